Background: an optimization exercise with open tools, aiming at a short achievable clock period and few clock cycles per item. Do not read the settings as production practice. At most, simulation tests tie the RTL to the original design; equivalence was not proved. Runs are listed by start time; runs that overlapped did not see each other's results, and the first one shown may already differ from the original design. Not every run is shown, and edits may drop behaviour that the tests do not exercise. No functional check of the RTL was part of runs 2 and 3.

===== design.v =====
`timescale 1ns/1ps
module ascon_round (
    input  wire [319:0] state_i,
    input  wire [7:0]   round_const_i,
    output wire [319:0] state_o
);
    reg [63:0] x0, x1, x2, x3, x4;
    reg [63:0] t0, t1, t2, t3, t4;
    always @(*) begin
        x0 = state_i[319:256];
        x1 = state_i[255:192];
        x2 = state_i[191:128] ^ {56'd0, round_const_i};
        x3 = state_i[127:64];
        x4 = state_i[63:0];
        x0 = x0 ^ x4;
        x4 = x4 ^ x3;
        x2 = x2 ^ x1;
        t0 = ~x0 & x1;
        t1 = ~x1 & x2;
        t2 = ~x2 & x3;
        t3 = ~x3 & x4;
        t4 = ~x4 & x0;
        x0 = x0 ^ t1;
        x1 = x1 ^ t2;
        x2 = x2 ^ t3;
        x3 = x3 ^ t4;
        x4 = x4 ^ t0;
        x1 = x1 ^ x0;
        x0 = x0 ^ x4;
        x3 = x3 ^ x2;
        x2 = ~x2;
    end
    assign state_o[319:256] = x0 ^ {x0[18:0], x0[63:19]} ^ {x0[27:0], x0[63:28]};
    assign state_o[255:192] = x1 ^ {x1[60:0], x1[63:61]} ^ {x1[38:0], x1[63:39]};
    assign state_o[191:128] = x2 ^ {x2[0],    x2[63:1]}  ^ {x2[5:0],  x2[63:6]};
    assign state_o[127:64]  = x3 ^ {x3[9:0],  x3[63:10]} ^ {x3[16:0], x3[63:17]};
    assign state_o[63:0]    = x4 ^ {x4[6:0],  x4[63:7]}  ^ {x4[40:0], x4[63:41]};
endmodule
`timescale 1ns/1ps
module keystream_engine (
    input  wire         clk_core_slow_i,
    input  wire         rst_ni,
    input  wire         load_i,
    input  wire [319:0] absorb_state_i,
    output wire [319:0] state_o,
    output wire         busy_o
);
    localparam [319:0] STATE_INIT = {
        64'h32def87181d97180,
        64'h5e08195f024d70a5,
        64'h470c5742d5b5e50e,
        64'hc9c0ab2425b50d55,
        64'h8dc8253a813db70c
    };
    localparam ENG_IDLE = 1'b0;
    localparam ENG_RUN  = 1'b1;
    reg         eng_state_q;
    reg [2:0]   rnd_cnt_q;
    reg [319:0] state_q;
    reg [7:0]   round_const;
    wire [319:0] round_state;
    always @(*) begin
        case (rnd_cnt_q)
            3'd0:    round_const = 8'h96;
            3'd1:    round_const = 8'h87;
            3'd2:    round_const = 8'h78;
            3'd3:    round_const = 8'h69;
            3'd4:    round_const = 8'h5a;
            3'd5:    round_const = 8'h4b;
            default: round_const = 8'h00;
        endcase
    end
    ascon_round i_ascon_round (
        .state_i       (state_q),
        .round_const_i (round_const),
        .state_o       (round_state)
    );
    always @(posedge clk_core_slow_i or negedge rst_ni) begin
        if (!rst_ni) begin
            eng_state_q <= ENG_IDLE;
            rnd_cnt_q   <= 3'd0;
            state_q     <= STATE_INIT;
        end else begin
            case (eng_state_q)
                ENG_IDLE: begin
                    if (load_i) begin
                        state_q     <= absorb_state_i;
                        rnd_cnt_q   <= 3'd0;
                        eng_state_q <= ENG_RUN;
                    end
                end
                default: begin
                    state_q <= round_state;
                    if (rnd_cnt_q == 3'd5) begin
                        rnd_cnt_q   <= 3'd0;
                        eng_state_q <= ENG_IDLE;
                    end else begin
                        rnd_cnt_q <= rnd_cnt_q + 3'd1;
                    end
                end
            endcase
        end
    end
    assign state_o = state_q;
    assign busy_o  = (eng_state_q == ENG_RUN);
endmodule
`timescale 1ns/1ps
module patch_pipeline (
    input  wire         clk_core_slow_i,
    input  wire         rst_ni,
    input  wire         shift_i,
    input  wire [319:0] patch_i,
    input  wire [1:0]   sel_patch_i,
    input  wire [15:0]  addr_i,
    output reg  [319:0] patch_o,
    output reg          redirect_hit_o,
    output reg  [15:0]  redirect_addr_o,
    output wire         redirect_tag_o
);
    localparam NUM_REDIRECTS = 11;
    reg [319:0] patch_if_q;
    reg [319:0] patch_id_q;
    reg [319:0] patch_ex_q;
    always @(posedge clk_core_slow_i or negedge rst_ni) begin
        if (!rst_ni) begin
            patch_if_q <= 320'd0;
            patch_id_q <= 320'd0;
            patch_ex_q <= 320'd0;
        end else if (shift_i) begin
            patch_if_q <= patch_i;
            patch_id_q <= patch_if_q;
            patch_ex_q <= patch_id_q;
        end
    end
    always @(*) begin
        case (sel_patch_i)
            2'd1:    patch_o = patch_if_q;
            2'd2:    patch_o = patch_id_q;
            2'd3:    patch_o = patch_ex_q;
            default: patch_o = 320'd0;
        endcase
    end
    integer i;
    always @(*) begin
        redirect_hit_o  = 1'b0;
        redirect_addr_o = 16'd0;
        for (i = NUM_REDIRECTS - 1; i >= 0; i = i - 1) begin
            if (patch_id_q[307 - 28*i -: 14] == addr_i[15:2]) begin
                redirect_hit_o  = 1'b1;
                redirect_addr_o = {patch_id_q[293 - 28*i -: 14], 2'b00};
            end
        end
    end
    assign redirect_tag_o = (patch_id_q[319:308] == 12'hfff);
endmodule
`timescale 1ns/1ps
module fetch_decryptor (
    input  wire         clk_core_slow_i,
    input  wire         rst_ni,
    input  wire [31:0]  req_cipher_i,
    input  wire         req_init_state_i,
    input  wire         req_apply_patch_i,
    input  wire         req_valid_i,
    output wire         req_ready_o,
    output wire [31:0]  rsp_plain_o,
    output wire         rsp_redirect_hit_o,
    output wire [15:0]  rsp_redirect_addr_o,
    output wire         rsp_redirect_tag_o,
    output wire         rsp_valid_o,
    input  wire         rsp_ready_i,
    input  wire [319:0] state_i,
    input  wire         busy_i,
    input  wire [319:0] patch_i,
    input  wire         redirect_hit_i,
    input  wire [15:0]  redirect_addr_i,
    input  wire         redirect_tag_i,
    output wire         accept_o,
    output wire [319:0] absorb_state_o
);
    localparam [319:0] STATE_INIT = {
        64'h32def87181d97180,
        64'h5e08195f024d70a5,
        64'h470c5742d5b5e50e,
        64'hc9c0ab2425b50d55,
        64'h8dc8253a813db70c
    };
    wire [319:0] base_state;
    wire [319:0] patched_state;
    wire [31:0]  plain;
    reg  [31:0]  plain_q;
    reg          redirect_hit_q;
    reg  [15:0]  redirect_addr_q;
    reg          redirect_tag_q;
    reg          rsp_valid_q;
    assign base_state    = req_init_state_i ? STATE_INIT : state_i;
    assign patched_state = req_apply_patch_i ? (base_state ^ patch_i) : base_state;
    assign plain = patched_state[319:288] ^ req_cipher_i;
    assign absorb_state_o = {req_cipher_i, patched_state[287:0]};
    assign req_ready_o = !busy_i && (!rsp_valid_q || rsp_ready_i);
    assign accept_o    = req_valid_i && req_ready_o;
    always @(posedge clk_core_slow_i or negedge rst_ni) begin
        if (!rst_ni) begin
            rsp_valid_q <= 1'b0;
        end else if (accept_o) begin
            rsp_valid_q <= 1'b1;
        end else if (rsp_ready_i) begin
            rsp_valid_q <= 1'b0;
        end
    end
    always @(posedge clk_core_slow_i) begin
        if (accept_o) begin
            plain_q         <= plain;
            redirect_hit_q  <= redirect_hit_i;
            redirect_addr_q <= redirect_addr_i;
            redirect_tag_q  <= redirect_tag_i;
        end
    end
    assign rsp_plain_o         = plain_q;
    assign rsp_redirect_hit_o  = redirect_hit_q;
    assign rsp_redirect_addr_o = redirect_addr_q;
    assign rsp_redirect_tag_o  = redirect_tag_q;
    assign rsp_valid_o         = rsp_valid_q;
endmodule
`timescale 1ns/1ps
module ascon_fetch (
    input  wire         clk_core_slow_i,
    input  wire         rst_ni,
    input  wire [15:0]  req_addr_i,
    input  wire [31:0]  req_cipher_i,
    input  wire [319:0] req_patch_i,
    input  wire         req_init_state_i,
    input  wire         req_apply_patch_i,
    input  wire [1:0]   req_sel_patch_i,
    input  wire         req_valid_i,
    output wire         req_ready_o,
    output wire [31:0]  rsp_plain_o,
    output wire         rsp_redirect_hit_o,
    output wire [15:0]  rsp_redirect_addr_o,
    output wire         rsp_redirect_tag_o,
    output wire         rsp_valid_o,
    input  wire         rsp_ready_i
);
    wire         accept;
    wire         engine_busy;
    wire [319:0] engine_state;
    wire [319:0] absorb_state;
    wire [319:0] sel_patch;
    wire         redirect_hit;
    wire [15:0]  redirect_addr;
    wire         redirect_tag;
    patch_pipeline i_patch_pipeline (
        .clk_core_slow_i (clk_core_slow_i),
        .rst_ni          (rst_ni),
        .shift_i         (accept),
        .patch_i         (req_patch_i),
        .sel_patch_i     (req_sel_patch_i),
        .addr_i          (req_addr_i),
        .patch_o         (sel_patch),
        .redirect_hit_o  (redirect_hit),
        .redirect_addr_o (redirect_addr),
        .redirect_tag_o  (redirect_tag)
    );
    keystream_engine i_keystream_engine (
        .clk_core_slow_i (clk_core_slow_i),
        .rst_ni          (rst_ni),
        .load_i          (accept),
        .absorb_state_i  (absorb_state),
        .state_o         (engine_state),
        .busy_o          (engine_busy)
    );
    fetch_decryptor i_fetch_decryptor (
        .clk_core_slow_i     (clk_core_slow_i),
        .rst_ni              (rst_ni),
        .req_cipher_i        (req_cipher_i),
        .req_init_state_i    (req_init_state_i),
        .req_apply_patch_i   (req_apply_patch_i),
        .req_valid_i         (req_valid_i),
        .req_ready_o         (req_ready_o),
        .rsp_plain_o         (rsp_plain_o),
        .rsp_redirect_hit_o  (rsp_redirect_hit_o),
        .rsp_redirect_addr_o (rsp_redirect_addr_o),
        .rsp_redirect_tag_o  (rsp_redirect_tag_o),
        .rsp_valid_o         (rsp_valid_o),
        .rsp_ready_i         (rsp_ready_i),
        .state_i             (engine_state),
        .busy_i              (engine_busy),
        .patch_i             (sel_patch),
        .redirect_hit_i      (redirect_hit),
        .redirect_addr_i     (redirect_addr),
        .redirect_tag_i      (redirect_tag),
        .accept_o            (accept),
        .absorb_state_o      (absorb_state)
    );
endmodule

===== run.sh =====
#!/bin/bash
# synth_recipe.tcl (not shown) runs the flow's synth.tcl, then flattens the netlist and writes it again
# the make line also repeats each setting of config.mk as NAME=value (left out here)
make -C /OpenROAD-flow-scripts/flow DESIGN_CONFIG=/design/flow/config.mk WORK_HOME=/design/flow/orfs CLKGATE_MAP_FILE= SYNTH_SCRIPT=/design/flow/synth_recipe.tcl finish

===== config.mk =====
export PLATFORM = sky130hd
export DESIGN_NAME = ascon_fetch
export DESIGN_NICKNAME = ascon_fetch
export VERILOG_FILES = /design/flow/design.v
export SDC_FILE = /design/flow/constraint.sdc
export NUM_CORES = 4
export LEC_CHECK = 0
export CAP_MARGIN = 20
export CORE_MARGIN = 2
export CORE_UTILIZATION = 40
export SLEW_MARGIN = 20

===== constraint.sdc =====
create_clock -name core_clock -period 6.0 [get_ports {clk_core_slow_i}]
set_input_delay 1.2000 -clock core_clock [delete_from_list [all_inputs] [get_ports {clk_core_slow_i}]]
set_output_delay 1.2000 -clock core_clock [all_outputs]
set_load 0.01 [all_outputs]

==> impl_metrics.tcl, run 1 <==
set metrics [dict create \
    drv_cap 0 \
    final_net_count 10500 \
    clkSinkCount 1333 \
    ys_types 70 \
    cts_resized 0 \
    yosys.area_share.adder_pct 2.34 \
    finalHoldViolCount 0 \
    synth_enable_flop_cells 48 \
    dr.pass1.iters 8 \
    rsz0062_at_grt "false" \
    post_cts_buffers 0 \
    reg2reg_from "i_keystream_engine.rnd_cnt_q[2]$_DFFE_PN0P_" \
    cts-root-buf "clkbuf_16" \
    critPathKind "in2reg" \
    final_util_pct 46.7 \
    regToRegEndpoint "i_keystream_engine.state_q[66]$_DFFE_PN1P_" \
    multi_input_area_um2 45400 \
    fmax_mhz 216 \
    routedWlPerCell_um 30.7 \
    grt_pass1_wl_mm 541 \
    synthCells 9782 \
    fill_cells 19700 \
    post-route-drc-count 0 \
    min_period_ns 4.63 \
    portBuffers 423 \
    drive_above_1_share_pct 9.66 \
    fin_tns_setup_ns 0 \
    syn_area_per_cell_um2 8.40 \
    routed_via_density 5.66 \
    final_cells 12800 \
    clockBufferDepth 3 \
    critPathMaxFanout 13 \
    required_ns 6.69 \
    dpl_worst_slack_ns 0.855 \
    async_reset_ff_share_pct 96.4 \
    core-area_um2 204000 \
    yosysSeqAreaShare_pct 41.1 \
    wirelength_met1_mm 166 \
    synth_xor_area_share_pct 14.9 \
    r2r_cells 10 \
    wl_met2_mm 166 \
    maxSlewHeadroom_pct 12.6 \
    overflow 0 \
    synth_top_area_share_pct 34.7 \
    grtUsageTotal_pct 36.8 \
    post-route-period-util_pct 77.2 \
    hold_buffers 0 \
    yosys.area_share.simple_pct 19.1 \
    fp.dieArea_um2 209000 \
    timing.final.max_slew_violations 0 \
    ys_ff_latch 1333 \
    worstSetupStartpointType "primary input" \
    cts_tree "done" \
    die_x_um 457 \
    grt_pass1_vias 68100 \
    cts_max_level 4 \
    start_util_pct 40.2 \
    routed_wl_mm 392 \
    ant_nets 0 \
    yosys.area.top_type "dfrtp_1" \
    clkTransAtPathRegs_ns 0.05 \
    synth_area_um2 82200 \
    finClkSkew_ns 0.0336 \
    seq_area_um2 33800 \
    finalWorstSetupSlack_ns 1.37 \
    ios 428 \
    die_h_um 457 \
    dr.first_iter.drc_count 8998 \
    synth_comb_area_leader "simple AND/OR/NAND/NOR gates" \
    hp-class "in2async" \
    globalplace.congestion 1.02 \
    wl_met3_mm 30.4 \
    ff2ff_setup_slack_ns 1.98 \
    dp_hpwl_mm 300 \
    tightest_slew_ns 1.30 \
    row_count 166 \
    ys_top_cells_by_area "dfrtp_1 (35%), nand2_1 (16%), xnor2_1 (9.1%)" \
    syn_to_final_growth_pct 16.1 \
    grt_max_degree 212 \
    yosysMostFrequentCell "nand2_1" \
    yosysWarnings 4 \
    synth_mux_area_share_pct 6.26 \
    cp.arrival_ns 5.32 \
    top_layer "met5" \
    routed-via-count 72300 \
    cts_made_buffers 165 \
    synth_compound_area_share_pct 12.4 \
    dp_cells 12500 \
    grt_antenna_before_repair 20 \
    clock_latency_ns 0.84 \
    outcome "complete, no violations" \
    setup_violations 0 \
    synthTopCellsByCount "nand2_1 (3549), dfrtp_1 (1140), xnor2_1 (855)" \
    endpoint_kind "register" \
    synthFlopType "dfrtp_1" \
]
-- cells by family (layout without fill, tap and decap cells) --
kind of cell             after synthesis  after routing
multiplexers                         476            476
adder cells (fa/ha/maj)              159            159
AND/OR/NAND/NOR                     4075           4075
AO/OA/AOI/OAI                       1620           1620
other                                  1             15
buffers and inverters                805           1103
XOR/XNOR                            1313           1313
flip-flops                          1333           1333
-- worst max path at each step --
stage | from | slack, ns | to | cells after the start
after floorplan | rsp_ready_i | 1.85 | i_fetch_decryptor.plain_q[0]$_DFFE_PP_ | 7
after global placement | req_addr_i[2] | 0.91 | i_fetch_decryptor.redirect_addr_q[12]$_DFFE_PP_ | 9
after detailed placement | req_addr_i[2] | 0.86 | i_fetch_decryptor.redirect_addr_q[3]$_DFFE_PP_ | 9
after CTS | req_addr_i[2] | 1.68 | i_fetch_decryptor.redirect_addr_q[3]$_DFFE_PP_ | 9
after global routing | req_addr_i[2] | 1.47 | i_fetch_decryptor.redirect_addr_q[3]$_DFFE_PP_ | 9
final | req_addr_i[2] | 1.37 | i_fetch_decryptor.redirect_addr_q[3]$_DFFE_PP_ | 9
-- critical path, cell delays in order --
cell and delay [ns]:
clkdlybuf4s50_1 0.90, xor2_1 0.34, nor4_1 0.39, nand4_1 0.41, nor2_2 0.71, a221oi_1 0.18
o311ai_1 0.76, buf_4 0.23, o221a_1 0.17
-- metal layers --
metal  vias to the layer above  GRT usage (%)
li1                      32500              -
met1                     36100           50.0
met2                      3085           53.7
met3                       623           7.39
met4                        12           22.8
met5                         -              0
-- sequential cells by signal, indices dropped and copies added (netlist names) --
signal	flops
i_fetch_decryptor.redirect_tag_q	1
i_patch_pipeline.patch_if_q	320
i_keystream_engine.state_q	320
i_patch_pipeline.patch_id_q	320
i_fetch_decryptor.plain_q	32
i_keystream_engine.eng_state_q	1
i_fetch_decryptor.rsp_valid_q	1
i_fetch_decryptor.redirect_hit_q	1
i_fetch_decryptor.redirect_addr_q	14
i_keystream_engine.rnd_cnt_q	3
i_patch_pipeline.patch_ex_q	320
-- cell type report --
class	count	share of cell area [%]
clock buffer	233	5.00
antenna	13	0.0341
clock inverter	71	1.15
inverter	188	0.758
sequential	1333	35.4
tap	2688	3.53
timing repair buffer	611	6.45
multi-input combinational	7645	47.6
-- layout by cell type (no fill, tap or decap), drive strengths merged, types with 12 or more instances in the layout --
cell and count:
nand4 22, o21ai 816, inv 196, o211ai 12, xnor2 859, mux2 303
clkinv 35, nand2 3549, o22ai 24, xor2 401, diode 13, nand2b 24
clkdlybuf4s50 416, a221oi 120, bufinv 22, edfxtp 48, a22o 128, a21oi 204
nor3 13, buf 195, a22oi 215, mux2i 173, nor2 407, clkbuf 233
dfrtp 1140, dfstp 145, maj3 27, nor4 25, ha 132, xnor3 51
o211a 60
-- per-stage QoR --
| stage | hold WS (ns) | instance area [µm²] |
|---|---|---|
| finish | 0.278 | 95400 |
| global route | 0.304 | 95300 |
| CTS | 0.337 | 95300 |
| detailed placement | 0.457 | 89400 |
| global placement | 0.451 | 89300 |
| floorplan | 0.440 | 82200 |
Testbench counts, summed over its fixed seeds: cycles 16,760, items 2,400.
Power of run 1 is left out: the tool's default activity adds up to more than one toggle a clock period on the data nets, which glitch-free logic cannot reach.
==> run 2, diff against run 1 <==
--- a/design.v
+++ b/design.v
@@ -41,67 +41,35 @@
     input  wire         clk_core_slow_i,
     input  wire         rst_ni,
-    input  wire         load_i,
-    input  wire [319:0] absorb_state_i,
-    output wire [319:0] state_o,
-    output wire         busy_o
-);
-    localparam [319:0] STATE_INIT = {
-        64'h32def87181d97180,
-        64'h5e08195f024d70a5,
-        64'h470c5742d5b5e50e,
-        64'hc9c0ab2425b50d55,
-        64'h8dc8253a813db70c
-    };
-    localparam ENG_IDLE = 1'b0;
-    localparam ENG_RUN  = 1'b1;
-    reg         eng_state_q;
-    reg [2:0]   rnd_cnt_q;
-    reg [319:0] state_q;
-    reg [7:0]   round_const;
-    wire [319:0] round_state;
-    always @(*) begin
-        case (rnd_cnt_q)
-            3'd0:    round_const = 8'h96;
-            3'd1:    round_const = 8'h87;
-            3'd2:    round_const = 8'h78;
-            3'd3:    round_const = 8'h69;
-            3'd4:    round_const = 8'h5a;
-            3'd5:    round_const = 8'h4b;
-            default: round_const = 8'h00;
-        endcase
-    end
-    ascon_round i_ascon_round (
-        .state_i       (state_q),
-        .round_const_i (round_const),
-        .state_o       (round_state)
-    );
+    input  wire         start_i,       
+    input  wire         keep_i,        
+    input  wire [287:0] mix_i,         
+    input  wire [31:0]  cipher_i,
+    output wire [319:0] state_o,       
+    output wire         busy_o         
+);
+    reg  [319:0] state_q;
+    reg  [319:0] half_q;
+    reg          busy_q;
+    wire [319:0] absorb = {cipher_i, (state_q[287:0] & {288{keep_i}}) ^ mix_i};
+    wire [319:0] a0, a1, a2, b0, b1, b2;
+    ascon_round i_a0 (.state_i(absorb), .round_const_i(8'h96), .state_o(a0));
+    ascon_round i_a1 (.state_i(a0),     .round_const_i(8'h87), .state_o(a1));
+    ascon_round i_a2 (.state_i(a1),     .round_const_i(8'h78), .state_o(a2));
+    ascon_round i_b0 (.state_i(half_q), .round_const_i(8'h69), .state_o(b0));
+    ascon_round i_b1 (.state_i(b0),     .round_const_i(8'h5a), .state_o(b1));
+    ascon_round i_b2 (.state_i(b1),     .round_const_i(8'h4b), .state_o(b2));
     always @(posedge clk_core_slow_i or negedge rst_ni) begin
         if (!rst_ni) begin
-            eng_state_q <= ENG_IDLE;
-            rnd_cnt_q   <= 3'd0;
-            state_q     <= STATE_INIT;
+            busy_q <= 1'b0;
         end else begin
-            case (eng_state_q)
-                ENG_IDLE: begin
-                    if (load_i) begin
-                        state_q     <= absorb_state_i;
-                        rnd_cnt_q   <= 3'd0;
-                        eng_state_q <= ENG_RUN;
-                    end
-                end
-                default: begin
-                    state_q <= round_state;
-                    if (rnd_cnt_q == 3'd5) begin
-                        rnd_cnt_q   <= 3'd0;
-                        eng_state_q <= ENG_IDLE;
-                    end else begin
-                        rnd_cnt_q <= rnd_cnt_q + 3'd1;
-                    end
-                end
-            endcase
-        end
+            busy_q <= start_i;
+        end
+    end
+    always @(posedge clk_core_slow_i) begin
+        half_q <= a2;
+        if (busy_q) state_q <= b2;
     end
     assign state_o = state_q;
-    assign busy_o  = (eng_state_q == ENG_RUN);
+    assign busy_o  = busy_q;
 endmodule
 `timescale 1ns/1ps
@@ -176,5 +144,8 @@
     input  wire         redirect_tag_i,
     output wire         accept_o,
-    output wire [319:0] absorb_state_o
+    output wire         start_o,
+    output wire         keep_o,
+    output wire [287:0] mix_o,
+    output wire [31:0]  cipher_o
 );
     localparam [319:0] STATE_INIT = {
@@ -185,7 +156,13 @@
         64'h8dc8253a813db70c
     };
-    wire [319:0] base_state;
-    wire [319:0] patched_state;
-    wire [31:0]  plain;
+    reg          fresh_q;      
+    reg          v1_q;
+    reg          keep1_q;
+    reg  [287:0] mix1_q;
+    reg  [31:0]  cipher1_q;
+    reg  [31:0]  mixc1_q;      
+    reg          hit1_q;
+    reg  [15:0]  raddr1_q;
+    reg          tag1_q;
     reg  [31:0]  plain_q;
     reg          redirect_hit_q;
@@ -193,27 +170,45 @@
     reg          redirect_tag_q;
     reg          rsp_valid_q;
-    assign base_state    = req_init_state_i ? STATE_INIT : state_i;
-    assign patched_state = req_apply_patch_i ? (base_state ^ patch_i) : base_state;
-    assign plain = patched_state[319:288] ^ req_cipher_i;
-    assign absorb_state_o = {req_cipher_i, patched_state[287:0]};
-    assign req_ready_o = !busy_i && (!rsp_valid_q || rsp_ready_i);
+    wire         advance = !rsp_valid_q || rsp_ready_i;
+    wire         init    = req_init_state_i || fresh_q;
+    wire [319:0] mix     = (req_apply_patch_i ? patch_i : 320'd0) ^ (init ? STATE_INIT : 320'd0);
+    assign start_o     = v1_q && !busy_i && advance;
+    assign req_ready_o = advance && (!v1_q || !busy_i);
     assign accept_o    = req_valid_i && req_ready_o;
     always @(posedge clk_core_slow_i or negedge rst_ni) begin
         if (!rst_ni) begin
+            fresh_q     <= 1'b1;
+            v1_q        <= 1'b0;
             rsp_valid_q <= 1'b0;
-        end else if (accept_o) begin
-            rsp_valid_q <= 1'b1;
-        end else if (rsp_ready_i) begin
-            rsp_valid_q <= 1'b0;
+        end else begin
+            if (accept_o) fresh_q <= 1'b0;
+            if (accept_o)     v1_q <= 1'b1;
+            else if (start_o) v1_q <= 1'b0;
+            if (start_o)          rsp_valid_q <= 1'b1;
+            else if (rsp_ready_i) rsp_valid_q <= 1'b0;
         end
     end
     always @(posedge clk_core_slow_i) begin
         if (accept_o) begin
-            plain_q         <= plain;
-            redirect_hit_q  <= redirect_hit_i;
-            redirect_addr_q <= redirect_addr_i;
-            redirect_tag_q  <= redirect_tag_i;
-        end
-    end
+            keep1_q   <= !init;
+            mix1_q    <= mix[287:0];
+            cipher1_q <= req_cipher_i;
+            mixc1_q   <= mix[319:288] ^ req_cipher_i;
+            hit1_q    <= redirect_hit_i;
+            raddr1_q  <= redirect_addr_i;
+            tag1_q    <= redirect_tag_i;
+        end
+    end
+    always @(posedge clk_core_slow_i) begin
+        if (start_o) begin
+            plain_q         <= (state_i[319:288] & {32{keep1_q}}) ^ mixc1_q;
+            redirect_hit_q  <= hit1_q;
+            redirect_addr_q <= raddr1_q;
+            redirect_tag_q  <= tag1_q;
+        end
+    end
+    assign keep_o   = keep1_q;
+    assign mix_o    = mix1_q;
+    assign cipher_o = cipher1_q;
     assign rsp_plain_o         = plain_q;
     assign rsp_redirect_hit_o  = redirect_hit_q;
@@ -242,7 +237,10 @@
 );
     wire         accept;
+    wire         start;
+    wire         keep;
+    wire [287:0] mix;
+    wire [31:0]  cipher;
+    wire [319:0] engine_state;
     wire         engine_busy;
-    wire [319:0] engine_state;
-    wire [319:0] absorb_state;
     wire [319:0] sel_patch;
     wire         redirect_hit;
@@ -264,6 +262,8 @@
         .clk_core_slow_i (clk_core_slow_i),
         .rst_ni          (rst_ni),
-        .load_i          (accept),
-        .absorb_state_i  (absorb_state),
+        .start_i         (start),
+        .keep_i          (keep),
+        .mix_i           (mix),
+        .cipher_i        (cipher),
         .state_o         (engine_state),
         .busy_o          (engine_busy)
@@ -290,5 +290,8 @@
         .redirect_tag_i      (redirect_tag),
         .accept_o            (accept),
-        .absorb_state_o      (absorb_state)
+        .start_o             (start),
+        .keep_o              (keep),
+        .mix_o               (mix),
+        .cipher_o            (cipher)
     );
 endmodule
==> impl_metrics.tcl, run 2 <==
set metrics [dict create \
    ys_ff_latch 2021 \
    post-route-drc-count 0 \
    yosys.area.top_type "xnor2_1" \
    syn_area_per_cell_um2 11.2 \
    die_h_um 664 \
    rsz0062_at_grt "true" \
    cts_made_buffers 222 \
    grtUsageTotal_pct 45.3 \
    worstSetupStartpointType "register" \
    cp-endpoint "i_keystream_engine.state_q[32]$_DFFE_PP_" \
    final_net_count 22000 \
    ys_top_cells_by_area "xnor2_1 (23%), dfrtp_1 (14%), edfxtp_1 (13%)" \
    clockBufferDepth 4 \
    yosysWarnings 4 \
    cts_max_level 4 \
    cp-startpoint "i_keystream_engine.half_q[70]$_DFF_P_" \
    ios 428 \
    finalHoldViolCount 0 \
    tightest_slew_ns 1.17 \
    grt_pass1_wl_mm 1310 \
    routed_wl_mm 1030 \
    clkSinkCount 2021 \
    syn_to_final_growth_pct 44.0 \
    dp_cells 26100 \
    final_common_cell "buf_4" \
    cp.arrival_ns 6.84 \
    maxSlewHeadroom_pct 22.2 \
    required_ns 6.67 \
    synthTopCellsByCount "xnor2_1 (4479), xor2_1 (1838), mux2_2 (1300)" \
    ant_nets 0 \
    dpl_worst_slack_ns -1.23 \
    drv_cap 0 \
    fp.dieArea_um2 441000 \
    finClkSkew_ns 0.157 \
    synth_enable_flop_cells 737 \
    drive_above_1_share_pct 42.4 \
    fmax_mhz 162 \
    timing.final.max_slew_violations 0 \
    multi_input_area_um2 133000 \
    globalplace.congestion 1.16 \
    cts_tree "done" \
    core-area_um2 434000 \
    outcome "complete, but fails checks" \
    critPathMaxFanout 4 \
    reg2reg_from "i_keystream_engine.half_q[70]$_DFF_P_" \
    synth_top_area_share_pct 22.5 \
    grt_max_degree 178 \
    grt_antenna_before_repair 68 \
    min_period_ns 6.16 \
    fill_cells 37400 \
    regToRegEndpoint "i_keystream_engine.state_q[32]$_DFFE_PP_" \
    final_cell_mix "buf_4 (4459), xnor2_1 (3631), xor2_1 (1431), mux2_2 (1298), dfrtp_1 (962)" \
    dr.pass1.iters 6 \
    row_count 242 \
    dr.first_iter.drc_count 17400 \
    routedWlPerCell_um 38.4 \
    hp-class "in2async" \
    ff2ff_setup_slack_ns -0.16 \
    synth_area_um2 174000 \
    start_util_pct 40.1 \
    portBuffers 423 \
    routed_via_density 5.41 \
    grt_pass1_vias 140000 \
    finalWorstSetupSlack_ns -0.165 \
    die_x_um 664 \
    critPathKind "reg2reg" \
    clock_latency_ns 1.01 \
    async_reset_ff_share_pct 47.7 \
    yosysMostFrequentCell "xnor2_1" \
    endpoint_kind "register" \
    ys_types 102 \
    final_cells 26900 \
    setup_violations 83 \
    clkTransAtPathRegs_ns 0.06 \
    r2r_cells 20 \
    dp_hpwl_mm 896 \
    synthFlopType "dfrtp_1" \
    seq_area_um2 52700 \
    synthCells 15600 \
    failed_checks "setup timing" \
    routed-via-count 145000 \
    yosysSeqAreaShare_pct 30.2 \
    cts-root-buf "clkbuf_16" \
    hold_buffers 0 \
    post-route-period-util_pct 103 \
    overflow 0 \
]
-- run 2: cell type report --
type | instances | area share, %
multi-input cells | 12500 | 53.1
flip-flops and latches | 2021 | 21.0
repair buffers | 5472 | 19.0
well taps | 5734 | 2.86
clock buffers | 285 | 2.43
inverters | 649 | 0.975
clock inverters | 129 | 0.564
diodes | 32 | 0.0319
-- run 2: logic make-up (layout without fill, tap and decap cells) --
| logic type | Yosys count | count (layout) | synth area share (%) |
|---|---|---|---|
| other | 1 | 34 | 0.00215 |
| multiplexers | 1670 | 1670 | 10.5 |
| buffers and inverters | 1027 | 6535 | 2.47 |
| AND/OR/NAND/NOR | 1945 | 1945 | 5.17 |
| XOR/XNOR | 7143 | 7143 | 41.6 |
| AO/OA/AOI/OAI | 723 | 723 | 2.89 |
| adder cells (fa/ha/maj) | 1049 | 1049 | 7.13 |
| flip-flops | 2021 | 2021 | 30.2 |
-- run 2: worst min path at each step --
stage | endpoint | startpoint | slack [ns]
2_1_floorplan | i_fetch_decryptor.redirect_addr_q[10]$_DFFE_PP_ | i_fetch_decryptor.raddr1_q[10]$_DFFE_PP_ | 0.40
3_3_place_gp | i_fetch_decryptor.redirect_addr_q[2]$_DFFE_PP_ | i_fetch_decryptor.raddr1_q[2]$_DFFE_PP_ | 0.40
3_5_place_dp | i_fetch_decryptor.redirect_addr_q[14]$_DFFE_PP_ | i_fetch_decryptor.raddr1_q[14]$_DFFE_PP_ | 0.41
4_1_cts | i_patch_pipeline.patch_if_q[204]$_DFFE_PN0P_ | rst_ni | 0.22
5_1_grt | i_patch_pipeline.patch_if_q[204]$_DFFE_PN0P_ | rst_ni | 0.27
6_report | i_patch_pipeline.patch_if_q[204]$_DFFE_PN0P_ | rst_ni | 0.18
-- run 2: worst max-delay path: stages, from the launching register on --
cell	delay, ns
dfxtp_1	0.64
inv_1	0.10
ha_1	0.23
xnor2_2	0.39
xnor2_1	0.22
buf_4	0.21
xnor2_1	0.15
xnor2_1	0.57
buf_4	0.26
inv_1	0.05
ha_1	0.32
xnor2_1	0.39
xnor3_1	0.63
xor2_1	0.20
buf_4	0.18
xnor2_1	0.21
nor2_1	0.08
xnor2_1	0.32
buf_4	0.21
xnor2_1	0.14
xnor2_1	0.41
-- run 2: repair_timing --
action,4_1_cts,5_1_grt
pin swaps,355,576
endpoints found under the setup margin,363,373
cloned,5,4
resized for setup,1394,1152
setup buffers,141,175
hold endpoints to repair,0,0
-- run 2: metrics by stage --
| stage | util [%] | cell area [µm²] | hold WS (ns) | TNS, ns |
|---|---|---|---|---|
| finish | 57.8 | 251000 | 0.181 | -3.27 |
| detailed placement | 51.5 | 224000 | 0.407 | -184.92 |
| global route | 57.8 | 251000 | 0.272 | -5.15 |
| floorplan | - | 174000 | 0.400 | -164.07 |
| global placement | 51.5 | 224000 | 0.404 | -188.51 |
| CTS | 55.7 | 242000 | 0.217 | -0.769 |
-- run 2: metal layers --
metal / global-route usage [%] / vias up / part of all wire, %
met5: 0 / - / 0.051
met4: 40.0 / 18 / 11
met3: 10.6 / 2342 / 9.2
met2: 67.5 / 7767 / 42
met1: 54.8 / 72900 / 37
li1: - / 62200 / -
Power of run 2 is left out for the same reason.
==> run 3, diff against run 2 <==
--- a/config.mk
+++ b/config.mk
@@ -8,4 +8,5 @@
 export CAP_MARGIN = 20
 export CORE_MARGIN = 2
-export CORE_UTILIZATION = 40
+export CORE_UTILIZATION = 55
+export SETUP_SLACK_MARGIN = 1.5
 export SLEW_MARGIN = 20
==> impl_metrics.tcl, run 3 <==
set metrics [dict create \
    outcome "aborted with a tool error" \
    haltStage "global routing (5_1_grt)" \
    stop_error "[ERROR GRT-0116] Global routing finished with congestion. Check the congestion regions in the DRC Viewer." \
    yosys.area.top_type "xnor2_1" \
    ys_types 102 \
    row_count 206 \
    syn_area_per_cell_um2 11.2 \
    grt_max_degree 173 \
    ys_top_cells_by_area "xnor2_1 (23%), dfrtp_1 (14%), edfxtp_1 (13%)" \
    grt_pass1_vias 168000 \
    grt_pass1_wl_mm 1490 \
    start_util_pct 55.3 \
    synth_area_um2 174000 \
    globalplace.congestion 1.26 \
    clockBufferDepth 4 \
    dp_hpwl_mm 794 \
    yosysMostFrequentCell "xnor2_1" \
    cts_max_level 4 \
    cts-root-buf "clkbuf_16" \
    synthFlopType "dfrtp_1" \
    synthTopCellsByCount "xnor2_1 (4479), xor2_1 (1838), mux2_2 (1300)" \
    synthCells 15600 \
    grtUsageTotal_pct 68.2 \
    die_h_um 567 \
    overflow 63 \
    portBuffers 423 \
    synth_enable_flop_cells 737 \
    ys_ff_latch 2021 \
    clkSinkCount 2021 \
    ios 428 \
    die_x_um 567 \
    yosysSeqAreaShare_pct 30.2 \
    cts_made_buffers 207 \
    synth_top_area_share_pct 22.5 \
    async_reset_ff_share_pct 47.7 \
    hold_buffers 0 \
    yosysWarnings 4 \
]
## run 3: cell counts after synthesis
No cell type changed its count.
## run 3: timing repair
item / CTS
setup endpoints to repair: 654
gates cloned: 5
pin swaps: 133
setup buffers: 66
gates resized for setup: 500
## run 3: cells by family after synthesis
group	after synthesis	share of synthesized area (%)
adders and majority gates	1049	7.13
buffers and inverters	1027	2.47
and+or+nand+nor	1945	5.17
DFF	2021	30.2
xor gates and xnor gates	7143	41.6
other	1	0.00215
AOI/OAI and AO/OA	723	2.89
muxes	1670	10.5
## run 3: per-stage QoR
stage | cells | util (%) | setup slack, ns | cell area [µm²]
2_1_floorplan | 15600 | - | -0.583 | 174000
3_3_place_gp | 23800 | 67.8 | -0.402 | 214000
3_5_place_dp | 23800 | 67.8 | -0.563 | 214000
4_1_cts | 24200 | 71.4 | 0.152 | 225000
## run 3: worst max path at each step
| stage | end | slack, ns | depth (start not counted) | startpoint |
|---|---|---|---|---|
| 2_1_floorplan | i_patch_pipeline.patch_id_q[233]$_DFFE_PN0P_ | -0.58 | 7 | i_keystream_engine.busy_q$_DFF_PN0_ |
| 3_5_place_dp | i_keystream_engine.half_q[72]$_DFF_P_ | -0.56 | 23 | i_fetch_decryptor.keep1_q$_DFFE_PP_ |
| 4_1_cts | i_keystream_engine.half_q[261]$_DFF_P_ | 0.15 | 29 | i_fetch_decryptor.keep1_q$_DFFE_PP_ |
| 3_3_place_gp | i_keystream_engine.half_q[149]$_DFF_P_ | -0.40 | 23 | i_fetch_decryptor.keep1_q$_DFFE_PP_ |
## run 3: metal layers
layer / overflow / global-route usage, %
met5: 0 / 10.3
met4: 31 / 70.4
met3: 1 / 47.2
met2: 31 / 86.6
met1: 0 / 70.4
==> run 4, diff against run 3 <==
--- a/design.v
+++ b/design.v
@@ -5,35 +5,25 @@
     output wire [319:0] state_o
 );
-    reg [63:0] x0, x1, x2, x3, x4;
-    reg [63:0] t0, t1, t2, t3, t4;
+    wire [63:0] x0 = state_i[319:256];
+    wire [63:0] x1 = state_i[255:192];
+    wire [63:0] x2 = state_i[191:128] ^ {56'd0, round_const_i};
+    wire [63:0] x3 = state_i[127:64];
+    wire [63:0] x4 = state_i[63:0];
+    reg  [63:0] y0, y1, y2, y3, y4;
+    integer b;
     always @(*) begin
-        x0 = state_i[319:256];
-        x1 = state_i[255:192];
-        x2 = state_i[191:128] ^ {56'd0, round_const_i};
-        x3 = state_i[127:64];
-        x4 = state_i[63:0];
-        x0 = x0 ^ x4;
-        x4 = x4 ^ x3;
-        x2 = x2 ^ x1;
-        t0 = ~x0 & x1;
-        t1 = ~x1 & x2;
-        t2 = ~x2 & x3;
-        t3 = ~x3 & x4;
-        t4 = ~x4 & x0;
-        x0 = x0 ^ t1;
-        x1 = x1 ^ t2;
-        x2 = x2 ^ t3;
-        x3 = x3 ^ t4;
-        x4 = x4 ^ t0;
-        x1 = x1 ^ x0;
-        x0 = x0 ^ x4;
-        x3 = x3 ^ x2;
-        x2 = ~x2;
-    end
-    assign state_o[319:256] = x0 ^ {x0[18:0], x0[63:19]} ^ {x0[27:0], x0[63:28]};
-    assign state_o[255:192] = x1 ^ {x1[60:0], x1[63:61]} ^ {x1[38:0], x1[63:39]};
-    assign state_o[191:128] = x2 ^ {x2[0],    x2[63:1]}  ^ {x2[5:0],  x2[63:6]};
-    assign state_o[127:64]  = x3 ^ {x3[9:0],  x3[63:10]} ^ {x3[16:0], x3[63:17]};
-    assign state_o[63:0]    = x4 ^ {x4[6:0],  x4[63:7]}  ^ {x4[40:0], x4[63:41]};
+        for (b = 0; b < 64; b = b + 1) begin
+            y0[b] = x1[b] ? ~(x4[b] ^ x3[b]) : (x3[b] ^ x2[b] ^ x0[b]);
+            y1[b] = x4[b] ^ x0[b] ^ (x3[b] ? ~(x2[b] & x1[b]) : (x2[b] | x1[b]));
+            y2[b] = ~(x2[b] ^ x1[b] ^ (x4[b] & ~x3[b]));
+            y3[b] = x2[b] ^ x1[b] ^ (x0[b] | (x4[b] ^ x3[b]));
+            y4[b] = x1[b] ? ~(x3[b] ^ x0[b]) : (x4[b] ^ x3[b]);
+        end
+    end
+    assign state_o[319:256] = y0 ^ {y0[18:0], y0[63:19]} ^ {y0[27:0], y0[63:28]};
+    assign state_o[255:192] = y1 ^ {y1[60:0], y1[63:61]} ^ {y1[38:0], y1[63:39]};
+    assign state_o[191:128] = y2 ^ {y2[0],    y2[63:1]}  ^ {y2[5:0],  y2[63:6]};
+    assign state_o[127:64]  = y3 ^ {y3[9:0],  y3[63:10]} ^ {y3[16:0], y3[63:17]};
+    assign state_o[63:0]    = y4 ^ {y4[6:0],  y4[63:7]}  ^ {y4[40:0], y4[63:41]};
 endmodule
 `timescale 1ns/1ps
@@ -48,15 +38,23 @@
     output wire         busy_o         
 );
-    reg  [319:0] state_q;
+    reg  [319:0] absorb_q;
     reg  [319:0] half_q;
     reg          busy_q;
-    wire [319:0] absorb = {cipher_i, (state_q[287:0] & {288{keep_i}}) ^ mix_i};
     wire [319:0] a0, a1, a2, b0, b1, b2;
-    ascon_round i_a0 (.state_i(absorb), .round_const_i(8'h96), .state_o(a0));
-    ascon_round i_a1 (.state_i(a0),     .round_const_i(8'h87), .state_o(a1));
-    ascon_round i_a2 (.state_i(a1),     .round_const_i(8'h78), .state_o(a2));
-    ascon_round i_b0 (.state_i(half_q), .round_const_i(8'h69), .state_o(b0));
-    ascon_round i_b1 (.state_i(b0),     .round_const_i(8'h5a), .state_o(b1));
-    ascon_round i_b2 (.state_i(b1),     .round_const_i(8'h4b), .state_o(b2));
+    ascon_round i_a0 (.state_i(absorb_q), .round_const_i(8'h96), .state_o(a0));
+    ascon_round i_a1 (.state_i(a0),       .round_const_i(8'h87), .state_o(a1));
+    ascon_round i_a2 (.state_i(a1),       .round_const_i(8'h78), .state_o(a2));
+    ascon_round i_b0 (.state_i(half_q),   .round_const_i(8'h69), .state_o(b0));
+    ascon_round i_b1 (.state_i(b0),       .round_const_i(8'h5a), .state_o(b1));
+    ascon_round i_b2 (.state_i(b1),       .round_const_i(8'h4b), .state_o(b2));
+    wire [287:0] sel1 = start_i ? ({288{keep_i}} ^ mix_i) : absorb_q[287:0];
+    wire [287:0] sel0 = start_i ? mix_i : absorb_q[287:0];
+    wire [287:0] next_lo;
+    genvar i;
+    generate
+        for (i = 0; i < 288; i = i + 1) begin : g_mix
+            assign next_lo[i] = b2[i] ? sel1[i] : sel0[i];
+        end
+    endgenerate
     always @(posedge clk_core_slow_i or negedge rst_ni) begin
         if (!rst_ni) begin
@@ -67,8 +65,9 @@
     end
     always @(posedge clk_core_slow_i) begin
+        absorb_q[287:0] <= next_lo;
+        if (start_i) absorb_q[319:288] <= cipher_i;
         half_q <= a2;
-        if (busy_q) state_q <= b2;
     end
-    assign state_o = state_q;
+    assign state_o = b2;
     assign busy_o  = busy_q;
 endmodule
@@ -200,7 +199,16 @@
         end
     end
+    wire [31:0] psel1 = start_o ? ({32{keep1_q}} ^ mixc1_q) : plain_q;
+    wire [31:0] psel0 = start_o ? mixc1_q : plain_q;
+    wire [31:0] plain_d;
+    genvar i;
+    generate
+        for (i = 0; i < 32; i = i + 1) begin : g_plain
+            assign plain_d[i] = state_i[288 + i] ? psel1[i] : psel0[i];
+        end
+    endgenerate
     always @(posedge clk_core_slow_i) begin
+        plain_q <= plain_d;
         if (start_o) begin
-            plain_q         <= (state_i[319:288] & {32{keep1_q}}) ^ mixc1_q;
             redirect_hit_q  <= hit1_q;
             redirect_addr_q <= raddr1_q;
==> flow/run.sh (new file) <==
#!/bin/bash
# Standard layout, with synthesis's adder extraction (extract_fa) turned off:
# the permutation's XOR/AND pairs otherwise become half/full adder cells,
# which ABC cannot restructure. Registers are the standard synthesis's.
set -o pipefail
bash standard.sh ADDER_MAP_FILE= finish > flow_make.log 2>&1
==> standard.sh (new file) <==
#!/bin/bash
# synth_recipe.tcl (not shown) runs the flow's synth.tcl, then flattens the netlist and writes it again
# the make line also repeats each setting of config.mk as NAME=value (left out here)
make -C /OpenROAD-flow-scripts/flow DESIGN_CONFIG=/design/flow/config.mk WORK_HOME=/design/flow/orfs CLKGATE_MAP_FILE= SYNTH_SCRIPT=/design/flow/synth_recipe.tcl "${@:-finish}"
--- a/config.mk
+++ b/config.mk
@@ -8,5 +8,5 @@
 export CAP_MARGIN = 20
 export CORE_MARGIN = 2
-export CORE_UTILIZATION = 55
+export CORE_UTILIZATION = 45
 export SETUP_SLACK_MARGIN = 1.5
 export SLEW_MARGIN = 20
removed: run.sh
==> impl_metrics.tcl, run 4 <==
set metrics [dict create \
    endpoint_kind "register" \
    synth_top_area_share_pct 20.2 \
    yosys.area_share.simple_pct 15.3 \
    syn_to_final_growth_pct 61.7 \
    ios 428 \
    dr.first_iter.drc_count 22900 \
    routed_via_density 5.74 \
    synth_enable_flop_cells 737 \
    maxSlewHeadroom_pct 21.3 \
    grt_pass1_wl_mm 1270 \
    dr.pass1.iters 9 \
    dpl_worst_slack_ns -0.231 \
    r2r_cells 23 \
    critPathMaxFanout 6 \
    post-route-drc-count 0 \
    critPathKind "reg2reg" \
    cts_tree "done" \
    cts_made_buffers 224 \
    synthFlopType "dfrtp_1" \
    finalWorstSetupSlack_ns 0.606 \
    ys_ff_latch 2021 \
    grt_max_degree 223 \
    post-route-period-util_pct 89.9 \
    dp_hpwl_mm 824 \
    hp-class "in2async" \
    yosys.area_share.adder_pct 0 \
    fmax_mhz 185 \
    overflow 0 \
    timing.final.max_slew_violations 0 \
    met2_usage_pct 70.0 \
    routed-via-count 165000 \
    routed_wl_mm 1030 \
    clkTransAtPathRegs_ns 0.07 \
    clockBufferDepth 4 \
    hold_buffers 0 \
    yosysMostFrequentCell "nand2_1" \
    drv_cap 0 \
    globalplace.congestion 1.13 \
    cts_max_level 4 \
    portBuffers 423 \
    timing.hold.ws_ns 0.102 \
    die_x_um 623 \
    die_h_um 623 \
    final_cells 28800 \
    busiest_layer "met2" \
    finalHoldViolCount 0 \
    grt_antenna_before_repair 73 \
    cp.arrival_ns 6.11 \
    syn_area_per_cell_um2 9.73 \
    row_count 227 \
    grtUsageTotal_pct 49.3 \
    yosys.area.top_type "xnor2_1" \
    yosysSeqAreaShare_pct 30.6 \
    async_reset_ff_share_pct 47.7 \
    core-area_um2 382000 \
    ys_top_cells_by_area "xnor2_1 (20%), dfrtp_1 (14%), edfxtp_1 (13%)" \
    use_met1_pct 59.6 \
    grt_pass1_vias 142000 \
    synth_comb_area_leader "XOR/XNOR gates" \
    required_ns 6.72 \
    final_net_count 23900 \
    drive_above_1_share_pct 48.1 \
    ys_types 70 \
    outcome "complete, no violations" \
    cts-root-buf "clkbuf_16" \
    gr-usage-met3_pct 13.7 \
    synth_compound_area_share_pct 3.22 \
    routedWlPerCell_um 35.9 \
    synthTopCellsByCount "nand2_1 (4001), xnor2_1 (3975), xor2_1 (1834)" \
    dp_cells 26200 \
    fp.dieArea_um2 388000 \
    final_common_cell "buf_4" \
    finClkSkew_ns 0.151 \
    clock_latency_ns 1.07 \
    start_util_pct 45.2 \
    synth_xor_area_share_pct 43.4 \
    min_period_ns 5.39 \
    worstSetupStartpointType "register" \
    tightest_slew_ns 1.18 \
    synthCells 17700 \
    final_cell_mix "buf_4 (3931), nand2_1 (3898), xnor2_1 (2093), xnor2_2 (1594), buf_6 (1250)" \
    synth_area_um2 172000 \
    setup_violations 0 \
    synth_mux_area_share_pct 6.18 \
    rsz0062_at_grt "true" \
    ant_nets 0 \
    clkSinkCount 2021 \
    yosysWarnings 4 \
]
run 4: changes by cell type after synthesis, moves of 139 or more:
cell     delta
ha_1      -757
inv_1     -504
maj3_1    -269
mux2_2    -975
mux2i_1   +328
nand2_1  +2985
nor2_1    +405
nor2b_1   +194
nor3_1    +336
o21ai_0   +238
xnor2_1   -504
xnor2_2   +139
run 4: what timing repair did:
action | CTS | global route
setup buffers | 205 | 1908
endpoints found under the setup margin | 643 | 648
gates resized for setup | 837 | 6469
pin swaps | 165 | 2165
run 4: layout make-up:
class                   count  area (µm²)
fillers                 26800      103000
clock buffers             293        6270
diodes                    106         265
well taps                5038        6300
inverters                 143         547
clock inverters           123        1490
multi-input cells       15100      155000
repair buffers           6017       55900
flip-flops and latches   2021       53200
run 4: cell families (layout without fill, tap and decap cells):
family	Yosys count	after routing
AOI/OAI and AO/OA	930	930
xor gates and xnor gates	6971	6971
buffers and inverters	626	6576
DFF	2021	2021
muxes	1023	1023
other	1	108
and+or+nand+nor	6145	6145
run 4: per-layer routing:
metal | vias to the layer above | share of wire [%]
met5 | - | 0.016
met4 | 28 | 13
met3 | 3755 | 12
met2 | 11900 | 40
met1 | 81000 | 34
li1 | 68800 | -
run 4: path summary, 6_finish.rpt:
| kind | slack (ns) | startpoint | endpoint |
|---|---|---|---|
| hold / removal | 0.10 | rst_ni | i_patch_pipeline.patch_if_q[319]$_DFFE_PN0P_ |
| max in group asynchronous | 4.36 | rst_ni | i_patch_pipeline.patch_ex_q[46]$_DFFE_PN0P_ |
| hold reg to reg | 0.41 | i_fetch_decryptor.cipher1_q[7]$_DFFE_PP_ | i_keystream_engine.absorb_q[295]$_DFFE_PP_ |
| min in group core_clock | 0.41 | i_fetch_decryptor.cipher1_q[7]$_DFFE_PP_ | i_keystream_engine.absorb_q[295]$_DFFE_PP_ |
| setup / recovery | 0.61 | i_keystream_engine.half_q[85]$_DFF_P_ | i_keystream_engine.absorb_q[32]$_DFFE_PP_ |
| setup reg to reg | 0.61 | i_keystream_engine.half_q[85]$_DFF_P_ | i_keystream_engine.absorb_q[32]$_DFFE_PP_ |
run 4: stage by stage:
step / setup TNS [ns] / utilization (%) / instance area (µm²)
6_report: 0 / 73.0 / 279000
5_1_grt: 0 / 73.0 / 279000
4_1_cts: 0 / 58.9 / 225000
3_5_place_dp: -0.429 / 54.9 / 210000
3_3_place_gp: -0.718 / 54.9 / 210000
2_1_floorplan: -399.98 / - / 172000
run 4: critical path: stages (launching register included):
cell and delay (ns):
dfxtp_2 0.35, buf_12 0.17, and3_4 0.22, nor2_2 0.04
xnor2_1 0.12, buf_4 0.17, buf_4 0.14, xnor3_2 0.39
buf_4 0.17, mux2i_2 0.24, xnor2_2 0.17, buf_4 0.21
xnor2_1 0.17, xnor2_1 0.19, buf_4 0.23, buf_4 0.18
mux2i_4 0.10, xnor2_4 0.57, buf_6 0.20, xor2_1 0.21
xnor2_1 0.22, buf_4 0.18, nand2_1 0.12, xnor2_1 0.19
Testbench counts for the RTL of run 4, summed over its fixed seeds: cycles 4,808, items 2,400.
Power of run 4 is left out for the same reason.
==> run 5, diff against run 4 <==
--- a/design.v
+++ b/design.v
@@ -32,6 +32,6 @@
     input  wire         rst_ni,
     input  wire         start_i,       
-    input  wire         keep_i,        
-    input  wire [287:0] mix_i,         
+    input  wire [287:0] mix1_i,        
+    input  wire [287:0] mix0_i,        
     input  wire [31:0]  cipher_i,
     output wire [319:0] state_o,       
@@ -48,6 +48,6 @@
     ascon_round i_b1 (.state_i(b0),       .round_const_i(8'h5a), .state_o(b1));
     ascon_round i_b2 (.state_i(b1),       .round_const_i(8'h4b), .state_o(b2));
-    wire [287:0] sel1 = start_i ? ({288{keep_i}} ^ mix_i) : absorb_q[287:0];
-    wire [287:0] sel0 = start_i ? mix_i : absorb_q[287:0];
+    wire [287:0] sel1 = start_i ? mix1_i : absorb_q[287:0];
+    wire [287:0] sel0 = start_i ? mix0_i : absorb_q[287:0];
     wire [287:0] next_lo;
     genvar i;
@@ -144,6 +144,6 @@
     output wire         accept_o,
     output wire         start_o,
-    output wire         keep_o,
-    output wire [287:0] mix_o,
+    output wire [287:0] mix1_o,
+    output wire [287:0] mix0_o,
     output wire [31:0]  cipher_o
 );
@@ -157,8 +157,9 @@
     reg          fresh_q;      
     reg          v1_q;
-    reg          keep1_q;
-    reg  [287:0] mix1_q;
+    reg  [287:0] mixs1_q;
+    reg  [287:0] mixs0_q;
+    reg  [31:0]  plains1_q;
     reg  [31:0]  cipher1_q;
-    reg  [31:0]  mixc1_q;      
+    reg  [31:0]  plains0_q;
     reg          hit1_q;
     reg  [15:0]  raddr1_q;
@@ -190,8 +191,9 @@
     always @(posedge clk_core_slow_i) begin
         if (accept_o) begin
-            keep1_q   <= !init;
-            mix1_q    <= mix[287:0];
+            mixs1_q   <= {288{!init}} ^ mix[287:0];
+            mixs0_q   <= mix[287:0];
             cipher1_q <= req_cipher_i;
-            mixc1_q   <= mix[319:288] ^ req_cipher_i;
+            plains1_q <= {32{!init}} ^ mix[319:288] ^ req_cipher_i;
+            plains0_q <= mix[319:288] ^ req_cipher_i;
             hit1_q    <= redirect_hit_i;
             raddr1_q  <= redirect_addr_i;
@@ -199,6 +201,6 @@
         end
     end
-    wire [31:0] psel1 = start_o ? ({32{keep1_q}} ^ mixc1_q) : plain_q;
-    wire [31:0] psel0 = start_o ? mixc1_q : plain_q;
+    wire [31:0] psel1 = start_o ? plains1_q : plain_q;
+    wire [31:0] psel0 = start_o ? plains0_q : plain_q;
     wire [31:0] plain_d;
     genvar i;
@@ -216,6 +218,6 @@
         end
     end
-    assign keep_o   = keep1_q;
-    assign mix_o    = mix1_q;
+    assign mix1_o   = mixs1_q;
+    assign mix0_o   = mixs0_q;
     assign cipher_o = cipher1_q;
     assign rsp_plain_o         = plain_q;
@@ -246,6 +248,6 @@
     wire         accept;
     wire         start;
-    wire         keep;
-    wire [287:0] mix;
+    wire [287:0] mix1;
+    wire [287:0] mix0;
     wire [31:0]  cipher;
     wire [319:0] engine_state;
@@ -271,6 +273,6 @@
         .rst_ni          (rst_ni),
         .start_i         (start),
-        .keep_i          (keep),
-        .mix_i           (mix),
+        .mix1_i          (mix1),
+        .mix0_i          (mix0),
         .cipher_i        (cipher),
         .state_o         (engine_state),
@@ -299,6 +301,6 @@
         .accept_o            (accept),
         .start_o             (start),
-        .keep_o              (keep),
-        .mix_o               (mix),
+        .mix1_o              (mix1),
+        .mix0_o              (mix0),
         .cipher_o            (cipher)
     );
--- a/config.mk
+++ b/config.mk
@@ -10,3 +10,3 @@
 export CORE_UTILIZATION = 45
 export SETUP_SLACK_MARGIN = 1.5
-export SLEW_MARGIN = 20
+export SLEW_MARGIN = 40
==> impl_metrics.tcl, run 5 <==
set metrics [dict create \
    slowest_stage "xnor3_2" \
    fmax_mhz 185 \
    yosysMostFrequentCell "nand2_1" \
    cp.arrival_ns 6.10 \
    syn_to_final_growth_pct 70.0 \
    maxSlewHeadroom_pct 36.0 \
    endpoint_kind "register" \
    dr.first_iter.drc_count 23400 \
    finClkSkew_ns 0.0760 \
    grt_antenna_before_repair 113 \
    grt_max_degree 183 \
    ios 428 \
    fp.dieArea_um2 412000 \
    clkSinkCount 2340 \
    rsz0062_at_grt "true" \
    clockBufferDepth 4 \
    cts_tree "done" \
    ys_types 77 \
    setup_violations 0 \
    die_h_um 642 \
    crit_chain "buf_12, nor2b_4, nor3_4, xnor2_4, buf_6, buf_6, xnor3_2, buf_4, xnor2_2, buf_4, xnor3_2, buf_6, xor2_1, xnor2_1, buf_4, xor2_4, xnor2_4, buf_6, mux2_4" \
    dpl_worst_slack_ns 0.0859 \
    ant_nets 0 \
    core-area_um2 406000 \
    path_common_cell "buf_6" \
    hp-class "in2async" \
    post-route-drc-count 0 \
    start_util_pct 45.2 \
    synthFlopType "edfxtp_1" \
    die_x_um 642 \
    crit_buf_inv 8 \
    hold_buffers 0 \
    dp_hpwl_mm 852 \
    grt_pass1_vias 157000 \
    ys_top_cells_by_area "xnor2_1 (19%), edfxtp_1 (17%), dfrtp_1 (13%)" \
    post-route-period-util_pct 89.9 \
    synthCells 18300 \
    cts_max_level 5 \
    synth_area_um2 183000 \
    required_ns 6.71 \
    cts_made_buffers 267 \
    yosysWarnings 4 \
    portBuffers 423 \
    routed_via_density 5.75 \
    grtUsageTotal_pct 49.5 \
    worstSetupStartpointType "register" \
    final_common_cell "nand2_1" \
    routed-via-count 176000 \
    outcome "complete, no violations" \
    syn_area_per_cell_um2 10.0 \
    max_stage_delay_ns 0.53 \
    synthTopCellsByCount "nand2_1 (4082), xnor2_1 (4031), xor2_1 (1902)" \
    clkTransAtPathRegs_ns 0.07 \
    finalHoldViolCount 0 \
    final_net_count 25100 \
    fin_tns_setup_ns 0 \
    min_period_ns 5.39 \
    overflow 0 \
    routedWlPerCell_um 36.2 \
    final_cell_mix "nand2_1 (4040), buf_4 (3947), buf_6 (1830), xnor2_1 (1721), xnor2_2 (1684)" \
    cts-root-buf "clkbuf_16" \
    routed_wl_mm 1110 \
    row_count 234 \
    finalWorstSetupSlack_ns 0.607 \
    path_delay_family "XOR/XNOR gates" \
    globalplace.congestion 1.12 \
    synth_enable_flop_cells 1056 \
    synth_top_area_share_pct 19.3 \
    yosys.area.top_type "xnor2_1" \
    async_reset_ff_share_pct 41.2 \
    clock_latency_ns 0.96 \
    tightest_slew_ns 0.960 \
    critPathKind "reg2reg" \
    critPathMaxFanout 5 \
    grt_pass1_wl_mm 1370 \
    ys_ff_latch 2340 \
    drive_above_1_share_pct 52.4 \
    yosysSeqAreaShare_pct 34.0 \
    dr.pass1.iters 9 \
    drv_cap 0 \
    timing.final.max_slew_violations 0 \
]
-- run 5: changes by cell type after synthesis, moves of 43 or more --
cell      change
nor2b_1     -139
a22oi_1     -152
xnor2_1      +56
edfxtp_1    +319
xor2_1       +68
mux2i_1     -127
xnor3_1      -74
nand2_1      +81
and2_1      +154
nand2b_1     -43
o21ai_0     +148
mux2_2      +298
-- run 5: layout make-up --
cell class,count,area [µm²]
multi-input combinational,15300,167000
fill,25900,94300
timing repair buffer,6715,64500
sequential,2340,63000
clock buffer,364,7450
tap,5428,6790
clock inverter,125,1380
inverter,143,549
antenna,169,423
-- run 5: worst register-to-register path, delay by kind of cell (launching register included) --
kind          cells  cell delay [ns]
xor+xnor          8             2.75
buf+inv           8             1.54
flops             1             0.37
mux               1             0.30
simple gates      2             0.22
-- run 5: path summary, 6_finish.rpt --
| path | from | depth (start not counted) | slack (ns) | end |
|---|---|---|---|---|
| worst max-delay path | i_keystream_engine.half_q[116]$_DFF_P_ | 19 | 0.61 | i_keystream_engine.absorb_q[250]$_DFFE_PP_ |
| worst min-delay path | rst_ni | 1 | 0.07 | i_patch_pipeline.patch_ex_q[250]$_DFFE_PN0P_ |
| worst max register to register | i_keystream_engine.half_q[116]$_DFF_P_ | 19 | 0.61 | i_keystream_engine.absorb_q[250]$_DFFE_PP_ |
| worst min register to register | i_fetch_decryptor.cipher1_q[0]$_DFFE_PP_ | 0 | 0.42 | i_keystream_engine.absorb_q[288]$_DFFE_PP_ |
| max in group asynchronous | rst_ni | 4 | 4.36 | i_patch_pipeline.patch_id_q[157]$_DFFE_PN0P_ |
| min in group core_clock | i_fetch_decryptor.cipher1_q[0]$_DFFE_PP_ | 0 | 0.42 | i_keystream_engine.absorb_q[288]$_DFFE_PP_ |
-- run 5: repair_timing --
action / CTS / global route
pin swaps: 2059 / 2495
setup buffers: 1572 / 1322
resized for setup: 5629 / 3950
cloned: 0 / 0
endpoints found under the setup margin: 645 / 640
-- run 5: cell families (layout without fill, tap and decap cells) --
kind of cell / count (synthesis) / after routing / synth area share [%]
buffers and inverters: 629 / 7347 / 1.30
AND/OR/NAND/NOR: 6142 / 6142 / 14.3
AO/OA/AOI/OAI: 916 / 916 / 2.79
XOR/XNOR: 7016 / 7016 / 40.5
other: 1 / 171 / 0.00205
multiplexers: 1219 / 1219 / 7.12
flip-flops: 2340 / 2340 / 34.0
-- run 5: per-layer routing --
| metal | vias to the layer above | global-route usage (%) | routed length [µm] |
|---|---|---|---|
| met5 | - | 0 | 579 |
| met4 | 50 | 50.1 | 148000 |
| li1 | 72300 | - | - |
| met3 | 4228 | 13.5 | 133000 |
| met1 | 86500 | 59.3 | 375000 |
| met2 | 12700 | 70.2 | 449000 |
-- run 5: stage by stage --
stage,hold WS (ns),cells,instance area [µm²],utilization [%]
4_1_cts,0.261,29100,275000,67.9
3_5_place_dp,0.405,27000,221000,54.5
5_1_grt,0.0835,30500,311000,76.7
2_1_floorplan,0.400,18300,183000,-
3_3_place_gp,0.404,27000,221000,54.4
6_report,0.0750,30600,311000,76.7
Testbench counts for the RTL of run 5, summed over its fixed seeds: cycles 4,808, items 2,400.
Power of run 5 is left out for the same reason.
==> run 6, diff against run 5 <==
--- a/config.mk
+++ b/config.mk
@@ -8,5 +8,5 @@
 export CAP_MARGIN = 20
 export CORE_MARGIN = 2
-export CORE_UTILIZATION = 45
-export SETUP_SLACK_MARGIN = 1.5
+export CORE_UTILIZATION = 50
+export SETUP_SLACK_MARGIN = 2.0
 export SLEW_MARGIN = 40
==> impl_metrics.tcl, run 6 <==
set metrics [dict create \
    synth_top_area_share_pct 19.3 \
    hold_buffers 0 \
    die_h_um 609 \
    crit_endpoint "i_keystream_engine.absorb_q[106]$_DFFE_PP_/D" \
    row_count 222 \
    syn_area_per_cell_um2 10.0 \
    grtUsageTotal_pct 72.4 \
    start_util_pct 50.2 \
    haltStage "global routing (5_1_grt)" \
    ios 428 \
    clockBufferDepth 4 \
    synth_area_um2 183000 \
    globalplace.congestion 1.16 \
    synthFlopType "edfxtp_1" \
    worst_path_end_type "register input" \
    synthCells 18300 \
    cts_made_buffers 242 \
    cts-root-buf "clkbuf_16" \
    die_x_um 609 \
    cts_max_level 4 \
    ys_top_cells_by_area "xnor2_1 (19%), edfxtp_1 (17%), dfrtp_1 (13%)" \
    ys_ff_latch 2340 \
    yosysMostFrequentCell "nand2_1" \
    stop_error "[ERROR GRT-0232] Routing congestion too high. Check the congestion heatmap in the GUI." \
    async_reset_ff_share_pct 41.2 \
    dp_hpwl_mm 809 \
    synthTopCellsByCount "nand2_1 (4082), xnor2_1 (4031), xor2_1 (1902)" \
    yosys.area.top_type "xnor2_1" \
    overflow 197 \
    portBuffers 423 \
    clkSinkCount 2340 \
    outcome "aborted with a tool error" \
    dpl_worst_slack_ns 0.174 \
    yosysWarnings 4 \
    synth_enable_flop_cells 1056 \
    ys_types 77 \
    place_area_um2 217000 \
    yosysSeqAreaShare_pct 34.0 \
    grt_max_degree 218 \
]
-- run 6: timing repair --
item | in CTS
resized for setup | 6630
endpoints found under the setup margin | 654
pin swaps | 2385
setup buffers | 1776
-- run 6: kinds of logic after synthesis --
| logic type | count (synthesis) | synth area share, % |
|---|---|---|
| simple gates | 6142 | 14.3 |
| flops | 2340 | 34.0 |
| mux | 1219 | 7.12 |
| other cells | 1 | 0.00205 |
| xor+xnor | 7016 | 40.5 |
| compound gates | 916 | 2.79 |
| buf+inv | 629 | 1.30 |
-- run 6: worst max-delay path by stage --
stage	endpoint	slack, ns	depth (start not counted)
after floorplan	i_keystream_engine.busy_q$_DFF_PN0_	-1.15	2
after global placement	i_keystream_engine.absorb_q[242]$_DFFE_PP_	-0.21	20
after detailed placement	i_keystream_engine.absorb_q[252]$_DFFE_PP_	0.17	17
after CTS	i_keystream_engine.absorb_q[239]$_DFFE_PP_	1.07	19
-- run 6: routing by layer --
layer,global-route usage [%],GRT overflow
met2,88.5,117
met1,75.4,2
met4,68.5,77
met3,55.5,1
met5,25.1,0
-- run 6: metrics by stage --
stage / utilization (%) / cells
floorplan: - / 18300
global placement: 59.5 / 26100
detailed placement: 59.5 / 26100
CTS: 76.9 / 28300
==> run 7, diff against run 6 <==
--- a/design.v
+++ b/design.v
@@ -32,8 +32,9 @@
     input  wire         rst_ni,
     input  wire         start_i,       
-    input  wire [287:0] mix1_i,        
-    input  wire [287:0] mix0_i,        
+    input  wire         keep_i,        
+    input  wire [287:0] mix_i,         
     input  wire [31:0]  cipher_i,
-    output wire [319:0] state_o,       
+    input  wire [31:0]  mixc_i,        
+    output wire [31:0]  plain_o,       
     output wire         busy_o         
 );
@@ -48,11 +49,14 @@
     ascon_round i_b1 (.state_i(b0),       .round_const_i(8'h5a), .state_o(b1));
     ascon_round i_b2 (.state_i(b1),       .round_const_i(8'h4b), .state_o(b2));
-    wire [287:0] sel1 = start_i ? mix1_i : absorb_q[287:0];
-    wire [287:0] sel0 = start_i ? mix0_i : absorb_q[287:0];
+    wire [287:0] mix1 = {288{keep_i}} ^ mix_i;
+    wire [31:0]  mixc1 = {32{keep_i}} ^ mixc_i;
     wire [287:0] next_lo;
     genvar i;
     generate
         for (i = 0; i < 288; i = i + 1) begin : g_mix
-            assign next_lo[i] = b2[i] ? sel1[i] : sel0[i];
+            assign next_lo[i] = b2[i] ? mix1[i] : mix_i[i];
+        end
+        for (i = 0; i < 32; i = i + 1) begin : g_plain
+            assign plain_o[i] = b2[288 + i] ? mixc1[i] : mixc_i[i];
         end
     endgenerate
@@ -65,10 +69,8 @@
     end
     always @(posedge clk_core_slow_i) begin
-        absorb_q[287:0] <= next_lo;
-        if (start_i) absorb_q[319:288] <= cipher_i;
+        if (start_i) absorb_q <= {cipher_i, next_lo};
         half_q <= a2;
     end
-    assign state_o = b2;
-    assign busy_o  = busy_q;
+    assign busy_o = busy_q;
 endmodule
 `timescale 1ns/1ps
@@ -136,6 +138,4 @@
     output wire         rsp_valid_o,
     input  wire         rsp_ready_i,
-    input  wire [319:0] state_i,
-    input  wire         busy_i,
     input  wire [319:0] patch_i,
     input  wire         redirect_hit_i,
@@ -143,8 +143,18 @@
     input  wire         redirect_tag_i,
     output wire         accept_o,
-    output wire         start_o,
-    output wire [287:0] mix1_o,
+    output wire         start0_o,
+    output wire         keep0_o,
     output wire [287:0] mix0_o,
-    output wire [31:0]  cipher_o
+    output wire [31:0]  cipher0_o,
+    output wire [31:0]  mixc0_o,
+    input  wire [31:0]  plain0_i,
+    input  wire         busy0_i,
+    output wire         start1_o,
+    output wire         keep1_o,
+    output wire [287:0] mix1_o,
+    output wire [31:0]  cipher1_o,
+    output wire [31:0]  mixc1_o,
+    input  wire [31:0]  plain1_i,
+    input  wire         busy1_i
 );
     localparam [319:0] STATE_INIT = {
@@ -155,14 +165,27 @@
         64'h8dc8253a813db70c
     };
+    localparam NB = 16;    
+    localparam PW = 5;     
     reg          fresh_q;      
-    reg          v1_q;
-    reg  [287:0] mixs1_q;
-    reg  [287:0] mixs0_q;
-    reg  [31:0]  plains1_q;
-    reg  [31:0]  cipher1_q;
-    reg  [31:0]  plains0_q;
-    reg          hit1_q;
-    reg  [15:0]  raddr1_q;
-    reg          tag1_q;
+    reg          segp_q;       
+    reg [PW-1:0] pend0_q;      
+    reg [PW-1:0] pend1_q;      
+    reg [PW-1:0] acc_ptr_q;    
+    reg [PW-1:0] out_ptr_q;    
+    reg [PW-1:0] rd0_q;        
+    reg [PW-1:0] rd1_q;        
+    reg [NB*288-1:0] e_mix_q;
+    reg [NB*32-1:0]  e_cipher_q;
+    reg [NB*32-1:0]  e_mixc_q;
+    reg [NB-1:0]     e_keep_q;
+    reg [NB-1:0]     e_eng_q;
+    reg [NB-1:0]     e_hit_q;
+    reg [NB*16-1:0]  e_raddr_q;
+    reg [NB-1:0]     e_tag_q;
+    reg [NB*32-1:0]  e_plain_q;
+    reg [NB-1:0]     e_done_q;
+    reg  [31:0]    pl0_q, pl1_q;
+    reg  [PW-2:0]  pi0_q, pi1_q;
+    reg            pv0_q, pv1_q;
     reg  [31:0]  plain_q;
     reg          redirect_hit_q;
@@ -170,55 +193,115 @@
     reg          redirect_tag_q;
     reg          rsp_valid_q;
-    wire         advance = !rsp_valid_q || rsp_ready_i;
+    wire [PW-1:0] count   = acc_ptr_q - out_ptr_q;
+    wire          full    = count[PW-1];
+    wire          advance = !rsp_valid_q || rsp_ready_i;
+    assign req_ready_o = advance && !full;
+    assign accept_o    = req_valid_i && req_ready_o;
     wire         init    = req_init_state_i || fresh_q;
+    wire         eng_new = init ? (pend1_q < pend0_q) : segp_q;
     wire [319:0] mix     = (req_apply_patch_i ? patch_i : 320'd0) ^ (init ? STATE_INIT : 320'd0);
-    assign start_o     = v1_q && !busy_i && advance;
-    assign req_ready_o = advance && (!v1_q || !busy_i);
-    assign accept_o    = req_valid_i && req_ready_o;
+    wire [PW-2:0] i0 = rd0_q[PW-2:0];
+    wire [PW-2:0] i1 = rd1_q[PW-2:0];
+    wire       have0 = (rd0_q != acc_ptr_q);
+    wire       have1 = (rd1_q != acc_ptr_q);
+    wire       mine0 = (e_eng_q[i0] == 1'b0);
+    wire       mine1 = (e_eng_q[i1] == 1'b1);
+    assign start0_o = have0 && mine0 && !busy0_i;
+    assign start1_o = have1 && mine1 && !busy1_i;
+    wire       step0 = start0_o || (have0 && !mine0);
+    wire       step1 = start1_o || (have1 && !mine1);
+    assign keep0_o   = e_keep_q[i0];
+    assign mix0_o    = e_mix_q[i0*288 +: 288];
+    assign cipher0_o = e_cipher_q[i0*32 +: 32];
+    assign mixc0_o   = e_mixc_q[i0*32 +: 32];
+    assign keep1_o   = e_keep_q[i1];
+    assign mix1_o    = e_mix_q[i1*288 +: 288];
+    assign cipher1_o = e_cipher_q[i1*32 +: 32];
+    assign mixc1_o   = e_mixc_q[i1*32 +: 32];
+    wire [PW-2:0] io       = out_ptr_q[PW-2:0];
+    wire       out_have = (out_ptr_q != acc_ptr_q) && e_done_q[io];
+    wire       take     = out_have && advance;
     always @(posedge clk_core_slow_i or negedge rst_ni) begin
         if (!rst_ni) begin
             fresh_q     <= 1'b1;
-            v1_q        <= 1'b0;
+            segp_q      <= 1'b1;
+            pend0_q     <= {PW{1'b0}};
+            pend1_q     <= {PW{1'b0}};
+            acc_ptr_q   <= {PW{1'b0}};
+            out_ptr_q   <= {PW{1'b0}};
+            rd0_q       <= {PW{1'b0}};
+            rd1_q       <= {PW{1'b0}};
             rsp_valid_q <= 1'b0;
+            pv0_q       <= 1'b0;
+            pv1_q       <= 1'b0;
         end else begin
-            if (accept_o) fresh_q <= 1'b0;
-            if (accept_o)     v1_q <= 1'b1;
-            else if (start_o) v1_q <= 1'b0;
-            if (start_o)          rsp_valid_q <= 1'b1;
-            else if (rsp_ready_i) rsp_valid_q <= 1'b0;
-        end
-    end
-    always @(posedge clk_core_slow_i) begin
-        if (accept_o) begin
-            mixs1_q   <= {288{!init}} ^ mix[287:0];
-            mixs0_q   <= mix[287:0];
-            cipher1_q <= req_cipher_i;
-            plains1_q <= {32{!init}} ^ mix[319:288] ^ req_cipher_i;
-            plains0_q <= mix[319:288] ^ req_cipher_i;
-            hit1_q    <= redirect_hit_i;
-            raddr1_q  <= redirect_addr_i;
-            tag1_q    <= redirect_tag_i;
+            pv0_q <= start0_o;
+            pv1_q <= start1_o;
+            if (accept_o) begin
+                fresh_q   <= 1'b0;
+                segp_q    <= eng_new;
+                acc_ptr_q <= acc_ptr_q + 1'b1;
+            end
+            pend0_q <= pend0_q + (accept_o && !eng_new) - start0_o;
+            pend1_q <= pend1_q + (accept_o && eng_new) - start1_o;
+            if (step0) rd0_q <= rd0_q + 1'b1;
+            if (step1) rd1_q <= rd1_q + 1'b1;
+            if (take) begin
+                out_ptr_q   <= out_ptr_q + 1'b1;
+                rsp_valid_q <= 1'b1;
+            end else if (rsp_ready_i) begin
+                rsp_valid_q <= 1'b0;
+            end
         end
     end
-    wire [31:0] psel1 = start_o ? plains1_q : plain_q;
-    wire [31:0] psel0 = start_o ? plains0_q : plain_q;
-    wire [31:0] plain_d;
-    genvar i;
+    genvar k;
     generate
-        for (i = 0; i < 32; i = i + 1) begin : g_plain
-            assign plain_d[i] = state_i[288 + i] ? psel1[i] : psel0[i];
+        for (k = 0; k < NB; k = k + 1) begin : g_entry
+            wire wr  = accept_o && (acc_ptr_q[PW-2:0] == k);
+            wire ab0 = pv0_q && (pi0_q == k);
+            wire ab1 = pv1_q && (pi1_q == k);
+            always @(posedge clk_core_slow_i) begin
+                if (wr) begin
+                    e_mix_q[k*288 +: 288] <= mix[287:0];
+                    e_cipher_q[k*32 +: 32] <= req_cipher_i;
+                    e_mixc_q[k*32 +: 32]   <= mix[319:288] ^ req_cipher_i;
+                    e_keep_q[k]            <= !init;
+                    e_eng_q[k]             <= eng_new;
+                    e_hit_q[k]             <= redirect_hit_i;
+                    e_raddr_q[k*16 +: 16]  <= redirect_addr_i;
+                    e_tag_q[k]             <= redirect_tag_i;
+                end
+                if (ab0) e_plain_q[k*32 +: 32] <= pl0_q;
+                else if (ab1) e_plain_q[k*32 +: 32] <= pl1_q;
+            end
+            always @(posedge clk_core_slow_i or negedge rst_ni) begin
+                if (!rst_ni) begin
+                    e_done_q[k] <= 1'b0;
+                end else if (wr) begin
+                    e_done_q[k] <= 1'b0;
+                end else if (ab0 || ab1) begin
+                    e_done_q[k] <= 1'b1;
+                end
+            end
         end
     endgenerate
     always @(posedge clk_core_slow_i) begin
-        plain_q <= plain_d;
-        if (start_o) begin
-            redirect_hit_q  <= hit1_q;
-            redirect_addr_q <= raddr1_q;
-            redirect_tag_q  <= tag1_q;
+        if (start0_o) begin
+            pl0_q <= plain0_i;
+            pi0_q <= i0;
+        end
+        if (start1_o) begin
+            pl1_q <= plain1_i;
+            pi1_q <= i1;
+        end
+    end
+    always @(posedge clk_core_slow_i) begin
+        if (take) begin
+            plain_q         <= e_plain_q[io*32 +: 32];
+            redirect_hit_q  <= e_hit_q[io];
+            redirect_addr_q <= e_raddr_q[io*16 +: 16];
+            redirect_tag_q  <= e_tag_q[io];
         end
     end
-    assign mix1_o   = mixs1_q;
-    assign mix0_o   = mixs0_q;
-    assign cipher_o = cipher1_q;
     assign rsp_plain_o         = plain_q;
     assign rsp_redirect_hit_o  = redirect_hit_q;
@@ -247,14 +330,14 @@
 );
     wire         accept;
-    wire         start;
-    wire [287:0] mix1;
-    wire [287:0] mix0;
-    wire [31:0]  cipher;
-    wire [319:0] engine_state;
-    wire         engine_busy;
     wire [319:0] sel_patch;
     wire         redirect_hit;
     wire [15:0]  redirect_addr;
     wire         redirect_tag;
+    wire         start0, keep0, busy0;
+    wire [287:0] mix0;
+    wire [31:0]  cipher0, mixc0, plain0;
+    wire         start1, keep1, busy1;
+    wire [287:0] mix1;
+    wire [31:0]  cipher1, mixc1, plain1;
     patch_pipeline i_patch_pipeline (
         .clk_core_slow_i (clk_core_slow_i),
@@ -269,13 +352,25 @@
         .redirect_tag_o  (redirect_tag)
     );
-    keystream_engine i_keystream_engine (
+    keystream_engine i_keystream_engine0 (
         .clk_core_slow_i (clk_core_slow_i),
         .rst_ni          (rst_ni),
-        .start_i         (start),
-        .mix1_i          (mix1),
-        .mix0_i          (mix0),
-        .cipher_i        (cipher),
-        .state_o         (engine_state),
-        .busy_o          (engine_busy)
+        .start_i         (start0),
+        .keep_i          (keep0),
+        .mix_i           (mix0),
+        .cipher_i        (cipher0),
+        .mixc_i          (mixc0),
+        .plain_o         (plain0),
+        .busy_o          (busy0)
+    );
+    keystream_engine i_keystream_engine1 (
+        .clk_core_slow_i (clk_core_slow_i),
+        .rst_ni          (rst_ni),
+        .start_i         (start1),
+        .keep_i          (keep1),
+        .mix_i           (mix1),
+        .cipher_i        (cipher1),
+        .mixc_i          (mixc1),
+        .plain_o         (plain1),
+        .busy_o          (busy1)
     );
     fetch_decryptor i_fetch_decryptor (
@@ -293,6 +388,4 @@
         .rsp_valid_o         (rsp_valid_o),
         .rsp_ready_i         (rsp_ready_i),
-        .state_i             (engine_state),
-        .busy_i              (engine_busy),
         .patch_i             (sel_patch),
         .redirect_hit_i      (redirect_hit),
@@ -300,8 +393,18 @@
         .redirect_tag_i      (redirect_tag),
         .accept_o            (accept),
-        .start_o             (start),
-        .mix1_o              (mix1),
+        .start0_o            (start0),
+        .keep0_o             (keep0),
         .mix0_o              (mix0),
-        .cipher_o            (cipher)
+        .cipher0_o           (cipher0),
+        .mixc0_o             (mixc0),
+        .plain0_i            (plain0),
+        .busy0_i             (busy0),
+        .start1_o            (start1),
+        .keep1_o             (keep1),
+        .mix1_o              (mix1),
+        .cipher1_o           (cipher1),
+        .mixc1_o             (mixc1),
+        .plain1_i            (plain1),
+        .busy1_i             (busy1)
     );
 endmodule
--- a/config.mk
+++ b/config.mk
@@ -8,5 +8,6 @@
 export CAP_MARGIN = 20
 export CORE_MARGIN = 2
-export CORE_UTILIZATION = 50
-export SETUP_SLACK_MARGIN = 2.0
+export CORE_UTILIZATION = 45
+export SETUP_SLACK_MARGIN = 1.5
 export SLEW_MARGIN = 40
+export TNS_END_PERCENT = 10
==> impl_metrics.tcl, run 7 <==
set metrics [dict create \
    outcome "complete, no violations" \
    cp-startpoint "i_keystream_engine0.absorb_q[292]$_DFFE_PP_" \
    largest_register_ffs 4608 \
    hp-class "in2reg" \
    grt_antenna_before_repair 284 \
    required_ns 7.01 \
    min_period_ns 5.83 \
    synth_mux_area_share_pct 19.4 \
    grt_pass1_vias 381000 \
    final_common_cell "buf_4" \
    synth_comb_area_leader "XOR/XNOR gates" \
    synth_compound_area_share_pct 1.64 \
    post-route-period-util_pct 97.2 \
    synth_enable_flop_cells 7192 \
    clockBufferDepth 5 \
    finClkSkew_ns 0.183 \
    grt_pass1_wl_mm 3670 \
    timing.final.max_slew_violations 0 \
    globalplace.congestion 1.07 \
    endpoint_kind "register" \
    cts_made_buffers 945 \
    ys_ff_latch 8843 \
    syn_area_per_cell_um2 14.0 \
    critPathKind "reg2reg" \
    timing.hold.ws_ns 0.448 \
    cts_tree "done" \
    fmax_mhz 171 \
    die_h_mm 1.12 \
    async_reset_ff_share_pct 11.4 \
    cts-root-buf "clkbuf_16" \
    yosys.area_share.simple_pct 6.57 \
    yosys.area.top_type "edfxtp_1" \
    regMostFlops "i_fetch_decryptor.e_mix_q" \
    yosys.area_share.adder_pct 0.00893 \
    tightest_slew_ns 1.06 \
    maxSlewHeadroom_pct 29.6 \
    routedWlPerCell_um 43.4 \
    fill_cells 101000 \
    dp_hpwl_mm 2320 \
    yosysSeqAreaShare_pct 45.3 \
    synthCells 40100 \
    core-area_um2 1240000 \
    rsz0062_at_grt "true" \
    clock_latency_ns 1.31 \
    cp.arrival_ns 6.85 \
    synthFlopType "edfxtp_1" \
    yosysMostFrequentCell "xnor2_1" \
    portBuffers 423 \
    worstSetupStartpointType "register" \
    routed_wl_mm 2860 \
    ys_types 80 \
    die_x_mm 1.12 \
    routed_via_density 6.12 \
    clkSinkCount 8843 \
    drive_above_1_share_pct 34.4 \
    clkTransAtPathRegs_ns 0.07 \
    min_from "req_patch_i[286]" \
    final_cell_mix "buf_4 (7563), xnor2_1 (7427), edfxtp_1 (7192), nand2_1 (4154), mux4_2 (3765)" \
    ant_nets 0 \
    cts_max_level 6 \
    finalHoldViolCount 0 \
    synth_xor_area_share_pct 25.8 \
    setup_violations 0 \
    critPathMaxFanout 4 \
    yosysWarnings 4 \
    routed-via-count 404000 \
    post-route-drc-count 0 \
    final_net_count 48700 \
    overflow 0 \
    synthTopCellsByCount "xnor2_1 (8383), edfxtp_1 (7192), nand2_1 (4162)" \
    grt_max_degree 180 \
    fp.dieArea_um2 1250000 \
    final_util_pct 56.0 \
    syn_to_final_growth_pct 24.3 \
    drv_cap 0 \
    dr.pass1.iters 8 \
    grtUsageTotal_pct 44.7 \
    ios 428 \
    dr.first_iter.drc_count 64500 \
    reg2reg_from "i_keystream_engine0.absorb_q[292]$_DFFE_PP_" \
    ys_top_cells_by_area "edfxtp_1 (39%), mux4_2 (15%), xnor2_1 (13%)" \
    start_util_pct 45.1 \
    row_count 410 \
    synth_top_area_share_pct 38.5 \
    synth_area_um2 561000 \
]
==> run 7: path summary, 6_finish.rpt <==
check	endpoint	slack (ns)	depth (start not counted)
worst max-delay path	i_keystream_engine0.half_q[17]$_DFF_P_	0.17	18
worst min-delay path	i_patch_pipeline.patch_if_q[286]$_DFFE_PN0P_	0.45	3
worst max register to register	i_keystream_engine0.half_q[17]$_DFF_P_	0.17	18
worst min register to register	i_patch_pipeline.patch_id_q[131]$_DFFE_PN0P_	0.47	2
max in group asynchronous	i_patch_pipeline.patch_if_q[26]$_DFFE_PN0P_	3.97	4
min in group asynchronous	i_patch_pipeline.patch_id_q[298]$_DFFE_PN0P_	0.52	2
==> run 7: critical path, cell delays in order (launching register included) <==
cell and delay [ns]:
edfxtp_1 0.51, buf_16 0.21, xor2_1 0.17, o21ai_0 0.21, xor2_1 0.31, buf_4 0.21
xnor3_1 0.54, xnor2_1 0.21, mux2i_1 0.12, xnor2_1 0.56, buf_4 0.27, xor2_1 0.08
xnor2_1 0.39, buf_4 0.23, mux2i_1 0.09, xnor2_1 0.56, buf_4 0.28, xnor2_1 0.18
xnor2_2 0.46
==> run 7: cell type report <==
type / instances / area [µm²] / area share, %
Antenna cell: 271 / 678 / 0.0973
Clock buffer: 1167 / 24900 / 3.57
Clock inverter: 586 / 6630 / 0.951
Inverter: 324 / 1220 / 0.175
Multi-Input combinational cell: 29500 / 314000 / 45.0
Sequential cell: 8843 / 254000 / 36.5
Tap cell: 16500 / 20600 / 2.96
Timing Repair Buffer: 8716 / 75100 / 10.8
==> run 7: per-stage QoR <==
stage | setup slack, ns | instances | area, µm² | TNS, ns
after floorplan | -5.57 | 40100 | 561000 | -
after global routing | 0.391 | 65700 | 697000 | 0
after detailed placement | -0.581 | 63600 | 652000 | -12.21
after CTS | 0.515 | 65500 | 691000 | 0
after global placement | -0.800 | 63600 | 650000 | -75.13
final | 0.165 | 65900 | 697000 | 0
==> run 7: cell families (layout without fill, tap and decap cells) <==
logic type | after synthesis | after routing
adders and majority gates | 5 | 5
other | 1 | 273
and+or+nand+nor | 8206 | 8206
buffers and inverters | 1801 | 10800
DFF | 8843 | 8843
AOI/OAI and AO/OA | 1503 | 1503
muxes | 6048 | 6048
xor gates and xnor gates | 13700 | 13700
==> run 7: timing repair <==
action,4_1_cts,5_1_grt
pin swaps,103,216
gates resized for setup,938,814
cloned,0,0
setup buffers,96,108
hold buffers,1,0
endpoints found under the setup margin,3841,2821
hold endpoints to repair,20,0
==> run 7: routing by layer <==
metal  GRT usage, %  share of wire [%]  up-vias
li1               -                  -   163000
met3           14.9                 13     5138
met1           59.3                 37   209000
met2           61.6                 41    27100
met5         0.0640              0.032        -
met4           31.5                8.9      134
Testbench counts for the RTL of run 7, summed over its fixed seeds: cycles 4,137, items 2,400.
Power of run 7 is left out for the same reason.

-- re-timing with driven ports --
How much do the figures lean on ideal ports? The routed layouts below were timed once more, with nothing changed but the port constraints.
Step 1 assumes that a clkbuf_16 drives the clock port and a buf_2 every other input.
Step 2, shift: input delay + t, output delay - t, t = (earliest + latest rising clock arrival at the registers) / 2. This alone moves slack from input paths to output paths.
a / b / c = ideal / step 1 / step 2; a / b = the first two.
| run | t, ns | setup slack, ns | hold slack, ns | worst setup path at the end |
|---|---|---|---|---|
| run 1 | 0.923 | 1.370 / 1.450 / 0.527 | 0.278 / 0.262 / 0.469 | input to register |
| run 2 | 1.076 | -0.165 / -0.165 / -0.517 | 0.181 / 0.091 / 0.300 | input to register |
| run 4 | 1.126 | 0.606 / 0.606 / 0.416 | 0.102 / 0.097 / 0.412 | input to register |
| run 5 | 1.066 | 0.607 / 0.607 / 0.552 | 0.075 / -0.016 / 0.416 | input to register |
| run 7 | 1.407 | 0.165 / 0.165 / -0.178 | 0.448 / 0.281 / 0.465 | input to register |
With both steps, setup timing fails in run 7, where it was met with ideal ports. The setup slack of run 1, which loses most, moves by +0.080 ns with the drivers and by -0.843 ns with both steps.
